This is an optimization exercise on Yosys and OpenROAD, whose aim is small area, a short achievable clock period and few clock cycles per item, not a production implementation. Where RTL was checked, it was by simulation tests only, not by an equivalence proof against the original. Order is by start time. A run may have started before the one above it ended, and the first run may already hold edits. Not every run is shown, and edits may drop behaviour that the tests do not exercise. The RTL of runs 3 and 4 was laid out without a check of its function. Power and IR drop assume default switching activity.

==> design.v <==
package bsort_pkg;
    typedef enum logic [2:0] {
        ST_IDLE  = 3'd0,
        ST_LOAD  = 3'd1,
        ST_SORT  = 3'd2,
        ST_CHECK = 3'd3,
        ST_OUT   = 3'd4
    } state_t;
    localparam logic [1:0] KEY_FULL = 2'd0;
    localparam logic [1:0] KEY_R    = 2'd1;
    localparam logic [1:0] KEY_G    = 2'd2;
    localparam logic [1:0] KEY_B    = 2'd3;
endpackage
module bsort_cas
#(
    parameter int DATA_W = 24,
    parameter int IDX_W  = 5
) (
    input  logic [IDX_W-1:0]  a_idx_i,
    input  logic [DATA_W-1:0] a_pix_i,
    input  logic [IDX_W-1:0]  b_idx_i,
    input  logic [DATA_W-1:0] b_pix_i,
    input  logic [1:0]        key_sel_i,
    input  logic              descend_i,
    output logic [IDX_W-1:0]  lo_idx_o,
    output logic [DATA_W-1:0] lo_pix_o,
    output logic [IDX_W-1:0]  hi_idx_o,
    output logic [DATA_W-1:0] hi_pix_o,
    output logic              swap_o
);
    localparam int CH_W = DATA_W / 3;
    function automatic logic [DATA_W-1:0] key_of(input logic [DATA_W-1:0] pix,
                                                 input logic [1:0] ks);
        logic [DATA_W-1:0] key;
        case (ks)
            bsort_pkg::KEY_R:   key = DATA_W'(pix[3*CH_W-1 -: CH_W]);
            bsort_pkg::KEY_G:   key = DATA_W'(pix[2*CH_W-1 -: CH_W]);
            bsort_pkg::KEY_B:   key = DATA_W'(pix[CH_W-1 -: CH_W]);
            default: key = pix;
        endcase
        key_of = key;
    endfunction
    logic [DATA_W-1:0] key_a;
    logic [DATA_W-1:0] key_b;
    always_comb begin
        key_a  = key_of(a_pix_i, key_sel_i);
        key_b  = key_of(b_pix_i, key_sel_i);
        swap_o = descend_i ? (key_a < key_b) : (key_a > key_b);
        lo_idx_o = swap_o ? b_idx_i : a_idx_i;
        lo_pix_o = swap_o ? b_pix_i : a_pix_i;
        hi_idx_o = swap_o ? a_idx_i : b_idx_i;
        hi_pix_o = swap_o ? a_pix_i : b_pix_i;
    end
endmodule
module bsort_engine
#(
    parameter int DEPTH  = 32,
    parameter int DATA_W = 24,
    parameter int IDX_W  = $clog2(DEPTH)
) (
    input  logic              clk,
    input  logic              reset_n,
    input  logic              load,
    input  logic [DATA_W-1:0] in,
    input  logic [1:0]        key_sel,
    input  logic              descend,
    output logic              busy,
    output logic              out_valid,
    input  logic              out_ready,
    output logic [IDX_W-1:0]  image_out_index,
    output logic [DATA_W-1:0] out_data,
    output logic [1:0]        color_index,
    output logic              done
);
    localparam int              CH_W      = DATA_W / 3;
    localparam logic [IDX_W-1:0] LAST_IDX  = IDX_W'(DEPTH - 1);
    localparam logic [IDX_W-1:0] LAST_PASS = IDX_W'(DEPTH - 2);
    function automatic logic [1:0] color_of(input logic [DATA_W-1:0] pix,
                                            input logic [1:0] ks);
        logic [1:0] c;
        case (ks)
            bsort_pkg::KEY_G:   c = pix[2*CH_W-1 -: 2];
            bsort_pkg::KEY_B:   c = pix[CH_W-1 -: 2];
            default: c = pix[DATA_W-1 -: 2];
        endcase
        color_of = c;
    endfunction
    logic [IDX_W-1:0]  idx_mem [DEPTH];
    logic [DATA_W-1:0] pix_mem [DEPTH];
    bsort_pkg::state_t            state_q, state_d;
    logic [IDX_W-1:0]  wr_ptr_q, wr_ptr_d;
    logic [IDX_W-1:0]  j_q, j_d;
    logic [IDX_W-1:0]  p_q, p_d;
    logic [IDX_W-1:0]  k_q, k_d;
    logic              swapped_q, swapped_d;
    logic [1:0]        key_sel_q, key_sel_d;
    logic              descend_q, descend_d;
    logic              out_valid_q, out_valid_d;
    logic [IDX_W-1:0]  out_idx_q, out_idx_d;
    logic [DATA_W-1:0] out_data_q, out_data_d;
    logic [1:0]        out_color_q, out_color_d;
    logic              mem_load_we;
    logic              mem_swap_we;
    logic              done_c;
    logic [IDX_W-1:0]  wr_addr;
    logic [IDX_W-1:0]  j_next;
    logic [IDX_W-1:0]  k_next;
    logic [IDX_W-1:0]  lo_idx, hi_idx;
    logic [DATA_W-1:0] lo_pix, hi_pix;
    logic              cas_swap;
    assign j_next  = j_q + 1'b1;
    assign k_next  = k_q + 1'b1;
    assign wr_addr = (state_q == bsort_pkg::ST_IDLE) ? '0 : wr_ptr_q;
    bsort_cas #(
        .DATA_W (DATA_W),
        .IDX_W  (IDX_W)
    ) u_cas (
        .a_idx_i   (idx_mem[j_q]),
        .a_pix_i   (pix_mem[j_q]),
        .b_idx_i   (idx_mem[j_next]),
        .b_pix_i   (pix_mem[j_next]),
        .key_sel_i (key_sel_q),
        .descend_i (descend_q),
        .lo_idx_o  (lo_idx),
        .lo_pix_o  (lo_pix),
        .hi_idx_o  (hi_idx),
        .hi_pix_o  (hi_pix),
        .swap_o    (cas_swap)
    );
    always_comb begin
        state_d     = state_q;
        wr_ptr_d    = wr_ptr_q;
        j_d         = j_q;
        p_d         = p_q;
        k_d         = k_q;
        swapped_d   = swapped_q;
        key_sel_d   = key_sel_q;
        descend_d   = descend_q;
        out_valid_d = out_valid_q;
        out_idx_d   = out_idx_q;
        out_data_d  = out_data_q;
        out_color_d = out_color_q;
        mem_load_we = 1'b0;
        mem_swap_we = 1'b0;
        done_c      = 1'b0;
        case (state_q)
            bsort_pkg::ST_IDLE: begin
                if (load) begin
                    mem_load_we = 1'b1;
                    wr_ptr_d    = IDX_W'(1);
                    key_sel_d   = key_sel;
                    descend_d   = descend;
                    j_d         = '0;
                    p_d         = '0;
                    swapped_d   = 1'b0;
                    state_d     = bsort_pkg::ST_LOAD;
                end
            end
            bsort_pkg::ST_LOAD: begin
                if (load) begin
                    mem_load_we = 1'b1;
                    wr_ptr_d    = wr_ptr_q + 1'b1;
                    if (wr_ptr_q == LAST_IDX) state_d = bsort_pkg::ST_SORT;
                end
            end
            bsort_pkg::ST_SORT: begin
                if (cas_swap) begin
                    mem_swap_we = 1'b1;
                    swapped_d   = 1'b1;
                end
                if (j_q == LAST_PASS - p_q) state_d = bsort_pkg::ST_CHECK;
                else                        j_d     = j_next;
            end
            bsort_pkg::ST_CHECK: begin
                if (!swapped_q || p_q == LAST_PASS) begin
                    state_d     = bsort_pkg::ST_OUT;
                    k_d         = '0;
                    out_valid_d = 1'b1;
                    out_idx_d   = idx_mem[0];
                    out_data_d  = pix_mem[0];
                    out_color_d = color_of(pix_mem[0], key_sel_q);
                end else begin
                    p_d       = p_q + 1'b1;
                    j_d       = '0;
                    swapped_d = 1'b0;
                    state_d   = bsort_pkg::ST_SORT;
                end
            end
            bsort_pkg::ST_OUT: begin
                if (out_valid_q && out_ready) begin
                    if (k_q == LAST_IDX) begin
                        done_c      = 1'b1;
                        state_d     = bsort_pkg::ST_IDLE;
                        k_d         = '0;
                        out_valid_d = 1'b0;
                        out_idx_d   = '0;
                        out_data_d  = '0;
                        out_color_d = '0;
                    end else begin
                        k_d         = k_next;
                        out_idx_d   = idx_mem[k_next];
                        out_data_d  = pix_mem[k_next];
                        out_color_d = color_of(pix_mem[k_next], key_sel_q);
                    end
                end
            end
            default: state_d = bsort_pkg::ST_IDLE;
        endcase
    end
    always_ff @(posedge clk or negedge reset_n) begin
        if (!reset_n) begin
            state_q     <= bsort_pkg::ST_IDLE;
            wr_ptr_q    <= '0;
            j_q         <= '0;
            p_q         <= '0;
            k_q         <= '0;
            swapped_q   <= 1'b0;
            key_sel_q   <= bsort_pkg::KEY_FULL;
            descend_q   <= 1'b0;
            out_valid_q <= 1'b0;
            out_idx_q   <= '0;
            out_data_q  <= '0;
            out_color_q <= '0;
        end else begin
            state_q     <= state_d;
            wr_ptr_q    <= wr_ptr_d;
            j_q         <= j_d;
            p_q         <= p_d;
            k_q         <= k_d;
            swapped_q   <= swapped_d;
            key_sel_q   <= key_sel_d;
            descend_q   <= descend_d;
            out_valid_q <= out_valid_d;
            out_idx_q   <= out_idx_d;
            out_data_q  <= out_data_d;
            out_color_q <= out_color_d;
        end
    end
    always_ff @(posedge clk) begin
        if (mem_load_we) begin
            idx_mem[wr_addr] <= wr_addr;
            pix_mem[wr_addr] <= in;
        end else if (mem_swap_we) begin
            idx_mem[j_q]    <= lo_idx;
            pix_mem[j_q]    <= lo_pix;
            idx_mem[j_next] <= hi_idx;
            pix_mem[j_next] <= hi_pix;
        end
    end
    assign busy            = (state_q == bsort_pkg::ST_SORT) || (state_q == bsort_pkg::ST_CHECK) || (state_q == bsort_pkg::ST_OUT);
    assign out_valid       = out_valid_q;
    assign image_out_index = out_idx_q;
    assign out_data        = out_data_q;
    assign color_index     = out_color_q;
    assign done            = done_c;
endmodule
==> run.sh <==
#!/bin/bash
# synth_recipe.tcl (not shown) runs the flow's synth.tcl, then flattens the netlist and writes it again
# the make line also repeats each setting of config.mk as NAME=value (left out here)
make -C /OpenROAD-flow-scripts/flow DESIGN_CONFIG=/design/flow/config.mk WORK_HOME=/design/flow/orfs CLKGATE_MAP_FILE= SYNTH_SCRIPT=/design/flow/synth_recipe.tcl finish
==> config.mk <==
export PLATFORM = sky130hd
export DESIGN_NAME = bsort_engine
export DESIGN_NICKNAME = bsort_engine
export VERILOG_FILES = /design/flow/design.v
export SDC_FILE = /design/flow/constraint.sdc
export NUM_CORES = 4
export LEC_CHECK = 0
export CAP_MARGIN = 20
export CORE_MARGIN = 2
export CORE_UTILIZATION = 40
export SLEW_MARGIN = 20
==> constraint.sdc <==
create_clock -name core_clock -period 10.0 [get_ports {clk}]
set_input_delay 2.0000 -clock core_clock [delete_from_list [all_inputs] [get_ports {clk}]]
set_output_delay 2.0000 -clock core_clock [all_outputs]
set_load 0.01 [all_outputs]
==> metrics.csv, run 1 <==
metric;value;unit
num_vias;48200;
status;finished clean;
ys_seq_area_share;42.6;%
start_util;40.2;%
cp_num_cells;23;
crit_end;idx_mem[26][0];
worst_pin_slew;1.22;ns
die_y;419;um
synth.distinct_cells;71;
numPortBuffers;64;
antenna_found_initial;1;
worstSetupPathType;register to register;
die_x;419;um
cts_tree;done;
ys_seq_elements;987;
cts_resized;0;
slew-limit-headroom;18.7;%
wl;265000;um
crit_path_start;j_q[0];
finalSetupViolCount;0;
grt_pass1_vias;47200;
synth_fp_nets;4742;
grt_max_degree;125;
wl_per_cell;38.4;um
dpl.hpwl;162000;um
critPathCaptureType;register;
vias_per_cell;6.98;
crit_family;buffers and inverters;
syn_to_final_growth;10.8;%
syn_inst;4676;
grtUsageTotal;29.9;%
grt_setup_unrepaired;false;
clk_latency;0.79;ns
hold_path_class;register to register;
die_area;0.176;mm^2
worst_setup_path_start_kind;register;
drt_pass1_iterations;6;
timing.rr.end;idx_mem[26][0];
fin_area;0.0763;mm^2
yosysWarningCount;2;
regToRegSetupSlack;1.57;ns
rows;152;
power.density;251;mW/mm^2
cts_sinks;987;
synth_area;0.0689;mm^2
postRouteAntennaNets;0;
htreeDepth;3;
io_pins;65;
place_area;0.0723;mm^2
peakVddDrop;0.000193;V
leakagePower;23.1;nW
cap_viol_max_count;0;
period_minus_slack;8.43;ns
path_max_fanout;67;
fill_cells;15200;
yosys_most_used_dff;edfxtp_1;
required;10.60;ns
drtIter0Drc;7024;
worstPathArrival;9.04;ns
crit_path_frequent_cell;buf_4;
path_buf_inv;6;
r2r_cells;23;
nNetsFinal;4561;
synth-edff-count;928;
max_stage_delay;0.82;ns
drv_slew;0;
path_clk_slew;0.07;ns
skew;0.0455;ns
grt_first_pass_wirelength;370000;um
cts_root_buffer;clkbuf_16;
core_area;0.171;mm^2
hold_buffers;0;
drive_gt1_share;31.1;%
place_congestion;0.925;
fin_tns_setup;0;ns
post_cts_buffers;0;
timing.final.crit_share;84.3;%
fmax;119;MHz
synth_area_per_cell;14.7;um^2
path_cells;inv_1 > ha_4 > buf_12 > mux4_2 > nor2_1 > o21ai_0 > o21ai_1 > nor2_1 > a21oi_1 > a21oi_1 > ha_1 > nor2b_1 > o211ai_1 > a211oi_1 > o31a_4 > or3_1 > buf_4 > and2_4 > buf_4 > buf_4 > nand3_1 > buf_4 > o21ai_1;
async_flop_share;5.98;%
hold_viol;0;
r2r-start;j_q[0];
grt_overflow;0;
cpMaxStageDelayCell;ha_4;
cts_inserted_buffers;112;
cts_buffer_depth;3;
drc;0;
-- per-stage QoR --
step	util, %	hold slack [ns]	instances	worst slack [ns]	power (mW)
after floorplan	-	0.445	4676	1.75	12.2
after global placement	42.1	0.471	6685	1.86	14.3
after detailed placement	42.2	0.474	6689	1.80	14.5
after CTS	44.5	0.489	6901	1.76	19.0
after global routing	44.5	0.532	6903	1.20	19.9
final	44.5	0.490	6904	1.57	19.2
-- cell type report --
class	count	area [um^2]	share of cell area (%)
timing repair buffer	300	2830	3.71
antenna	1	2.50	0.00328
tap	2310	2890	3.79
clock buffer	141	3060	4.01
inverter	18	72.6	0.0951
clock inverter	71	908	1.19
sequential	987	29400	38.5
multi-input combinational	3076	37200	48.7
-- sequential cells by signal, indices dropped and copies added (netlist names), 5 cells and up --
signal and count:
pix_mem 768, idx_mem 160, out_data_q 24, j_q 5
k_q 5, out_idx_q 5, p_q 5, wr_ptr_q 5
-- placed cells by master, fill, tap and decap left out, types with 13 or more instances in the layout --
| cell type | instances |
|---|---|
| a21oi_1 | 133 |
| a31oi_1 | 19 |
| a32oi_1 | 13 |
| buf_12 | 25 |
| buf_4 | 205 |
| bufinv_16 | 21 |
| clkbuf_1 | 15 |
| clkbuf_16 | 113 |
| clkbuf_8 | 13 |
| clkdlybuf4s50_1 | 63 |
| clkinv_2 | 28 |
| dfrtp_1 | 52 |
| edfxtp_1 | 928 |
| ha_1 | 32 |
| mux2_2 | 33 |
| mux2i_1 | 1011 |
| mux2i_4 | 16 |
| mux4_1 | 22 |
| mux4_2 | 800 |
| nand2_1 | 277 |
| nand2b_1 | 28 |
| nand3_1 | 90 |
| nor2_1 | 142 |
| nor3_2 | 28 |
| nor3_4 | 17 |
| o21ai_0 | 79 |
| o21ai_1 | 138 |
| o221ai_4 | 29 |
-- worst min-delay path by stage --
stage             startpoint       endpoint  slack, ns  depth (start not counted)
5_1_grt        out_data_q[7]  out_data_q[7]       0.53                          2
3_5_place_dp   out_data_q[7]  out_data_q[7]       0.47                          2
4_1_cts        out_data_q[7]  out_data_q[7]       0.49                          2
3_3_place_gp   out_data_q[7]  out_data_q[7]       0.47                          2
2_1_floorplan         k_q[4]         k_q[4]       0.45                          2
6_report       out_data_q[7]  out_data_q[7]       0.49                          2
-- power breakdown --
group          total [mW]  internal (mW)  switching [mW]
clock network        4.58           2.70            1.87
logic                8.83           3.22            5.61
registers            5.76           5.50           0.264
-- kinds of logic after synthesis --
| logic type | after synthesis | share of synthesized area (%) |
|---|---|---|
| buffers and inverters | 613 | 4.83 |
| DFF | 987 | 42.6 |
| muxes | 1886 | 42.8 |
| and+or+nand+nor | 642 | 4.24 |
| adders and majority gates | 35 | 0.636 |
| xor gates and xnor gates | 15 | 0.223 |
| AOI/OAI and AO/OA | 498 | 4.66 |
-- worst min-delay path, delay by kind of cell, from the launching register on --
family	cells	cell delay, ns
flip-flops	1	0.35
AND/OR/NAND/NOR	1	0.05
AO/OA/AOI/OAI	1	0.06
-- layer usage --
metal / up-vias / share of wire [%] / global-route usage [%]
met1: 25400 / 36 / 38.7
li1: 18700 / - / -
met4: 0 / 5.9 / 15.8
met2: 3416 / 46 / 45.8
met5: - / 0 / 0
met3: 710 / 12 / 8.46
-- synthesized netlist by cell type (11+ instances only) --
library cell	n	area, um^2
a2111oi_4	11	303
a21oi_1	133	666
a31oi_1	20	125
a32oi_1	13	114
buf_1	39	146
buf_2	301	1510
buf_4	73	548
buf_6	34	383
clkbuf_1	137	514
dfrtp_1	59	1480
edfxtp_1	928	27900
ha_1	35	438
inv_1	12	45.0
mux2_2	33	372
mux2i_1	1012	10100
mux2i_4	15	338
mux4_1	22	578
mux4_2	800	18000
nand2_1	278	1040
nand2b_1	30	188
nand3_1	91	455
nor2_1	143	537
nor3_1	37	185
nor3_2	12	120
o21ai_0	81	405
o21ai_1	138	691
o221ai_1	29	254
Testbench counts, summed over its fixed seeds: cycles 109,452, images 192.
==> run 2: changes to the inputs <==
==> design.v (replaced) <==
package bsort_pkg;
    localparam logic [1:0] KEY_FULL = 2'd0;
    localparam logic [1:0] KEY_R    = 2'd1;
    localparam logic [1:0] KEY_G    = 2'd2;
    localparam logic [1:0] KEY_B    = 2'd3;
endpackage
module bsort_cas
#(
    parameter int DATA_W = 24
) (
    input  logic [DATA_W-1:0] a_pix_i,
    input  logic [DATA_W-1:0] b_pix_i,
    input  logic [1:0]        key_sel_i,
    output logic              gt_o
);
    localparam int CH_W = DATA_W / 3;
    logic g2, g1, g0, e2, e1;
    assign g2 = a_pix_i[3*CH_W-1 -: CH_W] >  b_pix_i[3*CH_W-1 -: CH_W];
    assign g1 = a_pix_i[2*CH_W-1 -: CH_W] >  b_pix_i[2*CH_W-1 -: CH_W];
    assign g0 = a_pix_i[CH_W-1   -: CH_W] >  b_pix_i[CH_W-1   -: CH_W];
    assign e2 = a_pix_i[3*CH_W-1 -: CH_W] == b_pix_i[3*CH_W-1 -: CH_W];
    assign e1 = a_pix_i[2*CH_W-1 -: CH_W] == b_pix_i[2*CH_W-1 -: CH_W];
    assign gt_o = (key_sel_i == bsort_pkg::KEY_R) ? g2 :
                  (key_sel_i == bsort_pkg::KEY_G) ? g1 :
                  (key_sel_i == bsort_pkg::KEY_B) ? g0 :
                  (g2 | (e2 & (g1 | (e1 & g0))));
endmodule
module bsort_engine
#(
    parameter int DEPTH  = 32,
    parameter int DATA_W = 24,
    parameter int IDX_W  = $clog2(DEPTH)
) (
    input  logic              clk,
    input  logic              reset_n,
    input  logic              load,
    input  logic [DATA_W-1:0] in,
    input  logic [1:0]        key_sel,
    input  logic              descend,
    output logic              busy,
    output logic              out_valid,
    input  logic              out_ready,
    output logic [IDX_W-1:0]  image_out_index,
    output logic [DATA_W-1:0] out_data,
    output logic [1:0]        color_index,
    output logic              done
);
    localparam int               CH_W     = DATA_W / 3;
    localparam int               ENT_W    = DATA_W + IDX_W;
    localparam logic [IDX_W-1:0] LAST_IDX = IDX_W'(DEPTH - 1);
    logic              busy_q;
    logic [IDX_W-1:0]  ld_cnt_q;      
    logic [IDX_W-1:0]  ins_cnt_q;     
    logic              ins_q;         
    logic              out_valid_q;
    logic [IDX_W-1:0]  out_cnt_q;
    logic [1:0]        key_sel_q;
    logic              descend_q;
    logic [ENT_W-1:0]  new_q;
    logic [ENT_W-1:0]  ent_q [DEPTH];
    logic              accept;
    logic              pop;
    logic              last_pop;
    logic              desc_now;
    assign accept   = load && !busy_q;
    assign pop      = out_valid_q && out_ready;
    assign last_pop = pop && (out_cnt_q == LAST_IDX);
    assign desc_now = (ld_cnt_q == '0) ? descend : descend_q;
    always_ff @(posedge clk or negedge reset_n) begin
        if (!reset_n) begin
            busy_q      <= 1'b0;
            ld_cnt_q    <= '0;
            ins_cnt_q   <= '0;
            ins_q       <= 1'b0;
            out_valid_q <= 1'b0;
            out_cnt_q   <= '0;
            key_sel_q   <= bsort_pkg::KEY_FULL;
            descend_q   <= 1'b0;
        end else begin
            ins_q <= accept;
            if (accept) begin
                ld_cnt_q <= ld_cnt_q + 1'b1;
                if (ld_cnt_q == '0) begin
                    key_sel_q <= key_sel;
                    descend_q <= descend;
                end
                if (ld_cnt_q == LAST_IDX) busy_q <= 1'b1;
            end
            if (ins_q) begin
                ins_cnt_q <= ins_cnt_q + 1'b1;
                if (ins_cnt_q == LAST_IDX) out_valid_q <= 1'b1;
            end
            if (pop) begin
                out_cnt_q <= out_cnt_q + 1'b1;
                if (out_cnt_q == LAST_IDX) begin
                    out_valid_q <= 1'b0;
                    busy_q      <= 1'b0;
                end
            end
        end
    end
    always_ff @(posedge clk) begin
        if (accept) new_q <= {in ^ {DATA_W{desc_now}}, ld_cnt_q};
    end
    logic [DEPTH-1:0] shift;
    for (genvar i = 0; i < DEPTH; i++) begin : g_cmp
        logic gt;
        bsort_cas #(.DATA_W(DATA_W)) u_cas (
            .a_pix_i   (ent_q[i][ENT_W-1 -: DATA_W]),
            .b_pix_i   (new_q[ENT_W-1 -: DATA_W]),
            .key_sel_i (key_sel_q),
            .gt_o      (gt)
        );
        assign shift[i] = (IDX_W'(i) >= ins_cnt_q) || !gt;
    end
    for (genvar i = 0; i < DEPTH; i++) begin : g_ent
        logic             sel_new, sel_prev, sel_hold;
        logic [ENT_W-1:0] prev;
        if (i == 0) begin : g_first
            assign sel_new  = ins_q && shift[0];
            assign sel_prev = 1'b0;
            assign prev     = '0;
        end else begin : g_rest
            assign sel_new  = ins_q && shift[i] && !shift[i-1];
            assign sel_prev = (ins_q && shift[i-1]) || pop;
            assign prev     = ent_q[i-1];
        end
        assign sel_hold = !(sel_new || sel_prev);
        always_ff @(posedge clk) begin
            ent_q[i] <= ({ENT_W{sel_hold}} & ent_q[i])
                      | ({ENT_W{sel_new}}  & new_q)
                      | ({ENT_W{sel_prev}} & prev);
        end
    end
    logic [DATA_W-1:0] head_pix;
    logic [1:0]        head_col;
    assign head_pix = ent_q[DEPTH-1][ENT_W-1 -: DATA_W] ^ {DATA_W{descend_q}};
    assign head_col = (key_sel_q == bsort_pkg::KEY_G) ? head_pix[2*CH_W-1 -: 2] :
                      (key_sel_q == bsort_pkg::KEY_B) ? head_pix[CH_W-1 -: 2] :
                                                        head_pix[DATA_W-1 -: 2];
    assign busy            = busy_q;
    assign out_valid       = out_valid_q;
    assign out_data        = head_pix & {DATA_W{out_valid_q}};
    assign image_out_index = ent_q[DEPTH-1][IDX_W-1:0] & {IDX_W{out_valid_q}};
    assign color_index     = head_col & {2{out_valid_q}};
    assign done            = last_pop;
endmodule
==> run 2 against run 1 <==
  * Still clean
  * Area after synthesis is 19% lower
  * Sequential share of layout area is 5.9 points lower
  * Count of clock-buffer cells in the layout is 13 higher
  * First-iteration DRC count is 5.5% higher
  * Synthesized cell count is 26% higher
  * Setup slack better by 2.8 ns
  * Worst hold slack worse by 0.039 ns
  * Clock skew is 0.022 ns lower
  * Critical path type is now input pin to output pin
  * Largest cell class unchanged
  * Highest routed layer is now met5
==> metrics.csv, run 2 <==
metric;value;unit
status;finished clean;
crit_path_frequent_cell;clkdlybuf4s50_1;
worstPathArrival;3.61;ns
finalSetupViolCount;0;
hold_buffers;0;
ys_seq_area_share;36.4;%
synth.distinct_cells;78;
most-common-layout-cells;dfxtp_1, ha_1, a221o_1, nor2_1, a21oi_1;
period_minus_slack;5.61;ns
async_flop_share;2.15;%
drive_gt1_share;8.16;%
fmax;178;MHz
timing.final.crit_share;56.1;%
yosysWarningCount;3;
cap_viol_max_count;0;
largest-register;ent_q;
io_pins;65;
required;8.00;ns
die_y;377;um
seqCellArea;0.0203;mm^2
yosys_most_used_dff;dfxtp_1;
worstSetupPathType;input pin to output pin;
start_util;40.4;%
cts_resized;0;
syn_inst;5890;
synth_top_area_cell;dfxtp_1;
syn_to_final_growth;12.0;%
postRouteAntennaNets;0;
grt_setup_unrepaired;false;
post_cts_buffers;0;
synth.most_common_cell;dfxtp_1;
ys_seq_elements;978;
critPathCaptureType;output pin;
dpl.hpwl;171000;um
wl_per_cell;33.5;um
clk_latency;0.76;ns
grt_max_degree;72;
cts_sinks;978;
path_max_fanout;29;
worst_pin_slew;1.25;ns
largestRegisters;ent_q (899), new_q (29);
synth_area_per_cell;9.44;um^2
largest_register_ffs;899;
path_clk_slew;0.06;ns
fin_util;45.2;%
grt_pass1_vias;48800;
die_area;0.142;mm^2
num_vias;53100;
grtUsageTotal;35.2;%
yosys.area.top_type_share;32.4;%
rows;136;
place_congestion;1.01;
fin_tns_setup;0;ns
drc;0;
worst_setup_path_start_kind;input pin;
numPortBuffers;64;
grt_overflow;0;
slew-limit-headroom;15.5;%
synth_fp_nets;6674;
max_stage_delay;0.55;ns
synth_common_cells;dfxtp_1, ha_1, a221o_1, nor2_1, clkbuf_1;
synth_area_leaders;dfxtp_1, ha_1, a221o_1, edfxtp_1, nor2_1;
cts_tree;done;
skew;0.0239;ns
cts_root_buffer;clkbuf_16;
die_x;377;um
multi_input_area;0.0335;mm^2
synth-edff-count;58;
hold_viol;0;
hold_path_class;register to register;
path_buf_inv;3;
htreeDepth;3;
nNetsFinal;6583;
fill_cells;13000;
synth_area;0.0556;mm^2
wl;258000;um
final_common_cell;dfxtp_1;
drv_slew;0;
cts_buffer_depth;3;
crit_family;buffers and inverters;
drt_pass1_iterations;6;
cpMaxStageDelayCell;clkdlybuf4s50_1;
grt_first_pass_wirelength;361000;um
cts_inserted_buffers;106;
antenna_found_initial;25;
core_area;0.138;mm^2
vias_per_cell;6.89;
drtIter0Drc;7411;
path_cells;clkdlybuf4s50_1 > buf_4 > and3_1 > clkdlybuf4s50_1;
-- run 2: cell count changes after synthesis, moves of 140 or more --
cell	delta
mux2i_1	-983
buf_2	-257
a21oi_1	+140
inv_1	+149
ha_1	+718
and3_1	+182
mux4_2	-800
clkbuf_1	+222
nand4_1	+154
a221o_1	+608
edfxtp_1	-870
dfxtp_1	+899
a21o_1	+163
nor2_1	+298
-- run 2: worst paths after layout --
| kind | start | endpoint | slack, ns | depth (start not counted) |
|---|---|---|---|---|
| worst max-delay path | out_ready | done | 4.39 | 4 |
| worst min-delay path | ent_q[4][0] | ent_q[4][0] | 0.45 | 2 |
| worst max register to register | new_q[19] | ent_q[30][0] | 4.52 | 14 |
| worst min register to register | ent_q[4][0] | ent_q[4][0] | 0.45 | 2 |
| max in group asynchronous | reset_n | key_sel_q[0] | 8.02 | 2 |
| min in group asynchronous | reset_n | ins_q | 1.65 | 2 |
-- run 2: metrics by stage --
step	area [um^2]	hold slack, ns	instances	setup slack (ns)
detailed placement	58500	0.442	7483	4.44
CTS	62200	0.450	7684	4.43
floorplan	55600	0.426	5890	5.34
finish	62300	0.451	7701	4.39
global placement	58400	0.433	7479	4.25
global route	62200	0.474	7686	4.25
-- run 2: final cells by class --
| class | count | share of cell area, % |
|---|---|---|
| flip-flops and latches | 978 | 32.6 |
| repair buffers | 227 | 3.10 |
| inverters | 162 | 0.977 |
| diodes | 15 | 0.0603 |
| clock buffers | 154 | 4.97 |
| clock inverters | 47 | 0.936 |
| multi-input cells | 4324 | 53.8 |
| well taps | 1794 | 3.61 |
-- run 2: worst reg2reg max path: stages (launching register included) --
cell	delay, ns
edfxtp_1	0.32
buf_4	0.49
inv_2	0.40
buf_4	0.46
ha_1	0.44
nand2_1	0.06
o21ai_0	0.28
nand2b_1	0.15
o311a_1	0.16
o221ai_1	0.11
a31oi_1	0.48
nand3_1	0.71
o21ai_2	0.79
buf_4	0.36
a221o_1	0.19
-- run 2: metal layers --
layer  global-route usage (%)  part of all wire, %  routed length, um
met2                     50.8                   41             105000
met1                     44.3                   38              98000
met5                        0                0.050                128
met3                     8.61                   11              29100
met4                     29.0                  9.8              25300
-- run 2: kinds of logic after synthesis --
kind of cell             Yosys count  share of synthesized area [%]
AO/OA/AOI/OAI                   1889                           26.6
XOR/XNOR                          57                          0.898
adder cells (fa/ha/maj)          753                           16.9
buffers and inverters            588                           4.08
flip-flops                       978                           36.4
multiplexers                      34                          0.623
AND/OR/NAND/NOR                 1591                           14.4
Testbench counts for the RTL of run 2, summed over its fixed seeds: cycles 12,480, images 192.
Power of run 2 is not shown: the default activity estimate is doubtful for this run.
==> run 3: changes to the inputs <==
==> design.v (replaced) <==
package bsort_pkg;
    localparam logic [1:0] KEY_FULL = 2'd0;
    localparam logic [1:0] KEY_R    = 2'd1;
    localparam logic [1:0] KEY_G    = 2'd2;
    localparam logic [1:0] KEY_B    = 2'd3;
endpackage
module bsort_cas
#(
    parameter int DATA_W = 24
) (
    input  logic [DATA_W-1:0] a_pix_i,
    input  logic [DATA_W-1:0] b_pix_i,
    input  logic [1:0]        key_sel_i,
    output logic              gt_o
);
    localparam int CH_W = DATA_W / 3;
    function automatic logic [1:0] cmp_ch(input logic [CH_W-1:0] a, input logic [CH_W-1:0] b);
        logic g, e;
        g = 1'b0;
        e = 1'b1;
        for (int i = CH_W - 1; i >= 0; i--) begin
            g = g | (e & a[i] & ~b[i]);
            e = e & ~(a[i] ^ b[i]);
        end
        cmp_ch = {g, e};
    endfunction
    logic g2, g1, g0, e2, e1;
    assign {g2, e2} = cmp_ch(a_pix_i[3*CH_W-1 -: CH_W], b_pix_i[3*CH_W-1 -: CH_W]);
    assign {g1, e1} = cmp_ch(a_pix_i[2*CH_W-1 -: CH_W], b_pix_i[2*CH_W-1 -: CH_W]);
    assign g0       = cmp_ch(a_pix_i[CH_W-1   -: CH_W], b_pix_i[CH_W-1   -: CH_W]) >> 1;
    assign gt_o = (key_sel_i == bsort_pkg::KEY_R) ? g2 :
                  (key_sel_i == bsort_pkg::KEY_G) ? g1 :
                  (key_sel_i == bsort_pkg::KEY_B) ? g0 :
                  (g2 | (e2 & (g1 | (e1 & g0))));
endmodule
module bsort_engine
#(
    parameter int DEPTH  = 32,
    parameter int DATA_W = 24,
    parameter int IDX_W  = $clog2(DEPTH)
) (
    input  logic              clk,
    input  logic              reset_n,
    input  logic              load,
    input  logic [DATA_W-1:0] in,
    input  logic [1:0]        key_sel,
    input  logic              descend,
    output logic              busy,
    output logic              out_valid,
    input  logic              out_ready,
    output logic [IDX_W-1:0]  image_out_index,
    output logic [DATA_W-1:0] out_data,
    output logic [1:0]        color_index,
    output logic              done
);
    localparam int               HALF     = DEPTH / 2;
    localparam int               PAS_N    = HALF - 1;            
    localparam int               CH_W     = DATA_W / 3;
    localparam int               HW       = IDX_W - 1;           
    localparam int               ENT_W    = DATA_W + HW;
    localparam logic [IDX_W-1:0] LAST_IDX = IDX_W'(DEPTH - 1);
    localparam logic [IDX_W-1:0] A_START  = IDX_W'(PAS_N);
    logic              busy_q;
    logic [IDX_W-1:0]  ld_cnt_q;      
    logic [IDX_W-1:0]  ins_cnt_q;     
    logic              ins_q;         
    logic              out_valid_q;
    logic [HW-1:0]     pas_cnt_q;     
    logic [HW:0]       act_cnt_q;     
    logic              new_tk_q;      
    logic [1:0]        key_sel_q;
    logic              descend_q;
    logic [ENT_W-1:0]        new_q;   
    logic [DATA_W+IDX_W-1:0] out_q;   
    logic [ENT_W-1:0]  act_q [HALF];
    logic [ENT_W-1:0]  pas_q [PAS_N];
    logic              accept;
    logic              pop;
    logic              prime;
    logic              fetch;
    logic              insert;
    logic              copy_run;
    logic              desc_now;
    logic              pas_ok, act_ok, new_ok;
    logic              gt_pa, gt_pn, gt_an;
    logic              take_pas, take_act, take_new;
    logic              last_pop;
    logic [HW-1:0]     run_n;
    logic [HW-1:0]     new_pos;
    assign accept   = load && !busy_q;
    assign pop      = out_valid_q && out_ready;
    assign prime    = ins_q && (ins_cnt_q == LAST_IDX);
    assign insert   = ins_q && (ins_cnt_q != LAST_IDX);
    assign copy_run = ins_q && (ins_cnt_q == A_START);
    assign run_n    = (ins_cnt_q < A_START) ? ins_cnt_q[HW-1:0] : HW'(ins_cnt_q - A_START);
    assign new_pos  = (ld_cnt_q < A_START) ? ld_cnt_q[HW-1:0] : HW'(ld_cnt_q - A_START);
    assign desc_now = (ld_cnt_q == '0) ? descend : descend_q;
    assign pas_ok   = pas_cnt_q != HW'(PAS_N);
    assign act_ok   = !act_cnt_q[HW];
    assign new_ok   = !new_tk_q;
    assign last_pop = pop && !pas_ok && !act_ok && !new_ok;
    assign fetch    = prime || (pop && !last_pop);
    assign take_pas = fetch && pas_ok && (!act_ok || !gt_pa) && (!new_ok || !gt_pn);
    assign take_act = fetch && !take_pas && act_ok && (!new_ok || !gt_an);
    assign take_new = fetch && !take_pas && !take_act;
    bsort_cas #(.DATA_W(DATA_W)) u_pa (
        .a_pix_i   (pas_q[PAS_N-1][ENT_W-1 -: DATA_W]),
        .b_pix_i   (act_q[HALF-1][ENT_W-1 -: DATA_W]),
        .key_sel_i (key_sel_q),
        .gt_o      (gt_pa)
    );
    bsort_cas #(.DATA_W(DATA_W)) u_pn (
        .a_pix_i   (pas_q[PAS_N-1][ENT_W-1 -: DATA_W]),
        .b_pix_i   (new_q[ENT_W-1 -: DATA_W]),
        .key_sel_i (key_sel_q),
        .gt_o      (gt_pn)
    );
    always_ff @(posedge clk or negedge reset_n) begin
        if (!reset_n) begin
            busy_q      <= 1'b0;
            ld_cnt_q    <= '0;
            ins_cnt_q   <= '0;
            ins_q       <= 1'b0;
            out_valid_q <= 1'b0;
            pas_cnt_q   <= '0;
            act_cnt_q   <= '0;
            new_tk_q    <= 1'b0;
            key_sel_q   <= bsort_pkg::KEY_FULL;
            descend_q   <= 1'b0;
        end else begin
            ins_q <= accept;
            if (accept) begin
                ld_cnt_q <= ld_cnt_q + 1'b1;
                if (ld_cnt_q == '0) begin
                    key_sel_q <= key_sel;
                    descend_q <= descend;
                end
                if (ld_cnt_q == LAST_IDX) busy_q <= 1'b1;
            end
            if (ins_q) ins_cnt_q <= ins_cnt_q + 1'b1;
            if (prime) out_valid_q <= 1'b1;
            if (take_pas) pas_cnt_q <= pas_cnt_q + 1'b1;
            if (take_act) act_cnt_q <= act_cnt_q + 1'b1;
            if (take_new) new_tk_q  <= 1'b1;
            if (last_pop) begin
                out_valid_q <= 1'b0;
                busy_q      <= 1'b0;
                pas_cnt_q   <= '0;
                act_cnt_q   <= '0;
                new_tk_q    <= 1'b0;
            end
        end
    end
    always_ff @(posedge clk) begin
        if (accept) new_q <= {in ^ {DATA_W{desc_now}}, new_pos};
    end
    logic [ENT_W-1:0] head;
    logic [IDX_W-1:0] head_idx;
    assign head     = take_pas ? pas_q[PAS_N-1] : take_act ? act_q[HALF-1] : new_q;
    assign head_idx = take_pas ? {1'b0, head[HW-1:0]} :
                      take_act ? IDX_W'({1'b0, head[HW-1:0]} + A_START) : LAST_IDX;
    always_ff @(posedge clk or negedge reset_n) begin
        if (!reset_n)      out_q <= '0;
        else if (fetch)    out_q <= {head[ENT_W-1 -: DATA_W] ^ {DATA_W{descend_q}}, head_idx};
        else if (last_pop) out_q <= '0;
    end
    logic [HALF-1:0] shift;
    for (genvar i = 0; i < HALF; i++) begin : g_cmp
        logic gt;
        bsort_cas #(.DATA_W(DATA_W)) u_cas (
            .a_pix_i   (act_q[i][ENT_W-1 -: DATA_W]),
            .b_pix_i   (new_q[ENT_W-1 -: DATA_W]),
            .key_sel_i (key_sel_q),
            .gt_o      (gt)
        );
        assign shift[i] = (HW'(i) >= run_n) || !gt;
        if (i == HALF - 1) begin : g_head
            assign gt_an = gt;
        end
    end
    for (genvar i = 0; i < HALF; i++) begin : g_act
        logic             sel_new, sel_prev, sel_hold;
        logic [ENT_W-1:0] prev;
        if (i == 0) begin : g_first
            assign sel_new  = insert && shift[0];
            assign sel_prev = 1'b0;
            assign prev     = '0;
        end else begin : g_rest
            assign sel_new  = insert && shift[i] && !shift[i-1];
            assign sel_prev = (insert && shift[i-1]) || take_act;
            assign prev     = act_q[i-1];
        end
        assign sel_hold = !(sel_new || sel_prev);
        always_ff @(posedge clk) begin
            act_q[i] <= ({ENT_W{sel_hold}} & act_q[i])
                      | ({ENT_W{sel_new}}  & new_q)
                      | ({ENT_W{sel_prev}} & prev);
        end
    end
    for (genvar i = 0; i < PAS_N; i++) begin : g_pas
        logic             sel_copy, sel_prev, sel_hold;
        logic [ENT_W-1:0] prev;
        assign sel_copy = copy_run;
        if (i == 0) begin : g_first
            assign sel_prev = 1'b0;
            assign prev     = '0;
        end else begin : g_rest
            assign sel_prev = take_pas;
            assign prev     = pas_q[i-1];
        end
        assign sel_hold = !(sel_copy || sel_prev);
        always_ff @(posedge clk) begin
            pas_q[i] <= ({ENT_W{sel_hold}} & pas_q[i])
                      | ({ENT_W{sel_copy}} & act_q[i])
                      | ({ENT_W{sel_prev}} & prev);
        end
    end
    logic [DATA_W-1:0] out_pix;
    assign out_pix = out_q[DATA_W+IDX_W-1 -: DATA_W];
    assign busy            = busy_q;
    assign out_valid       = out_valid_q;
    assign out_data        = out_pix;
    assign image_out_index = out_q[IDX_W-1:0];
    assign color_index     = (key_sel_q == bsort_pkg::KEY_G) ? out_pix[2*CH_W-1 -: 2] :
                             (key_sel_q == bsort_pkg::KEY_B) ? out_pix[CH_W-1 -: 2] :
                                                               out_pix[DATA_W-1 -: 2];
    assign done            = last_pop;
endmodule
--- a/config.mk
+++ b/config.mk
@@ -9,3 +9,4 @@
 export CORE_MARGIN = 2
-export CORE_UTILIZATION = 40
+export CORE_UTILIZATION = 55
+export SETUP_SLACK_MARGIN = 5
 export SLEW_MARGIN = 20
==> run 3 against run 2 <==
  * Clock skew up 0.0050 ns
  * Via count fell by 26%
  * Global-route usage is 1.5 points higher
  * Fmax is 14% higher
  * Area after synthesis is 17% lower
  * Cell area decreased by 18%
  * Critical endpoint is now act_q[7][16]
  * Flip-flop and latch count fell by 27
  * Sequential share of layout area up 7.0 points
  * Worst hold slack lost 0.010 ns
  * Count of clock-buffer cells in the layout shrank 17
==> metrics.csv, run 3 <==
metric;value;unit
fin_area;0.0510;mm^2
synth.most_common_cell;nand2_1;
yosysWarningCount;6;
synth_top_area_cell;dfxtp_1;
cts_sinks;951;
cap_viol_max_count;0;
required;10.56;ns
async_flop_share;5.78;%
syn_inst;5010;
path_clk_slew;0.06;ns
largestRegisters;act_q (420), pas_q (392), out_q (29);
synth.distinct_cells;103;
drt_pass1_iterations;7;
htreeDepth;3;
cts_root_buffer;clkbuf_16;
nNetsFinal;4983;
place_area;0.0474;mm^2
yosys.area.top_type_share;35.1;%
largest-register;act_q;
final_common_cell;nand2_1;
path_max_fanout;126;
yosys_most_used_dff;dfxtp_1;
clk_latency;0.68;ns
cts_buffer_depth;3;
hold_viol;0;
vias_per_cell;6.53;
ys_seq_elements;951;
worst_setup_path_start_kind;input pin;
hold_buffers;0;
postRouteAntennaNets;0;
drive_gt1_share;8.33;%
period_minus_slack;4.91;ns
grt_first_pass_wirelength;240000;um
cts_inserted_buffers;100;
worst_pin_slew;1.21;ns
core_area;0.0834;mm^2
dpl.hpwl;107000;um
place_congestion;0.907;
slew-limit-headroom;19.5;%
synth_area;0.0463;mm^2
drv_slew;0;
io_pins;65;
rows;106;
critPathCaptureType;register;
wl;162000;um
worstSetupPathType;input pin to register;
status;finished clean;
wl_per_cell;26.9;um
numPortBuffers;64;
grt_setup_unrepaired;true;
antenna_found_initial;0;
synth_area_per_cell;9.24;um^2
synth_common_cells;nand2_1, dfxtp_1, a22oi_1, a221o_1, nor2b_1;
grt_overflow;0;
die_area;0.0865;mm^2
drc;0;
grt_pass1_vias;35700;
drtIter0Drc;4252;
grtUsageTotal;36.7;%
start_util;55.5;%
timing.final.crit_share;49.1;%
synth_area_leaders;dfxtp_1, a22oi_1, nand2_1, edfxtp_1, a221o_1;
num_vias;39500;
skew;0.0289;ns
fin_tns_setup;0;ns
syn_to_final_growth;10.1;%
synth_fp_nets;5104;
hold_path_class;register to register;
die_y;294;um
ys_seq_area_share;43.5;%
cts_tree;done;
finalSetupViolCount;0;
fmax;204;MHz
largest_register_ffs;420;
grt_max_degree;189;
most-common-layout-cells;nand2_1, dfxtp_1, a22oi_1, a221o_1, a21o_1;
synth-edff-count;84;
worstPathArrival;5.47;ns
die_x;294;um
run 3: changes by cell type after synthesis, moves of 102 or more:
cell | previous run | this run
clkbuf_1 | 359 | 180
a22o_1 | 78 | 180
and3_1 | 188 | 31
nand2_1 | 276 | 847
nor2_1 | 441 | 117
buf_2 | 44 | 174
a22oi_1 | 138 | 474
a21oi_1 | 273 | 84
nand4_1 | 162 | 17
xnor2_1 | 32 | 161
maj3_1 | 0 | 116
a221o_1 | 613 | 193
ha_1 | 753 | 63
run 3: cell families after synthesis:
group	Yosys count	synth area share [%]
and+or+nand+nor	1471	14.7
xor gates and xnor gates	228	4.31
AOI/OAI and AO/OA	1549	26.2
adders and majority gates	190	4.48
DFF	951	43.5
muxes	61	1.39
buffers and inverters	560	5.41
run 3: per-stage QoR:
stage | std cells | hold WS [ns] | setup slack (ns) | utilization [%]
after floorplan | 5010 | 0.418 | 5.47 | -
after global placement | 5855 | 0.424 | 4.02 | 56.7
after detailed placement | 5856 | 0.430 | 3.95 | 56.8
after CTS | 6044 | 0.443 | 4.72 | 60.9
after global routing | 6050 | 0.455 | 4.91 | 61.1
final | 6051 | 0.441 | 5.09 | 61.1
run 3: worst paths after layout:
path | startpoint | to | slack (ns) | depth (start not counted)
worst max-delay path | out_ready | act_q[7][16] | 5.09 | 12
worst min-delay path | pas_q[3][9] | pas_q[3][9] | 0.44 | 2
worst max register to register | new_q[6] | act_q[13][3] | 5.11 | 13
worst min register to register | pas_q[3][9] | pas_q[3][9] | 0.44 | 2
max in group asynchronous | reset_n | ld_cnt_q[4] | 7.99 | 2
min in group asynchronous | reset_n | out_q[8] | 1.47 | 2
run 3: layer usage:
metal	part of all wire, %	GRT usage [%]	up-vias
li1	-	-	18100
met1	46	55.6	19200
met2	39	49.4	1892
met3	9.7	7.08	317
met4	5.3	17.6	0
met5	0	0	-
run 3: what timing repair did:
| item | 4_1_cts | 5_1_grt |
|---|---|---|
| gates resized for setup | 9 | 20 |
| setup buffers | 5 | 4 |
| pin swaps | 0 | 1 |
| setup endpoints to repair | 424 | 286 |
run 3: final cells by class:
cell class                 count  area [um^2]
clock inverter                46          562
antenna                        1         2.50
clock buffer                 137         2810
fill                        7277        32400
inverter                     144          548
tap                         1080         1350
timing repair buffer         193         1710
multi-input combinational   3499        23800
sequential                   951        20200
run 3: critical path, stage by stage:
cell             delay (ns)
clkdlybuf4s50_1        0.53
nand2_1                0.11
o21ai_1                0.29
nand4b_1               0.14
a311oi_1               0.26
o22ai_1                0.19
a31oi_4                0.32
buf_12                 0.52
o22ai_2                0.22
buf_4                  0.31
a22o_1                 0.30
a21o_1                 0.16
Power of run 3 is not shown: the default activity estimate is doubtful for this run.
==> run 4: changes to the inputs <==
--- a/design.v
+++ b/design.v
@@ -81,3 +81,2 @@
     logic              insert;
-    logic              copy_run;
     logic              desc_now;
@@ -93,3 +92,2 @@
     assign insert   = ins_q && (ins_cnt_q != LAST_IDX);
-    assign copy_run = ins_q && (ins_cnt_q == A_START);
     assign run_n    = (ins_cnt_q < A_START) ? ins_cnt_q[HW-1:0] : HW'(ins_cnt_q - A_START);
@@ -200,17 +198,13 @@
     for (genvar i = 0; i < PAS_N; i++) begin : g_pas
-        logic             sel_copy, sel_prev, sel_hold;
+        logic             sel_prev;
         logic [ENT_W-1:0] prev;
-        assign sel_copy = copy_run;
         if (i == 0) begin : g_first
-            assign sel_prev = 1'b0;
-            assign prev     = '0;
+            assign sel_prev = insert;
+            assign prev     = act_q[HALF-1];
         end else begin : g_rest
-            assign sel_prev = take_pas;
+            assign sel_prev = insert || take_pas;
             assign prev     = pas_q[i-1];
         end
-        assign sel_hold = !(sel_copy || sel_prev);
         always_ff @(posedge clk) begin
-            pas_q[i] <= ({ENT_W{sel_hold}} & pas_q[i])
-                      | ({ENT_W{sel_copy}} & act_q[i])
-                      | ({ENT_W{sel_prev}} & prev);
+            if (sel_prev) pas_q[i] <= prev;
         end
==> flow/run.sh (new file) <==
#!/bin/bash
# Standard layout, with timing repair aimed below the design's period.
set -euo pipefail
bash standard.sh SETUP_SLACK_MARGIN=5.6 finish > make_finish.log 2>&1
==> standard.sh (new file) <==
#!/bin/bash
# synth_recipe.tcl (not shown) runs the flow's synth.tcl, then flattens the netlist and writes it again
# the make line also repeats each setting of config.mk as NAME=value (left out here)
make -C /OpenROAD-flow-scripts/flow DESIGN_CONFIG=/design/flow/config.mk WORK_HOME=/design/flow/orfs CLKGATE_MAP_FILE= SYNTH_SCRIPT=/design/flow/synth_recipe.tcl "${@:-finish}"
--- a/config.mk
+++ b/config.mk
@@ -10,3 +10,2 @@
 export CORE_UTILIZATION = 55
-export SETUP_SLACK_MARGIN = 5
 export SLEW_MARGIN = 20
removed: run.sh
==> run 4 against run 3 <==
  * Die area is 6.3% lower
  * Wire length decreased by 22%
  * First-iteration DRC count down 18%
  * Flip-flop and latch count did not move
  * Clock skew increased by 0.028 ns
  * Fmax rose by 4.9%
  * Synthesized cell count decreased by 25%
  * Core utilization grew 3.1 points
  * Setup slack improved by 0.23 ns
  * Sequential share of layout area is 8.7 points higher
  * Area after synthesis down 6.4%
  * Highest routed layer is now met5
==> metrics.csv, run 4 <==
metric;value;unit
status;finished clean;
skew;0.0564;ns
worst_pin_slew;1.09;ns
hold_buffers;0;
timing.final.crit_share;46.8;%
dpl.hpwl;79900;um
fmax;214;MHz
rows;102;
worst_setup_path_start_kind;input pin;
wl;127000;um
drt_pass1_iterations;6;
slew-limit-headroom;26.7;%
final_common_cell;edfxtp_1;
io_pins;65;
antenna_cells;0;
place_congestion;0.882;
yosys_most_used_dff;edfxtp_1;
antenna_found_initial;1;
cts_inserted_buffers;100;
drtIter0Drc;3480;
dpl_worst_slack;2.62;ns
syn_to_final_growth;15.2;%
drive_gt1_share;11.3;%
cts_root_buffer;clkbuf_16;
wl_per_cell;25.6;um
fin_tns_setup;0;ns
hold_path_class;register to register;
drc;0;
die_y;285;um
grt_first_pass_wirelength;189000;um
grt_pass1_vias;30700;
synthXorXnorAreaFrac;4.93;%
htreeDepth;3;
die_x;285;um
synth_top_area_cell;edfxtp_1;
synth_common_cells;edfxtp_1, dfxtp_1, a21o_1, a22o_1, clkbuf_1;
vias_per_cell;6.51;
synth_fp_nets;3874;
yosysWarningCount;6;
synth_comb_area_leader;compound AO/OA/AOI/OAI gates;
yosys.area_share.simple;9.39;%
layout.cells.non_filler;4974;
cts_buffer_depth;3;
grt_overflow;0;
synth_compound_gate_area_share;20.5;%
required;8.00;ns
clk_latency;0.69;ns
worst_slack;5.32;ns
cts_sinks;951;
dp_cells;4705;
finalSetupViolCount;0;
postRouteAntennaNets;0;
nNetsFinal;3944;
synth.distinct_cells;82;
path_max_fanout;2;
cap_viol_max_count;0;
yosys.area.top_type_share;33.0;%
ys_seq_area_share;55.6;%
drv_slew;0;
synth_area;0.0433;mm^2
numPortBuffers;64;
synth.most_common_cell;edfxtp_1;
synth-edff-count;476;
grt_max_degree;100;
largestRegisters;act_q (420), pas_q (420), out_q (29);
worstSetupPathType;input pin to output pin;
die_area;0.0810;mm^2
syn_inst;3781;
critPathCaptureType;output pin;
num_vias;32400;
cts_tree;done;
synth_area_per_cell;11.5;um^2
worstPathArrival;2.68;ns
ys_seq_elements;951;
period_minus_slack;4.68;ns
synth_area_leaders;edfxtp_1, dfxtp_1, a22o_1, a221o_1, a21o_1;
hold_viol;0;
core_area;0.0777;mm^2
grtUsageTotal;30.0;%
async_flop_share;5.78;%
synth.mux.area_fraction;1.40;%
grt_setup_unrepaired;true;
most-common-layout-cells;edfxtp_1, dfxtp_1, a21o_1, a22o_1, nand2_1;
start_util;55.7;%
path_clk_slew;0.06;ns
synth-adder-area-share;4.49;%
[run 4: cell count changes in the layout (fill, tap and decap cells not counted), sizes merged, moves of 16 or more]
cell    change
inv        -29
edfxtp    +392
a22oi     -405
a221o      -33
dfxtp     -392
nor4       +26
a21o       +16
a21oi      +78
nor2b      -19
buf        +37
nand2     -655
a21boi     -25
o21ai      -20
[run 4: cells by family (layout without fill, tap and decap cells)]
kind of cell | count (synthesis) | after routing
and+or+nand+nor | 791 | 799
xor gates and xnor gates | 244 | 244
AOI/OAI and AO/OA | 1156 | 1156
DFF | 951 | 951
adders and majority gates | 179 | 179
buffers and inverters | 401 | 546
muxes | 59 | 59
[run 4: what timing repair did]
item,in CTS,in global routing
setup buffers,27,31
resized for setup,77,83
endpoints found under the setup margin,880,733
gates cloned,13,12
pin swaps,8,5
[run 4: final timing paths]
kind / depth (start not counted) / slack, ns / end / start
worst max-delay path: 5 / 5.32 / done / out_ready
worst max register to register: 15 / 5.68 / act_q[2][16] / pas_q[14][23]
max in group asynchronous: 2 / 7.92 / out_q[26] / reset_n
worst min register to register: 0 / 0.41 / pas_q[8][1] / pas_q[7][1]
worst min-delay path: 0 / 0.41 / pas_q[8][1] / pas_q[7][1]
min in group asynchronous: 2 / 1.47 / ld_cnt_q[1] / reset_n
[run 4: layer usage]
metal	routed length, um	vias up	global-route usage (%)	part of all wire, %
met5	18	-	0	0.014
met4	4670	2	11.4	3.7
met3	9740	274	4.49	7.7
met2	55600	1367	45.0	44
met1	57100	16300	44.1	45
li1	-	14500	-	-
[run 4: final cells by class]
type	instances	area, um^2
Clock buffer	138	2810
Clock inverter	47	515
Fill cell	5970	27800
Inverter	118	462
Multi-Input combinational cell	2437	18100
Sequential cell	951	24100
Tap cell	1040	1300
Timing Repair Buffer	243	2610
[run 4: stage by stage]
step           util, %  cell area (um^2)  hold WS [ns]
3_3_place_gp      57.9             45000         0.401
3_5_place_dp      57.9             45000         0.405
5_1_grt           64.2             49900         0.418
4_1_cts           63.2             49100         0.406
6_report          64.2             49900         0.412
2_1_floorplan        -             43400         0.400
[run 4: worst max-delay path, stage by stage]
cell     delay, ns
buf_6         0.07
nand2_4       0.04
or3_4         0.37
inv_8         0.07
buf_8         0.12
Power of run 4 is not shown: the default activity estimate is doubtful for this run.
==> run 5: changes to the inputs <==
==> design.v (replaced) <==
package bsort_pkg;
    localparam logic [1:0] KEY_FULL = 2'd0;
    localparam logic [1:0] KEY_R    = 2'd1;
    localparam logic [1:0] KEY_G    = 2'd2;
    localparam logic [1:0] KEY_B    = 2'd3;
endpackage
module bsort_cas
#(
    parameter int DATA_W = 24
) (
    input  logic [DATA_W-1:0] a_pix_i,
    input  logic [DATA_W-1:0] b_pix_i,
    input  logic [1:0]        key_sel_i,
    output logic              gt_o
);
    localparam int CH_W = DATA_W / 3;
    function automatic logic [1:0] cmp_ch(input logic [CH_W-1:0] a, input logic [CH_W-1:0] b);
        logic g, e;
        g = 1'b0;
        e = 1'b1;
        for (int i = CH_W - 1; i >= 0; i--) begin
            g = g | (e & a[i] & ~b[i]);
            e = e & ~(a[i] ^ b[i]);
        end
        cmp_ch = {g, e};
    endfunction
    logic g2, g1, g0, e2, e1;
    assign {g2, e2} = cmp_ch(a_pix_i[3*CH_W-1 -: CH_W], b_pix_i[3*CH_W-1 -: CH_W]);
    assign {g1, e1} = cmp_ch(a_pix_i[2*CH_W-1 -: CH_W], b_pix_i[2*CH_W-1 -: CH_W]);
    assign g0       = cmp_ch(a_pix_i[CH_W-1   -: CH_W], b_pix_i[CH_W-1   -: CH_W]) >> 1;
    assign gt_o = (key_sel_i == bsort_pkg::KEY_R) ? g2 :
                  (key_sel_i == bsort_pkg::KEY_G) ? g1 :
                  (key_sel_i == bsort_pkg::KEY_B) ? g0 :
                  (g2 | (e2 & (g1 | (e1 & g0))));
endmodule
module bsort_engine
#(
    parameter int DEPTH  = 32,
    parameter int DATA_W = 24,
    parameter int IDX_W  = $clog2(DEPTH)
) (
    input  logic              clk,
    input  logic              reset_n,
    input  logic              load,
    input  logic [DATA_W-1:0] in,
    input  logic [1:0]        key_sel,
    input  logic              descend,
    output logic              busy,
    output logic              out_valid,
    input  logic              out_ready,
    output logic [IDX_W-1:0]  image_out_index,
    output logic [DATA_W-1:0] out_data,
    output logic [1:0]        color_index,
    output logic              done
);
    localparam int               NRUN     = 4;
    localparam int               RUN_W    = $clog2(NRUN);
    localparam int               RUN_N    = DEPTH / NRUN;
    localparam int               POS_W    = IDX_W - RUN_W;       
    localparam int               CH_W     = DATA_W / 3;
    localparam int               ENT_W    = DATA_W + POS_W;
    localparam logic [IDX_W-1:0] LAST_IDX = IDX_W'(DEPTH - 1);
    logic              busy_q;
    logic [IDX_W-1:0]  ld_cnt_q;      
    logic              ins_q;         
    logic              prime_q;       
    logic              out_valid_q;
    logic              last_q;        
    logic [POS_W:0]    tk_cnt_q [NRUN];    
    logic [1:0]        key_sel_q;
    logic              descend_q;
    logic [ENT_W-1:0]        new_q;   
    logic [DATA_W+IDX_W-1:0] out_q;   
    logic [ENT_W-1:0]  ent_q [DEPTH];
    logic              accept;
    logic              pop;
    logic              fetch;
    logic              last_pop;
    logic              desc_now;
    logic [POS_W-1:0]  run_n;
    logic [NRUN-1:0]   run_ok;
    logic [NRUN-1:0]   take;
    logic [NRUN-1:0]   run_left;      
    logic [ENT_W-1:0]  head [NRUN];
    assign accept   = load && !busy_q;
    assign pop      = out_valid_q && out_ready;
    assign run_n    = new_q[POS_W-1:0];    
    assign desc_now = (ld_cnt_q == '0) ? descend : descend_q;
    assign last_pop = out_ready && last_q;    
    assign fetch    = prime_q || (pop && !last_pop);
    for (genvar r = 0; r < NRUN; r++) begin : g_run
        assign head[r]   = ent_q[DEPTH - 1 - r * RUN_N];
        assign run_ok[r] = !tk_cnt_q[r][POS_W];
        assign run_left[r] = run_ok[r] && !(take[r] && (tk_cnt_q[r][POS_W-1:0] == '1));
    end
    logic beats [NRUN][NRUN];
    for (genvar a = 0; a < NRUN; a++) begin : g_pa
        for (genvar b = a + 1; b < NRUN; b++) begin : g_pb
            logic gt;
            bsort_cas #(.DATA_W(DATA_W)) u_hc (
                .a_pix_i   (head[a][ENT_W-1 -: DATA_W]),
                .b_pix_i   (head[b][ENT_W-1 -: DATA_W]),
                .key_sel_i (key_sel_q),
                .gt_o      (gt)
            );
            assign beats[a][b] = !gt;
            assign beats[b][a] = gt;
        end
    end
    for (genvar a = 0; a < NRUN; a++) begin : g_win
        logic [NRUN-1:0] ok;
        for (genvar b = 0; b < NRUN; b++) begin : g_b
            if (a == b) begin : g_self
                assign ok[b] = run_ok[a];
            end else begin : g_other
                assign ok[b] = !run_ok[b] || beats[a][b];
            end
        end
        assign take[a] = fetch && (&ok);
    end
    always_ff @(posedge clk or negedge reset_n) begin
        if (!reset_n) begin
            busy_q      <= 1'b0;
            ld_cnt_q    <= '0;
            ins_q       <= 1'b0;
            prime_q     <= 1'b0;
            out_valid_q <= 1'b0;
            last_q      <= 1'b0;
            key_sel_q   <= bsort_pkg::KEY_FULL;
            descend_q   <= 1'b0;
            for (int r = 0; r < NRUN; r++) tk_cnt_q[r] <= '0;
        end else begin
            ins_q   <= accept;
            prime_q <= ins_q && busy_q;            
            if (accept) begin
                ld_cnt_q <= ld_cnt_q + 1'b1;
                if (ld_cnt_q == '0) begin
                    key_sel_q <= key_sel;
                    descend_q <= descend;
                end
                if (ld_cnt_q == LAST_IDX) busy_q <= 1'b1;
            end
            if (prime_q) out_valid_q <= 1'b1;
            for (int r = 0; r < NRUN; r++) begin
                if (take[r]) tk_cnt_q[r] <= tk_cnt_q[r] + 1'b1;
            end
            if (fetch) last_q <= (run_left == '0);
            if (last_pop) begin
                out_valid_q <= 1'b0;
                last_q      <= 1'b0;
                busy_q      <= 1'b0;
                for (int r = 0; r < NRUN; r++) tk_cnt_q[r] <= '0;
            end
        end
    end
    always_ff @(posedge clk) begin
        new_q <= {in ^ {DATA_W{desc_now}}, ld_cnt_q[POS_W-1:0]};    
    end
    logic [ENT_W-1:0] win;
    logic [RUN_W-1:0] win_run;
    always_comb begin
        win     = '0;
        win_run = '0;
        for (int r = 0; r < NRUN; r++) begin
            win     = win | (head[r] & {ENT_W{take[r]}});
            win_run = win_run | (RUN_W'(r) & {RUN_W{take[r]}});
        end
    end
    always_ff @(posedge clk or negedge reset_n) begin
        if (!reset_n)      out_q <= '0;
        else if (fetch)    out_q <= {win[ENT_W-1 -: DATA_W] ^ {DATA_W{descend_q}}, win_run, win[POS_W-1:0]};
        else if (last_pop) out_q <= '0;
    end
    logic [RUN_N-1:0] shift;
    for (genvar i = 0; i < RUN_N; i++) begin : g_cmp
        logic gt;
        bsort_cas #(.DATA_W(DATA_W)) u_cas (
            .a_pix_i   (ent_q[i][ENT_W-1 -: DATA_W]),
            .b_pix_i   (new_q[ENT_W-1 -: DATA_W]),
            .key_sel_i (key_sel_q),
            .gt_o      (gt)
        );
        assign shift[i] = (POS_W'(i) >= run_n) || !gt;
    end
    for (genvar i = 0; i < RUN_N; i++) begin : g_act
        logic             sel_new, sel_prev, sel_hold;
        logic [ENT_W-1:0] prev;
        if (i == 0) begin : g_first
            assign sel_new  = ins_q && shift[0];
            assign sel_prev = 1'b0;
            assign prev     = '0;
        end else begin : g_rest
            assign sel_new  = ins_q && shift[i] && !shift[i-1];
            assign sel_prev = (ins_q && shift[i-1]) || take[NRUN-1];
            assign prev     = ent_q[i-1];
        end
        assign sel_hold = !(sel_new || sel_prev);
        always_ff @(posedge clk) begin
            ent_q[i] <= ({ENT_W{sel_hold}} & ent_q[i])
                      | ({ENT_W{sel_new}}  & new_q)
                      | ({ENT_W{sel_prev}} & prev);
        end
    end
    for (genvar i = RUN_N; i < DEPTH; i++) begin : g_up
        localparam int R = NRUN - 1 - i / RUN_N;    
        logic sel_prev;
        if (i % RUN_N == 0) begin : g_bottom
            assign sel_prev = ins_q;
        end else begin : g_inner
            assign sel_prev = ins_q || take[R];
        end
        always_ff @(posedge clk) begin
            if (sel_prev) ent_q[i] <= ent_q[i-1];
        end
    end
    logic [DATA_W-1:0] out_pix;
    assign out_pix = out_q[DATA_W+IDX_W-1 -: DATA_W];
    assign busy            = busy_q;
    assign out_valid       = out_valid_q;
    assign out_data        = out_pix;
    assign image_out_index = out_q[IDX_W-1:0];
    assign color_index     = (key_sel_q == bsort_pkg::KEY_G) ? out_pix[2*CH_W-1 -: 2] :
                             (key_sel_q == bsort_pkg::KEY_B) ? out_pix[CH_W-1 -: 2] :
                                                               out_pix[DATA_W-1 -: 2];
    assign done            = last_pop;
endmodule
==> flow/run.sh (replaced) <==
#!/bin/bash
set -euo pipefail
CTS="-sink_clustering_enable -repair_clock_nets -dont_use_dummy_load -sink_clustering_size 16 -sink_clustering_max_diameter 50 -buf_list sky130_fd_sc_hd__clkbuf_8"
bash standard.sh "CTS_ARGS=$CTS" SETUP_SLACK_MARGIN=5.7 finish > make_finish.log 2>&1
==> run 5 against run 4 <==
  * Worst hold slack worse by 0.046 ns
  * Largest cell class unchanged
  * Cell area is 15% lower
  * Flip-flop and latch count fell by 2
  * Final cell count decreased by 21%
  * Setup slack better by 0.31 ns
  * Sequential share of layout area is 13 points higher
  * Global-route usage decreased by 5.0 points
  * Clock skew up 0.018 ns
  * Fmax is 7.1% higher
  * Still clean on timing, DRC and antenna
  * First-iteration DRC count fell by 45%
  * Non-clock buffer count is 109 lower
  * Critical path depth down 2
==> metrics.csv, run 5 <==
metric;value;unit
skew;0.0740;ns
synth_common_cells;edfxtp_1, dfxtp_1, nand2_1, inv_1, xnor2_1;
cts_buffer_depth;3;
drc;0;
antenna_found_initial;2;
synth_area_leaders;edfxtp_1, dfxtp_1, dfrtp_1, a221o_1, xnor2_1;
worst_pin_slew;0.906;ns
async_flop_share;6.11;%
core_area;0.0704;mm^2
vias_per_cell;6.12;
highest_layer;met4;
grt_setup_unrepaired;true;
synth-edff-count;675;
grt_overflow;0;
required;8.00;ns
cts_inserted_buffers;95;
timing.final.crit_share;43.7;%
hold_viol;0;
die_area;0.0736;mm^2
yosysWarningCount;10;
htreeDepth;3;
synth_area_per_cell;13.4;um^2
rows;97;
drive_gt1_share;9.32;%
worst_setup_path_start_kind;input pin;
grt_first_pass_wirelength;142000;um
wl_per_cell;23.8;um
final_common_cell;edfxtp_1;
synth-adder-area-share;4.02;%
drv_slew;0;
finalSetupViolCount;0;
yosys_most_used_dff;edfxtp_1;
grt_pass1_vias;23600;
synth_fp_nets;3016;
drt_pass1_iterations;7;
ys_seq_elements;949;
dp_cells;3779;
critPathCaptureType;output pin;
numPortBuffers;64;
cts_root_buffer;clkbuf_8;
period_minus_slack;4.37;ns
layout.cells.non_filler;3913;
hold_path_class;register to register;
drtIter0Drc;1925;
grtUsageTotal;25.1;%
most-common-layout-cells;edfxtp_1, dfxtp_1, nand2_1, inv_1, xnor2_1;
wl_met1;41100;um
io_pins;65;
largest_register_ffs;837;
wl_met3;5040;um
slew-limit-headroom;39.6;%
synth_compound_gate_area_share;11.5;%
syn_to_final_growth;8.29;%
synth.mux.area_fraction;1.03;%
yosys.area.top_type_share;51.6;%
postRouteAntennaNets;0;
fmax;229;MHz
cts_sinks;949;
grt_max_degree;144;
largest-register;ent_q;
worstSetupPathType;input pin to output pin;
place_congestion;0.915;
die_x;271;um
num_vias;24000;
clk_latency;0.71;ns
worst_slack;5.63;ns
path_clk_slew;0.07;ns
fin_util;60.4;%
largestRegisters;ent_q (837), out_q (29), new_q (27);
wl_met2;43900;um
dpl.hpwl;61900;um
synth_comb_area_leader;compound AO/OA/AOI/OAI gates;
synth_top_area_cell;edfxtp_1;
wl;93300;um
status;finished clean;
path_max_fanout;4;
synthXorXnorAreaFrac;4.15;%
synth.distinct_cells;86;
dpl_worst_slack;4.28;ns
cap_viol_max_count;0;
die_y;271;um
synth.most_common_cell;edfxtp_1;
nNetsFinal;3055;
yosys.area_share.simple;9.18;%
worstPathArrival;2.37;ns
fin_tns_setup;0;ns
cts_tree;done;
synth_area;0.0393;mm^2
ys_seq_area_share;66.3;%
syn_inst;2935;
start_util;55.8;%
run 5: changes by cell type in the layout (fill, tap and decap cells not counted), sizes merged, moves of 50 or more:
cell / change
a21o: -178
a21oi: -92
a22o: -173
buf: -96
clkbuf: -50
dfxtp: -204
edfxtp: +199
nor2: -65
nor2b: -97
run 5: worst paths after layout:
path | start | end | slack, ns | cells past startpoint
max reg2reg | ent_q[7][19] | ent_q[6][13] | 5.87 | 14
max in group asynchronous | reset_n | key_sel_q[0] | 7.79 | 2
min reg2reg | ent_q[16][10] | ent_q[17][10] | 0.37 | 0
min in group asynchronous | reset_n | out_q[6] | 1.48 | 2
max | out_ready | done | 5.63 | 3
min | ent_q[16][10] | ent_q[17][10] | 0.37 | 0
run 5: kinds of logic after synthesis:
group           after synthesis
flops                       949
simple gates                686
compound gates              572
buf+inv                     358
xor+xnor                    186
fa+ha+maj                   144
mux                          40
run 5: area by class of cell:
type	count	area (um^2)
clock buffers	95	1310
multi-input cells	1635	12000
repair buffers	134	1370
well taps	940	1180
diodes	1	2.50
flip-flops and latches	949	26100
inverters	159	598
fillers	5534	27900
run 5: critical path, cell delays in order:
cell,delay (ns)
buf_8,0.10
and2_4,0.14
buf_6,0.13
run 5: metal layers:
layer  track usage, %  vias to the layer above
met5                0                        -
met4             9.28                        0
met3             3.37                      203
met2             40.6                      715
met1             34.9                    11900
li1                 -                    11100
run 5: what timing repair did:
action,CTS,global route
setup endpoints to repair,526,548
resized for setup,40,34
hold buffers,0,0
cloned,7,2
setup buffers,8,21
pin swaps,4,2
run 5: through the flow:
step | hold slack [ns] | cell area, um^2
final | 0.366 | 42500
after global routing | 0.352 | 42500
after CTS | 0.352 | 42200
after detailed placement | 0.405 | 40600
after global placement | 0.400 | 40600
after floorplan | 0.392 | 39300
Testbench counts for the RTL of run 5, summed over its fixed seeds: cycles 12,672, images 192.
Power of run 5 is not shown: the default activity estimate is doubtful for this run.
==> run 6: changes to the inputs <==
--- a/config.mk
+++ b/config.mk
@@ -9,3 +9,4 @@
 export CORE_MARGIN = 2
-export CORE_UTILIZATION = 55
+export CORE_UTILIZATION = 70
+export PLACE_DENSITY = 0.76
 export SLEW_MARGIN = 20
==> run 6 against run 5 <==
  * Sequential share of layout area increased by 0.99 points
  * Die area shrank 21%
  * Wire length decreased by 3.9%
  * Cell area shrank 1.6%
  * Synthesized cell count unchanged
  * Critical path depth stayed put
  * Setup slack improved by 0.022 ns
  * Via count up 2.3%
  * Clock skew is 0.0051 ns lower
  * Highest routed layer is now met5
==> metrics.csv, run 6 <==
metric;value;unit
grt-busiest-layer;met2;
slew-limit-headroom;36.2;%
vias_per_cell;6.65;
crit_family;buffers and inverters;
largestRegisters;ent_q (837), out_q (29), new_q (27);
postRouteAntennaNets;0;
final_common_cell;edfxtp_1;
path_max_fanout;2;
start_util;71.0;%
synth-edff-count;675;
wl;89600;um
synth_fp_nets;3016;
globalRouteMet3Util;4.80;%
most-common-layout-cells;edfxtp_1, dfxtp_1, nand2_1, inv_1, xnor2_1;
seqCellArea;0.0261;mm^2
fin_tns_setup;0;ns
path_cells;buf_8 > and2_4 > buf_6;
max_stage_delay;0.14;ns
grtUsageTotal;30.9;%
skew;0.0688;ns
grt_use_met1;41.8;%
cts_tree;done;
period_minus_slack;4.35;ns
cts_inserted_buffers;82;
wl_per_cell;24.3;um
syn_to_final_growth;6.56;%
async_flop_share;6.11;%
critPathCaptureType;output pin;
cts_root_buffer;clkbuf_8;
cap_viol_max_count;0;
hold_viol;0;
worst_slack;5.65;ns
status;finished clean;
largest-register;ent_q;
die_x;241;um
ys_seq_elements;949;
nNetsFinal;3019;
synth_area_leaders;edfxtp_1, dfxtp_1, dfrtp_1, a221o_1, xnor2_1;
antenna_found_initial;2;
dpl.hpwl;60000;um
grt_pass1_vias;23900;
drv_slew;0;
numPortBuffers;64;
synth_area;0.0393;mm^2
use_met2;49.4;%
drtIter0Drc;2115;
rows;86;
finalSetupViolCount;0;
num_vias;24500;
timing.final.crit_share;43.5;%
largest_register_ffs;837;
grt_first_pass_wirelength;135000;um
cpMaxStageDelayCell;and2_4;
cts_sinks;949;
synth.distinct_cells;86;
cts_buffer_depth;3;
die_area;0.0580;mm^2
core_area;0.0553;mm^2
synth_common_cells;edfxtp_1, dfxtp_1, nand2_1, inv_1, xnor2_1;
yosys.area.top_type_share;51.6;%
synth_area_per_cell;13.4;um^2
yosysWarningCount;10;
clk_latency;0.72;ns
drc;0;
synth.most_common_cell;edfxtp_1;
io_pins;65;
dpl_worst_slack;4.31;ns
fmax;230;MHz
die_y;241;um
hold_path_class;register to register;
yosys_most_used_dff;edfxtp_1;
worst_setup_path_start_kind;input pin;
syn_inst;2935;
grt_max_degree;83;
drive_gt1_share;8.00;%
htreeDepth;3;
worstPathArrival;2.35;ns
worstSetupPathType;input pin to output pin;
required;8.00;ns
synth_top_area_cell;edfxtp_1;
path_clk_slew;0.09;ns
fill_cells;3330;
place_congestion;0.940;
grt_setup_unrepaired;true;
grt_overflow;0;
worst_pin_slew;0.949;ns
drt_pass1_iterations;6;
path_buf_inv;2;
multi_input_area;0.0120;mm^2
ys_seq_area_share;66.3;%
## run 6: cell counts after synthesis
No cell type changed its count.
## run 6: worst paths after layout
kind	from	endpoint	slack (ns)	cells past startpoint
worst max-delay path	out_ready	done	5.65	3
worst min-delay path	ent_q[14][13]	ent_q[15][13]	0.38	0
min in group asynchronous	reset_n	out_q[5]	1.47	2
worst max register to register	new_q[26]	ent_q[7][4]	5.77	11
worst min register to register	ent_q[14][13]	ent_q[15][13]	0.38	0
max in group asynchronous	reset_n	out_q[21]	7.87	2
## run 6: cells by family (layout without fill, tap and decap cells)
group | after synthesis | in the layout | synth area share, %
other | 0 | 1 | 0
AO/OA/AOI/OAI | 572 | 572 | 11.5
buffers and inverters | 358 | 353 | 3.83
flip-flops | 949 | 949 | 66.3
multiplexers | 40 | 40 | 1.03
AND/OR/NAND/NOR | 686 | 692 | 9.18
XOR/XNOR | 186 | 186 | 4.15
adder cells (fa/ha/maj) | 144 | 144 | 4.02
## run 6: layout make-up
class,count,area share [%]
diodes,1,0.00598
clock buffers,82,2.70
inverters,159,1.44
multi-input cells,1634,28.7
flip-flops and latches,949,62.3
well taps,748,2.24
repair buffers,112,2.69
## run 6: per-layer routing
layer | vias up | routed length, um
li1 | 11000 | -
met2 | 1084 | 42300
met4 | 2 | 4450
met5 | - | 13
met3 | 281 | 6010
met1 | 12100 | 36900
## run 6: worst register-to-register path, stage by stage, from the launching register on
cell,delay [ns]
dfxtp_1,0.47
inv_1,0.24
ha_1,0.36
nand3_1,0.12
nor4_1,0.84
and3_1,0.32
and3_1,0.16
a41oi_1,0.09
a211oi_4,0.33
buf_4,0.62
o21ai_0,0.21
a221o_1,0.34
## run 6: repair_timing
action / CTS / global route
hold endpoints to repair: 0 / 0
gates resized for setup: 47 / 35
pin swaps: 3 / 3
hold buffers: 0 / 0
cloned: 5 / 1
setup endpoints to repair: 590 / 631
setup buffers: 2 / 9
## run 6: stage by stage
step                      instances  util [%]  hold slack (ns)  instance area, um^2
after global routing           3685      75.7            0.366                41900
after CTS                      3674      75.3            0.366                41600
after floorplan                2935         -            0.392                39300
final                          3685      75.7            0.376                41900
after global placement         3585      72.9            0.400                40300
after detailed placement       3585      72.9            0.405                40300
Power of run 6 is not shown: the default activity estimate is doubtful for this run.
==> run 7: changes to the inputs <==
==> flow/run.sh (replaced) <==
#!/bin/bash
set -euo pipefail
CTS="-sink_clustering_enable -repair_clock_nets -dont_use_dummy_load -sink_clustering_size 16 -sink_clustering_max_diameter 50 -buf_list sky130_fd_sc_hd__clkbuf_8"
bash standard.sh "CTS_ARGS=$CTS" "BUFFER_PORTS_ARGS=-inputs -outputs -buffer_cell sky130_fd_sc_hd__buf_1" SETUP_SLACK_MARGIN=5.7 finish > make_finish.log 2>&1
--- a/config.mk
+++ b/config.mk
@@ -9,4 +9,4 @@
 export CORE_MARGIN = 2
-export CORE_UTILIZATION = 70
-export PLACE_DENSITY = 0.76
+export CORE_UTILIZATION = 80
+export PLACE_DENSITY = 0.86
 export SLEW_MARGIN = 20
==> run 7 against run 6 <==
  * Via count grew 5.9%
  * Sequential share of layout area grew 0.87 points
  * Global-route usage rose by 6.8 points
  * Die area decreased by 12%
  * Critical path depth unchanged
  * Fmax fell by 0.18%
  * Critical endpoint unchanged
  * Register-to-register slack got worse by 0.11 ns
  * Wire length up 9.3%
  * Core utilization rose by 9.0 points
  * First-iteration DRC count increased by 89%
  * Clock skew increased by 0.043 ns
==> metrics.csv, run 7 <==
metric;value;unit
regToRegSetupSlack;5.66;ns
required;8.00;ns
cap_viol_max_count;0;
die_x;226;um
ys_seq_elements;949;
fill_cells;2254;
syn_inst;2935;
max_stage_delay;0.14;ns
path_clk_slew;0.09;ns
fmax;229;MHz
synth.distinct_cells;86;
async_flop_share;6.11;%
cts_root_buffer;clkbuf_8;
final_common_cell;edfxtp_1;
nNetsFinal;3015;
postRouteAntennaNets;0;
synth_area;0.0393;mm^2
wl_per_cell;27.2;um
finalSetupViolCount;0;
ys_seq_area_share;66.3;%
htreeDepth;3;
cts_inserted_buffers;76;
largest-register;ent_q;
drt_pass1_iterations;8;
fin_tns_setup;0;ns
place_congestion;0.955;
skew;0.112;ns
grt_pass1_vias;25200;
cts_buffer_depth;3;
synth_common_cells;edfxtp_1, dfxtp_1, nand2_1, inv_1, xnor2_1;
dpl.hpwl;62700;um
grt_first_pass_wirelength;143000;um
yosys.area.top_type_share;51.6;%
path_buf_inv;2;
synth_fp_nets;3016;
io_pins;65;
worst_pin_slew;0.963;ns
place_area;0.0398;mm^2
start_util;80.6;%
clk_latency;0.73;ns
path_max_fanout;2;
numPortBuffers;64;
synth_area_leaders;edfxtp_1, dfxtp_1, dfrtp_1, a221o_1, xnor2_1;
synth_top_area_cell;edfxtp_1;
synth_area_per_cell;13.4;um^2
hold_path_class;register to register;
path_cells;buf_8 > and2_4 > buf_6;
worstPathArrival;2.36;ns
core_area;0.0487;mm^2
yosys_most_used_dff;edfxtp_1;
crit_family;buffers and inverters;
die_area;0.0509;mm^2
drtIter0Drc;4005;
syn_to_final_growth;5.11;%
synth-edff-count;675;
antenna_found_initial;0;
drive_gt1_share;7.78;%
cts_tree;done;
die_y;226;um
hold_viol;0;
rows;81;
timing.final.crit_share;43.6;%
worstSetupPathType;input pin to output pin;
most-common-layout-cells;edfxtp_1, dfxtp_1, nand2_1, inv_1, xnor2_1;
num_vias;25900;
grt_setup_unrepaired;true;
yosysWarningCount;10;
status;finished clean;
drv_slew;0;
cts_sinks;949;
period_minus_slack;4.36;ns
slew-limit-headroom;35.8;%
largestRegisters;ent_q (837), out_q (29), new_q (27);
grt_max_degree;91;
fin_area;0.0413;mm^2
wl;97900;um
critPathCaptureType;output pin;
cpMaxStageDelayCell;and2_4;
drc;0;
synth.most_common_cell;edfxtp_1;
grt_overflow;0;
vias_per_cell;7.21;
worst_setup_path_start_kind;input pin;
largest_register_ffs;837;
grtUsageTotal;37.6;%
[run 7: cell counts after synthesis]
Identical to the previous run, type by type.
[run 7: final timing paths]
| kind | cells after the start | startpoint | end |
|---|---|---|---|
| setup / recovery | 3 | out_ready | done |
| max in group asynchronous | 2 | reset_n | ins_q |
| hold reg to reg | 0 | ent_q[22][23] | ent_q[23][23] |
| setup reg to reg | 13 | ent_q[7][25] | ent_q[6][21] |
| hold / removal | 0 | ent_q[22][23] | ent_q[23][23] |
| min in group asynchronous | 2 | reset_n | prime_q |
[run 7: metrics by stage]
stage	util (%)	std cells	setup slack, ns	hold WS (ns)
finish	84.7	3597	5.64	0.364
global route	84.7	3596	5.62	0.367
CTS	84.3	3587	5.54	0.365
detailed placement	81.7	3502	4.50	0.405
global placement	81.7	3502	4.76	0.400
floorplan	-	2935	5.44	0.392
[run 7: cells by family after synthesis]
family / synth area share, %
DFF: 66.3
and+or+nand+nor: 9.18
AOI/OAI and AO/OA: 11.5
buffers and inverters: 3.83
xor gates and xnor gates: 4.15
adders and majority gates: 4.02
muxes: 1.03
[run 7: what timing repair did]
item,in CTS,in global routing
hold buffers,0,0
gates cloned,5,3
pin swaps,2,2
resized for setup,35,28
endpoints found under the setup margin,559,538
setup buffers,4,5
[run 7: metal layers]
metal  part of all wire (%)  GRT usage [%]  wire length [um]  vias to the layer above
li1                       -              -                 -                    11000
met1                     35           48.8             34300                    12300
met2                     46           59.9             45500                     2054
met3                     12           8.43             11600                      575
met4                    6.7           20.6              6530                        0
met5                      0              0                 0                        -
[run 7: worst reg2reg max path: stages, from the launching register on]
cell and delay (ns):
dfxtp_1 0.65, inv_1 0.27, maj3_1 0.40, a21oi_1 0.31, o31ai_1 0.13, o31ai_1 0.56
and4_4 0.38, a2111oi_4 0.06, buf_6 0.19, buf_16 0.17, nand2b_1 0.26, buf_8 0.21
nor2_4 0.42, a221o_1 0.26
[run 7: layout make-up]
cell class,count,area [um^2],share of cell area [%]
Inverter,159,598,1.45
Multi-Input combinational cell,1634,11900,28.9
Antenna cell,1,2.50,0.00606
Timing Repair Buffer,114,793,1.92
Tap cell,664,831,2.01
Clock buffer,76,1050,2.53
Sequential cell,949,26100,63.1
Power of run 7 is not shown: the default activity estimate is doubtful for this run.
==> run 8: changes to the inputs <==
==> flow/run.sh (replaced) <==
#!/bin/bash
set -euo pipefail
CTS="-sink_clustering_enable -repair_clock_nets -dont_use_dummy_load -sink_clustering_size 24 -sink_clustering_max_diameter 35 -buf_list sky130_fd_sc_hd__clkbuf_8"
bash standard.sh "CTS_ARGS=$CTS" "BUFFER_PORTS_ARGS=-inputs -outputs -buffer_cell sky130_fd_sc_hd__buf_1" SETUP_SLACK_MARGIN=5.7 finish > make_finish.log 2>&1
--- a/config.mk
+++ b/config.mk
@@ -9,4 +9,4 @@
 export CORE_MARGIN = 2
-export CORE_UTILIZATION = 80
-export PLACE_DENSITY = 0.86
+export CORE_UTILIZATION = 70
+export PLACE_DENSITY = 0.76
 export SLEW_MARGIN = 20
==> run 8 against run 7 <==
  * Still clean on timing, DRC and antenna
  * Wire length is 5.3% lower
  * Register-to-register slack gained 0.17 ns
  * Die area up 14%
  * Critical endpoint unchanged
  * Largest cell class unchanged
==> metrics.csv, run 8 <==
metric;value;unit
required;8.00;ns
num_vias;24900;
grt_setup_unrepaired;true;
drv_slew;0;
synth.most_common_cell;edfxtp_1;
wl_met1;37500;um
worst_slack;5.63;ns
syn_inst;2935;
clk_latency;0.76;ns
synth-edff-count;675;
period_minus_slack;4.37;ns
path_max_fanout;2;
synth_common_cells;edfxtp_1, dfxtp_1, nand2_1, inv_1, xnor2_1;
vias_per_cell;6.67;
nNetsFinal;3059;
wl_per_cell;24.9;um
synth_area_leaders;edfxtp_1, dfxtp_1, dfrtp_1, a221o_1, xnor2_1;
synth_top_area_cell;edfxtp_1;
fin_tns_setup;0;ns
die_x;241;um
critPathCaptureType;output pin;
status;finished clean;
core_area;0.0553;mm^2
dpl.hpwl;60300;um
drive_gt1_share;9.21;%
die_y;241;um
ys_seq_area_share;66.3;%
cts_sinks;949;
postRouteAntennaNets;0;
synth_area_per_cell;13.4;um^2
finalSetupViolCount;0;
start_util;71.0;%
die_area;0.0580;mm^2
hold_viol;0;
grtUsageTotal;31.8;%
largest-register;ent_q;
worstSetupPathType;input pin to output pin;
synth_area;0.0393;mm^2
htreeDepth;3;
yosysWarningCount;10;
place_congestion;0.945;
numPortBuffers;64;
synth_fp_nets;3016;
most-common-layout-cells;edfxtp_1, dfxtp_1, nand2_1, inv_1, xnor2_1;
final_common_cell;edfxtp_1;
async_flop_share;6.11;%
syn_to_final_growth;7.09;%
cts_inserted_buffers;121;
fin_area;0.0421;mm^2
rows;86;
largestRegisters;ent_q (837), out_q (29), new_q (27);
drt_pass1_iterations;6;
fmax;229;MHz
worst_setup_path_start_kind;input pin;
hold_path_class;register to register;
yosys.area.top_type_share;51.6;%
worst_pin_slew;0.900;ns
cts_root_buffer;clkbuf_8;
cts_buffer_depth;3;
wl;92800;um
synthXorXnorAreaFrac;4.15;%
wl_met2;43600;um
synth_comb_area_leader;compound AO/OA/AOI/OAI gates;
synth_compound_gate_area_share;11.5;%
grt_first_pass_wirelength;139000;um
worstPathArrival;2.37;ns
dpl_worst_slack;4.52;ns
synth-adder-area-share;4.02;%
grt_pass1_vias;24600;
highest_layer;met4;
grt_overflow;0;
synth.distinct_cells;86;
yosys_most_used_dff;edfxtp_1;
skew;0.0981;ns
largest_register_ffs;837;
cts_tree;done;
grt_max_degree;85;
wl_met3;6940;um
timing.final.crit_share;43.7;%
path_clk_slew;0.08;ns
drc;0;
slew-limit-headroom;40.0;%
antenna_found_initial;3;
io_pins;65;
synth.mux.area_fraction;1.03;%
cap_viol_max_count;0;
yosys.area_share.simple;9.18;%
drtIter0Drc;2500;
place_area;0.0399;mm^2
ys_seq_elements;949;
## run 8: cell types whose count changed in the layout (fill, tap and decap cells not counted), sizes merged
cell    delta
bufbuf     +1
or2        +2
buf        -5
clkbuf    +46
## run 8: routing by layer
layer | GRT usage (%) | vias up
li1 | - | 11100
met1 | 42.7 | 12300
met2 | 50.3 | 1169
met3 | 5.14 | 279
met4 | 17.4 | 0
met5 | 0 | -
## run 8: path summary, 6_finish.rpt
check,from,to,slack (ns),cells after the start
worst max-delay path,out_ready,done,5.63,3
worst min-delay path,ent_q[24][19],ent_q[25][19],0.35,0
worst max register to register,ent_q[7][19],ent_q[6][14],5.83,13
worst min register to register,ent_q[24][19],ent_q[25][19],0.35,0
max in group asynchronous,reset_n,out_q[18],7.87,2
min in group asynchronous,reset_n,out_q[10],1.46,2
## run 8: logic make-up after synthesis
kind of cell	after synthesis
and+or+nand+nor	686
xor gates and xnor gates	186
buffers and inverters	358
AOI/OAI and AO/OA	572
adders and majority gates	144
DFF	949
muxes	40
## run 8: area by class of cell
class / count / area, um^2
well taps: 748 / 936
fillers: 3385 / 13200
diodes: 1 / 2.50
multi-input cells: 1636 / 12000
repair buffers: 111 / 806
inverters: 159 / 599
clock buffers: 121 / 1670
flip-flops and latches: 949 / 26100
## run 8: what timing repair did
item                                    4_1_cts  5_1_grt
pin swaps                                     4        4
gates cloned                                  7        5
setup buffers                                 3        7
gates resized for setup                      44       24
hold buffers                                  0        0
endpoints found under the setup margin      647      579
## run 8: critical path, stage by stage
cell,delay (ns)
buf_8,0.10
and2_4,0.15
buf_6,0.12
## run 8: metrics by stage
step | hold slack [ns] | utilization, % | cells
floorplan | 0.392 | - | 2935
global placement | 0.400 | 72.1 | 3581
detailed placement | 0.405 | 72.1 | 3581
CTS | 0.339 | 75.6 | 3712
global route | 0.346 | 76.0 | 3725
finish | 0.348 | 76.0 | 3725
Power of run 8 is not shown: the default activity estimate is doubtful for this run.
==> run 9: changes to the inputs <==
==> run.sh (new file) <==
#!/bin/bash
# synth_recipe.tcl (not shown) runs the flow's synth.tcl, then flattens the netlist and writes it again
# the make line also repeats each setting of config.mk as NAME=value (left out here)
make -C /OpenROAD-flow-scripts/flow DESIGN_CONFIG=/design/flow/config.mk WORK_HOME=/design/flow/orfs CLKGATE_MAP_FILE= SYNTH_SCRIPT=/design/flow/synth_recipe.tcl finish
--- a/config.mk
+++ b/config.mk
@@ -10,3 +10,7 @@
 export CORE_UTILIZATION = 70
+export CTS_BUF_LIST = sky130_fd_sc_hd__clkbuf_8
+export CTS_CLUSTER_DIAMETER = 50
+export CTS_CLUSTER_SIZE = 16
 export PLACE_DENSITY = 0.76
+export SETUP_SLACK_MARGIN = 5
 export SLEW_MARGIN = 20
removed: flow/run.sh
removed: standard.sh
==> run 9 against run 8 <==
  * Cell area about the same
  * Setup slack worse by 0.50 ns
  * Critical path type unchanged
  * Via count decreased by 2.0%
  * Final cell count up 0.51%
  * Global-route usage fell by 2.0 points
  * Fmax is 10% lower
  * Still clean on timing, DRC and antenna
==> metrics.csv, run 9 <==
metric;value;unit
status;finished clean;
cts_inserted_buffers;81;
vias_per_cell;6.50;
clk_latency;0.73;ns
most-common-layout-cells;edfxtp_1, dfxtp_1, inv_1, nand2_1, xnor2_1;
largest-register;ent_q;
fin_tns_setup;0;ns
cts_tree;done;
yosys.area.top_type_share;51.6;%
cts_sinks;949;
hold_path_class;register to register;
largestRegisters;ent_q (837), out_q (29), new_q (27);
synth_area;0.0393;mm^2
synth_common_cells;edfxtp_1, dfxtp_1, nand2_1, inv_1, xnor2_1;
yosys_most_used_dff;edfxtp_1;
drc;0;
cts_buffer_depth;3;
synth.distinct_cells;86;
use_met2;47.7;%
hold-path-endpoint;ent_q[21][1];
hold_viol;0;
synth_fp_nets;3016;
die_y;241;um
skew;0.0469;ns
io_pins;65;
drtIter0Drc;2660;
ys_seq_elements;949;
synth_top_area_cell;edfxtp_1;
critPathCaptureType;output pin;
largest_register_ffs;837;
worst_pin_slew;1.19;ns
yosysWarningCount;10;
cts_root_buffer;clkbuf_8;
finalSetupViolCount;0;
worst_setup_path_start_kind;input pin;
grtUsageTotal;29.8;%
min_from;ent_q[20][1];
die_x;241;um
r2r_cells;13;
path_max_fanout;3;
synth-edff-count;675;
grt_overflow;0;
wl;85500;um
rows;86;
num_vias;24300;
drive_gt1_share;7.91;%
required;8.00;ns
htreeDepth;3;
syn_inst;2935;
synth_area_per_cell;13.4;um^2
numPortBuffers;64;
die_area;0.0580;mm^2
grt_setup_unrepaired;true;
cap_viol_max_count;0;
min_path_cells;0;
drt_pass1_iterations;5;
grt_max_degree;89;
worstSetupPathType;input pin to output pin;
antenna_cells;0;
path_clk_slew;0.11;ns
slew-limit-headroom;20.9;%
core_area;0.0553;mm^2
postRouteAntennaNets;0;
worstPathArrival;2.87;ns
grt_pass1_vias;23800;
final_common_cell;edfxtp_1;
async_flop_share;6.11;%
nNetsFinal;3010;
timing.final.crit_share;48.7;%
dpl.hpwl;58400;um
period_minus_slack;4.87;ns
grt_use_met1;40.4;%
fmax;205;MHz
globalRouteMet3Util;4.52;%
start_util;71.0;%
r2r-start;ent_q[23][23];
timing.rr.end;ent_q[6][22];
ys_seq_area_share;66.3;%
synth_area_leaders;edfxtp_1, dfxtp_1, dfrtp_1, a221o_1, xnor2_1;
regToRegSetupSlack;5.27;ns
syn_to_final_growth;7.17;%
grt_first_pass_wirelength;132000;um
wl_per_cell;22.8;um
grt-busiest-layer;met2;
synth.most_common_cell;edfxtp_1;
antenna_found_initial;0;
place_congestion;0.954;
drv_slew;0;
## run 9: cell count changes in the layout (fill, tap and decap cells not counted), sizes merged, moves of 2 or more
cell	change
clkdlybuf4s50	+62
clkinv	+14
bufbuf	-2
clkinvlp	+5
buf	-65
clkbuf	-35
bufinv	+4
inv	+41
or2	-3
## run 9: logic make-up (layout without fill, tap and decap cells)
logic type                 Yosys count  after routing  share of synthesized area (%)
muxes                               40             40                           1.03
adders and majority gates          144            144                           4.02
and+or+nand+nor                    686            689                           9.18
buffers and inverters              358            415                           3.83
xor gates and xnor gates           186            186                           4.15
DFF                                949            949                           66.3
AOI/OAI and AO/OA                  572            573                           11.5
## run 9: metrics by stage
step	hold WS [ns]	worst slack, ns	utilization [%]	area (um^2)	std cells
5_1_grt	0.394	5.00	76.1	42100	3744
6_report	0.401	5.13	76.1	42100	3744
3_3_place_gp	0.401	4.27	72.9	40300	3589
4_1_cts	0.402	5.00	76.0	42000	3741
3_5_place_dp	0.405	4.13	72.9	40300	3589
2_1_floorplan	0.392	5.04	-	39300	2935
## run 9: worst max-delay path by stage
stage                     cells past startpoint           from            end  slack [ns]
after global placement                        7      out_ready  ent_q[17][21]        4.27
after detailed placement                      7      out_ready  ent_q[17][21]        4.13
after floorplan                               6      out_ready   ent_q[25][0]        5.04
final                                         3      out_ready           done        5.13
after global routing                         13  ent_q[31][20]   ent_q[6][19]        5.00
after CTS                                     3      out_ready           done        5.00
## run 9: final cells by class
cell class	count	area (um^2)
Clock buffer	86	1180
Clock inverter	64	505
Fill cell	3409	13200
Inverter	159	597
Multi-Input combinational cell	1632	11900
Sequential cell	949	26000
Tap cell	748	936
Timing Repair Buffer	106	971
## run 9: critical path, stage by stage
cell	delay [ns]
clkbuf_2	0.16
and2_1	0.17
clkdlybuf4s50_1	0.54
## run 9: timing repair
item                       CTS  global route
setup endpoints to repair  241           283
gates cloned                 2             2
setup buffers                0             0
pin swaps                    2             1
resized for setup            6             7
hold buffers                 0             0
## run 9: per-layer routing
layer	up-vias	part of all wire, %
li1	11100	-
met1	12000	41
met2	1005	47
met3	271	6.3
met4	0	5.2
met5	-	0
Power of run 9 is not shown: the default activity estimate is doubtful for this run.
==> run 10: changes to the inputs <==
==> flow/run.sh (new file) <==
#!/bin/bash
set -euo pipefail
CTS="-sink_clustering_enable -repair_clock_nets -dont_use_dummy_load -sink_clustering_size 16 -sink_clustering_max_diameter 50 -buf_list sky130_fd_sc_hd__clkbuf_8"
bash standard.sh "CTS_ARGS=$CTS" "BUFFER_PORTS_ARGS=-inputs -outputs -buffer_cell sky130_fd_sc_hd__buf_1" SETUP_SLACK_MARGIN=5.7 finish > make_finish.log 2>&1
==> standard.sh (new file) <==
#!/bin/bash
# synth_recipe.tcl (not shown) runs the flow's synth.tcl, then flattens the netlist and writes it again
# the make line also repeats each setting of config.mk as NAME=value (left out here)
make -C /OpenROAD-flow-scripts/flow DESIGN_CONFIG=/design/flow/config.mk WORK_HOME=/design/flow/orfs CLKGATE_MAP_FILE= SYNTH_SCRIPT=/design/flow/synth_recipe.tcl "${@:-finish}"
--- a/config.mk
+++ b/config.mk
@@ -10,7 +10,3 @@
 export CORE_UTILIZATION = 70
-export CTS_BUF_LIST = sky130_fd_sc_hd__clkbuf_8
-export CTS_CLUSTER_DIAMETER = 50
-export CTS_CLUSTER_SIZE = 16
 export PLACE_DENSITY = 0.76
-export SETUP_SLACK_MARGIN = 5
 export SLEW_MARGIN = 20
removed: run.sh
==> run 10 against run 9 <==
  * Clock skew increased by 0.032 ns
  * Largest cell class unchanged
  * Setup slack improved by 0.50 ns
  * Non-clock buffer count fell by 1
==> metrics.csv, run 10 <==
metric;value;unit
status;finished clean;
cpMaxStageDelayCell;and2_4;
drtIter0Drc;2613;
yosys.area.top_type_share;51.6;%
synth_area;0.0393;mm^2
drv_slew;0;
cap_viol_max_count;0;
hold_viol;0;
timing.final.crit_share;43.7;%
cts_buffer_depth;3;
syn_inst;2935;
syn_to_final_growth;5.46;%
path_buf_inv;2;
numPortBuffers;64;
largest_register_ffs;837;
fin_tns_setup;0;ns
grtUsageTotal;31.5;%
cts_inserted_buffers;81;
cts_sinks;949;
cts_tree;done;
place_congestion;0.945;
most-common-layout-cells;edfxtp_1, dfxtp_1, nand2_1, inv_1, xnor2_1;
worst_pin_slew;0.963;ns
synth-edff-count;675;
synth_top_area_cell;edfxtp_1;
die_x;241;um
worstPathArrival;2.37;ns
max_stage_delay;0.15;ns
largest-register;ent_q;
clk_latency;0.70;ns
finalSetupViolCount;0;
synth_area_per_cell;13.4;um^2
largestRegisters;ent_q (837), out_q (29), new_q (27);
die_y;241;um
start_util;71.0;%
grt_overflow;0;
path_cells;buf_8 > and2_4 > buf_6;
grt_setup_unrepaired;true;
vias_per_cell;6.70;
wl_per_cell;24.9;um
cts_root_buffer;clkbuf_8;
fmax;229;MHz
ys_seq_elements;949;
required;8.00;ns
synth.distinct_cells;86;
hold_buffers;0;
yosys_most_used_dff;edfxtp_1;
async_flop_share;6.11;%
worstSetupPathType;input pin to output pin;
worst_setup_path_start_kind;input pin;
grt_first_pass_wirelength;138000;um
yosysWarningCount;10;
path_max_fanout;2;
postRouteAntennaNets;0;
period_minus_slack;4.37;ns
wl;91500;um
ys_seq_area_share;66.3;%
synth.most_common_cell;edfxtp_1;
grt_pass1_vias;24200;
final_common_cell;edfxtp_1;
crit_family;buffers and inverters;
num_vias;24600;
dpl.hpwl;60300;um
drt_pass1_iterations;9;
synth_area_leaders;edfxtp_1, dfxtp_1, dfrtp_1, a221o_1, xnor2_1;
nNetsFinal;3013;
skew;0.0790;ns
htreeDepth;3;
io_pins;65;
die_area;0.0580;mm^2
path_clk_slew;0.08;ns
rows;86;
drc;0;
grt_max_degree;85;
critPathCaptureType;output pin;
synth_common_cells;edfxtp_1, dfxtp_1, nand2_1, inv_1, xnor2_1;
core_area;0.0553;mm^2
slew-limit-headroom;35.7;%
drive_gt1_share;7.78;%
synth_fp_nets;3016;
hold_path_class;register to register;
antenna_found_initial;3;
==> run 10: changes by cell type in the layout (fill, tap and decap cells not counted), moves of 6 or more <==
cell	previous run	this run
inv_6	10	0
inv_1	179	152
clkbuf_8	87	81
dfxtp_1	216	206
clkdlybuf4s50_1	62	0
dfxtp_2	0	10
buf_1	0	61
clkinv_4	6	0
buf_4	38	28
==> run 10: per-stage QoR <==
step	hold slack (ns)	utilization [%]	instance area (um^2)	instances	worst slack [ns]
2_1_floorplan	0.392	-	39300	2935	5.44
3_3_place_gp	0.400	72.1	39900	3581	4.63
3_5_place_dp	0.405	72.1	39900	3581	4.52
4_1_cts	0.356	74.6	41300	3672	5.63
5_1_grt	0.352	74.9	41400	3679	5.63
6_report	0.369	74.9	41400	3680	5.63
==> run 10: logic make-up (layout without fill, tap and decap cells) <==
family,Yosys count,after routing,synth area share [%]
and+or+nand+nor,686,694,9.18
xor gates and xnor gates,186,186,4.15
muxes,40,40,1.03
DFF,949,949,66.3
buffers and inverters,358,345,3.83
other,0,2,0
AOI/OAI and AO/OA,572,572,11.5
adders and majority gates,144,144,4.02
==> run 10: worst paths after layout <==
path / start / endpoint / slack [ns] / cells after the start
setup / recovery: out_ready / done / 5.63 / 3
hold / removal: ent_q[12][26] / ent_q[13][26] / 0.37 / 0
setup reg to reg: ent_q[7][19] / out_q[28] / 5.79 / 12
hold reg to reg: ent_q[12][26] / ent_q[13][26] / 0.37 / 0
max in group asynchronous: reset_n / out_q[24] / 7.84 / 2
min in group asynchronous: reset_n / out_q[10] / 1.49 / 2
==> run 10: layer usage <==
metal | part of all wire [%] | wire [um] | global-route usage [%] | up-vias
met2 | 47 | 43000 | 50.1 | 1196
li1 | - | - | - | 11000
met4 | 4.9 | 4460 | 15.5 | 0
met3 | 7.5 | 6890 | 4.47 | 270
met1 | 41 | 37200 | 43.2 | 12200
met5 | 0 | 0 | 0 | -
==> run 10: layout make-up <==
cell class / instances / area [um^2]
Inverter: 159 / 599
Timing Repair Buffer: 105 / 727
Antenna cell: 2 / 5.00
Multi-Input combinational cell: 1636 / 12000
Sequential cell: 949 / 26100
Tap cell: 748 / 936
Fill cell: 3480 / 13900
Clock buffer: 81 / 1110
==> run 10: what timing repair did <==
action                                  in CTS  in global routing
cloned                                       7                  3
pin swaps                                    4                  3
resized for setup                           42                 22
setup buffers                                3                  3
endpoints found under the setup margin     646                607
Power of run 10 is not shown: the default activity estimate is doubtful for this run.
==> run 11: changes to the inputs <==
==> flow/run.sh (replaced) <==
#!/bin/bash
set -euo pipefail
CTS="-sink_clustering_enable -repair_clock_nets -dont_use_dummy_load -sink_clustering_size 20 -sink_clustering_max_diameter 40 -buf_list sky130_fd_sc_hd__clkbuf_8"
bash standard.sh "CTS_ARGS=$CTS" "BUFFER_PORTS_ARGS=-inputs -outputs -buffer_cell sky130_fd_sc_hd__buf_1" SETUP_SLACK_MARGIN=5.7 finish > make_finish.log 2>&1
==> run 11 against run 10 <==
  * Register-to-register slack got worse by 0.03 ns
  * Cell area increased by 1.2%
  * Core utilization increased by 0.90 points
  * Fmax about the same
  * Synthesized cell count unchanged
  * Wire length increased by 1.1%
  * Critical path depth unchanged
  * Critical endpoint unchanged
  * Highest routed layer unchanged
==> metrics.csv, run 11 <==
metric;value;unit
status;finished clean;
cts_root_buffer;clkbuf_8;
slew-limit-headroom;39.7;%
synth.most_common_cell;edfxtp_1;
die_y;241;um
largestRegisters;ent_q (837), out_q (29), new_q (27);
worst_pin_slew;0.905;ns
synth_common_cells;edfxtp_1, dfxtp_1, nand2_1, inv_1, xnor2_1;
fill_cells;3413;
fin_area;0.0419;mm^2
grt_setup_unrepaired;true;
syn_inst;2935;
nNetsFinal;3047;
largest-register;ent_q;
hold_buffers;0;
vias_per_cell;6.67;
htreeDepth;3;
fin_tns_setup;0;ns
critPathCaptureType;output pin;
drv_slew;0;
numPortBuffers;64;
seqCellArea;0.0261;mm^2
dp_cells;3581;
yosys.area.top_type_share;51.6;%
whs;0.338;ns
grtUsageTotal;31.8;%
dpl.hpwl;60300;um
core_area;0.0553;mm^2
path_clk_slew;0.09;ns
period_minus_slack;4.37;ns
die_x;241;um
synth_area;0.0393;mm^2
synth-edff-count;675;
syn_to_final_growth;6.73;%
worstSetupPathType;input pin to output pin;
antenna_found_initial;2;
cts_sinks;949;
clk_latency;0.76;ns
grt_max_degree;85;
cts_tree;done;
skew;0.110;ns
drt_pass1_iterations;6;
cts_buffer_depth;3;
drc;0;
async_flop_share;6.11;%
most-common-layout-cells;edfxtp_1, dfxtp_1, nand2_1, inv_1, xnor2_1;
synth.distinct_cells;86;
multi_input_area;0.0120;mm^2
place_congestion;0.945;
place_area;0.0399;mm^2
start_util;71.0;%
wl_per_cell;24.9;um
timing.final.crit_share;43.7;%
largest_register_ffs;837;
rows;86;
hold_path_class;register to register;
ys_seq_area_share;66.3;%
cap_viol_max_count;0;
worst_setup_path_start_kind;input pin;
wl;92600;um
ys_seq_elements;949;
num_vias;24800;
drive_gt1_share;8.84;%
postRouteAntennaNets;0;
required;8.00;ns
synth_area_leaders;edfxtp_1, dfxtp_1, dfrtp_1, a221o_1, xnor2_1;
worstPathArrival;2.37;ns
die_area;0.0580;mm^2
grt_pass1_vias;24500;
synth_area_per_cell;13.4;um^2
yosysWarningCount;10;
synth_fp_nets;3016;
path_max_fanout;2;
synth_top_area_cell;edfxtp_1;
layout.cells.non_filler;3713;
grt_first_pass_wirelength;139000;um
cts_inserted_buffers;110;
fmax;229;MHz
grt_overflow;0;
io_pins;65;
hold_viol;0;
yosys_most_used_dff;edfxtp_1;
final_common_cell;edfxtp_1;
finalSetupViolCount;0;
drtIter0Drc;2550;
## run 11: metrics by stage
stage	setup WS [ns]	util, %
2_1_floorplan	5.44	-
3_3_place_gp	4.63	72.1
3_5_place_dp	4.52	72.1
4_1_cts	5.63	75.4
5_1_grt	5.63	75.8
6_report	5.63	75.8
## run 11: cell type report
type	count	area share, %
Inverter	159	1.43
Timing Repair Buffer	111	1.96
Tap cell	748	2.23
Clock buffer	110	3.61
Multi-Input combinational cell	1635	28.6
Antenna cell	1	0.00597
Sequential cell	949	62.2
## run 11: what timing repair did
item                                    in CTS  in global routing
pin swaps                                    4                  3
gates cloned                                 7                  4
endpoints found under the setup margin     648                462
setup buffers                                3                  7
resized for setup                           48                 21
## run 11: final timing paths
path | startpoint | end | slack, ns | cells past startpoint
max | out_ready | done | 5.63 | 3
min | ent_q[17][16] | ent_q[18][16] | 0.34 | 0
max reg2reg | ent_q[7][25] | ent_q[31][22] | 5.76 | 9
min reg2reg | ent_q[17][16] | ent_q[18][16] | 0.34 | 0
max in group asynchronous | reset_n | out_q[24] | 7.89 | 2
min in group asynchronous | reset_n | out_q[3] | 1.45 | 2
## run 11: logic make-up after synthesis
kind of cell               synth area share (%)
muxes                                      1.03
buffers and inverters                      3.83
adders and majority gates                  4.02
xor gates and xnor gates                   4.15
AOI/OAI and AO/OA                          11.5
and+or+nand+nor                            9.18
DFF                                        66.3
## run 11: metal layers
metal,up-vias,GRT usage (%),share of wire [%]
met5,-,0,0
met4,0,16.8,4.9
met1,12200,43.0,40
met3,274,4.43,7.7
met2,1234,50.9,47
li1,11100,-,-
## run 11: worst max-delay path, stage by stage
cell and delay (ns):
buf_8 0.10, and2_4 0.15, buf_6 0.12
Power of run 11 is not shown: the default activity estimate is doubtful for this run.
==> run 12: changes to the inputs <==
==> flow/run.sh (replaced) <==
#!/bin/bash
set -euo pipefail
CTS="-sink_clustering_enable -repair_clock_nets -dont_use_dummy_load -sink_clustering_size 16 -sink_clustering_max_diameter 50 -buf_list sky130_fd_sc_hd__clkbuf_8"
bash standard.sh "CTS_ARGS=$CTS" "BUFFER_PORTS_ARGS=-inputs -outputs -buffer_cell sky130_fd_sc_hd__buf_1" SETUP_SLACK_MARGIN=5.8 finish > make_finish.log 2>&1
==> run 12 against run 11 <==
  * Worst hold slack gained 0.023 ns
  * Area after synthesis is the same
  * Cell area shrank 0.76%
  * Non-clock buffer count grew 1
  * Fmax grew 0.11%
==> metrics.csv, run 12 <==
metric;value;unit
skew;0.0759;ns
io_pins;65;
fin_tns_setup;0;ns
period_minus_slack;4.36;ns
min_path_cells;0;
place_congestion;0.945;
core_area;0.0553;mm^2
numPortBuffers;64;
cts_tree;done;
ys_seq_area_share;66.3;%
rows;86;
synth_area;0.0393;mm^2
die_area;0.0580;mm^2
cts_sinks;949;
worstSetupPathType;input pin to output pin;
grt_setup_unrepaired;true;
synth_top_area_cell;edfxtp_1;
r2r_cells;16;
path_max_fanout;2;
grt_pass1_vias;24200;
finalSetupViolCount;0;
largest-register;ent_q;
synth_common_cells;edfxtp_1, dfxtp_1, nand2_1, inv_1, xnor2_1;
path_clk_slew;0.09;ns
hold_buffers;0;
grtUsageTotal;31.6;%
yosys.area.top_type_share;51.6;%
largestRegisters;ent_q (837), out_q (29), new_q (27);
die_y;241;um
crit_path_start;out_ready;
synth_fp_nets;3016;
async_flop_share;6.11;%
drtIter0Drc;2509;
worst_setup_path_start_kind;input pin;
fmax;229;MHz
drt_pass1_iterations;8;
fill_cells;3457;
fin_area;0.0416;mm^2
wl_per_cell;25.0;um
drc;0;
critPathCaptureType;output pin;
status;finished clean;
hold-path-endpoint;ent_q[13][26];
min_from;ent_q[12][26];
syn_to_final_growth;5.92;%
num_vias;24700;
drive_gt1_share;8.34;%
hold_path_class;register to register;
drv_slew;0;
synth.distinct_cells;86;
synth.most_common_cell;edfxtp_1;
wl;92100;um
worst_slack;5.64;ns
cts_inserted_buffers;81;
r2r-start;ent_q[7][26];
clk_latency;0.69;ns
syn_inst;2935;
timing.final.crit_share;43.6;%
place_area;0.0399;mm^2
start_util;71.0;%
cts_root_buffer;clkbuf_8;
timing.rr.end;ent_q[6][20];
htreeDepth;3;
grt_first_pass_wirelength;138000;um
grt_max_degree;85;
final_common_cell;edfxtp_1;
yosysWarningCount;10;
required;8.00;ns
worstPathArrival;2.36;ns
dpl_worst_slack;4.52;ns
most-common-layout-cells;edfxtp_1, dfxtp_1, nand2_1, inv_1, xnor2_1;
vias_per_cell;6.69;
slew-limit-headroom;41.4;%
antenna_found_initial;3;
cts_buffer_depth;3;
dpl.hpwl;60300;um
synth_area_per_cell;13.4;um^2
synth-edff-count;675;
ys_seq_elements;949;
nNetsFinal;3021;
hold_viol;0;
cap_viol_max_count;0;
regToRegSetupSlack;5.91;ns
worst_pin_slew;0.879;ns
whs;0.362;ns
grt_overflow;0;
yosys_most_used_dff;edfxtp_1;
largest_register_ffs;837;
die_x;241;um
postRouteAntennaNets;0;
synth_area_leaders;edfxtp_1, dfxtp_1, dfrtp_1, a221o_1, xnor2_1;
[run 12: cells by family (layout without fill, tap and decap cells)]
family | count (synthesis) | after routing | share of synthesized area (%)
adder cells (fa/ha/maj) | 144 | 144 | 4.02
other | 0 | 1 | 0
XOR/XNOR | 186 | 186 | 4.15
multiplexers | 40 | 40 | 1.03
AO/OA/AOI/OAI | 572 | 573 | 11.5
buffers and inverters | 358 | 352 | 3.83
flip-flops | 949 | 949 | 66.3
AND/OR/NAND/NOR | 686 | 694 | 9.18
[run 12: repair_timing]
item	in CTS	in global routing
setup buffers	3	8
cloned	9	4
pin swaps	4	6
gates resized for setup	50	34
setup endpoints to repair	678	556
[run 12: worst max-delay path, cell delays in order]
cell	delay (ns)
buf_8	0.10
and2_4	0.15
buf_6	0.12
[run 12: worst max path at each step]
| stage | end | cells past startpoint |
|---|---|---|
| CTS | done | 3 |
| floorplan | ent_q[25][0] | 6 |
| global route | done | 3 |
| global placement | ent_q[17][0] | 11 |
| detailed placement | ent_q[18][0] | 11 |
| finish | done | 3 |
[run 12: metrics by stage]
stage	util (%)	cells
after global placement	72.1	3581
final	75.2	3687
after CTS	74.7	3674
after floorplan	-	2935
after global routing	75.2	3687
after detailed placement	72.1	3581
[run 12: metal layers]
layer	track usage, %	vias up	routed length, um
met1	43.2	12100	37000
met3	4.48	266	7260
met5	0	-	0
met4	15.5	0	4520
met2	50.3	1236	43300
li1	-	11000	-
[run 12: cell type report]
class | instances | area, um^2 | share of cell area (%)
Inverter | 159 | 607 | 1.46
Clock buffer | 81 | 1110 | 2.68
Sequential cell | 949 | 26100 | 62.7
Antenna cell | 1 | 2.50 | 0.00602
Multi-Input combinational cell | 1637 | 12000 | 28.9
Tap cell | 748 | 936 | 2.25
Timing Repair Buffer | 112 | 832 | 2.00
Power of run 12 is not shown: the default activity estimate is doubtful for this run.
==> run 13: changes to the inputs <==
--- a/design.v
+++ b/design.v
@@ -168,6 +168,4 @@
     end
-    always_ff @(posedge clk or negedge reset_n) begin
-        if (!reset_n)      out_q <= '0;
-        else if (fetch)    out_q <= {win[ENT_W-1 -: DATA_W] ^ {DATA_W{descend_q}}, win_run, win[POS_W-1:0]};
-        else if (last_pop) out_q <= '0;
+    always_ff @(posedge clk) begin
+        if (fetch) out_q <= {win[ENT_W-1 -: DATA_W] ^ {DATA_W{descend_q}}, win_run, win[POS_W-1:0]};
     end
@@ -216,3 +214,3 @@
     logic [DATA_W-1:0] out_pix;
-    assign out_pix = out_q[DATA_W+IDX_W-1 -: DATA_W];
+    assign out_pix = out_q[DATA_W+IDX_W-1 -: DATA_W] & {DATA_W{out_valid_q}};
     assign busy            = busy_q;
@@ -220,3 +218,3 @@
     assign out_data        = out_pix;
-    assign image_out_index = out_q[IDX_W-1:0];
+    assign image_out_index = out_q[IDX_W-1:0] & {IDX_W{out_valid_q}};
     assign color_index     = (key_sel_q == bsort_pkg::KEY_G) ? out_pix[2*CH_W-1 -: 2] :
==> flow/run.sh (replaced) <==
#!/bin/bash
set -euo pipefail
CTS="-sink_clustering_enable -repair_clock_nets -dont_use_dummy_load -sink_clustering_size 16 -sink_clustering_max_diameter 50 -buf_list sky130_fd_sc_hd__clkbuf_8"
bash standard.sh "CTS_ARGS=$CTS" "BUFFER_PORTS_ARGS=-inputs -outputs -buffer_cell sky130_fd_sc_hd__buf_1" SETUP_SLACK_MARGIN=5.7 finish > make_finish.log 2>&1
==> run 13 against run 12 <==
  * Still clean on timing, DRC and antenna
  * Global-route usage increased by 0.067 points
  * Core utilization increased by 0.13 points
  * First-iteration DRC count decreased by 1.8%
  * Clock skew increased by 0.010 ns
  * Sequential share of layout area increased by 0.59 points
  * Largest cell class unchanged
==> metrics.csv, run 13 <==
metric;value;unit
synth_area_per_cell;13.9;um^2
grt_max_degree;101;
drt_pass1_iterations;7;
drc;0;
finalSetupViolCount;0;
final_common_cell;edfxtp_1;
yosys.area.top_type_share;54.3;%
core_area;0.0550;mm^2
ys_seq_elements;949;
largest-register;ent_q;
worstSetupPathType;input pin to output pin;
hold_path_class;register to register;
yosysWarningCount;10;
path_clk_slew;0.09;ns
nNetsFinal;2940;
fmax;223;MHz
die_y;240;um
synth.distinct_cells;94;
worst_setup_path_start_kind;input pin;
worstPathArrival;2.48;ns
ys_seq_area_share;67.3;%
grt_setup_unrepaired;true;
worst_pin_slew;0.895;ns
start_util;70.8;%
fin_util;75.3;%
synth.most_common_cell;edfxtp_1;
crit_family;buffers and inverters;
antenna_found_initial;3;
synth-edff-count;704;
critPathCaptureType;output pin;
drive_gt1_share;8.16;%
num_vias;23800;
path_max_fanout;2;
worst_slack;5.52;ns
dpl_worst_slack;4.39;ns
cts_tree;done;
hold_viol;0;
synth_fp_nets;2881;
numPortBuffers;64;
period_minus_slack;4.48;ns
path_cells;buf_8 > and2_4 > buf_12 > buf_6;
die_x;240;um
rows;86;
syn_inst;2800;
path_buf_inv;3;
clk_latency;0.70;ns
drv_slew;0;
fin_tns_setup;0;ns
wl_per_cell;25.2;um
cts_sinks;949;
synth_top_area_cell;edfxtp_1;
slew-limit-headroom;40.4;%
cpMaxStageDelayCell;and2_4;
cts_root_buffer;clkbuf_8;
die_area;0.0575;mm^2
grt_overflow;0;
drtIter0Drc;2465;
synth_area;0.0389;mm^2
largest_register_ffs;837;
grt_pass1_vias;23100;
timing.final.crit_share;44.8;%
max_stage_delay;0.14;ns
required;8.00;ns
vias_per_cell;6.61;
wl;90800;um
io_pins;65;
async_flop_share;3.06;%
grtUsageTotal;31.6;%
cts_inserted_buffers;84;
yosys_most_used_dff;edfxtp_1;
most-common-layout-cells;edfxtp_1, dfxtp_1, xnor2_1, inv_1, a21o_1;
cts_buffer_depth;3;
synth_common_cells;edfxtp_1, dfxtp_1, xnor2_1, inv_1, a21o_1;
cap_viol_max_count;0;
postRouteAntennaNets;0;
skew;0.0861;ns
largestRegisters;ent_q (837), out_q (29), new_q (27);
htreeDepth;3;
grt_first_pass_wirelength;136000;um
synth_area_leaders;edfxtp_1, dfxtp_1, xnor2_1, a22o_1, a21o_1;
status;finished clean;
syn_to_final_growth;6.45;%
dpl.hpwl;59400;um
place_congestion;0.922;
==> run 13: changes by cell type after synthesis, sizes merged, moves of 47 or more <==
cell / delta
a221o: -79
a22o: +105
nor3: -96
nand2: -98
a21o: +99
nand4: -47
==> run 13: stage by stage <==
stage / area (um^2) / hold slack, ns / cells
global placement: 39800 / 0.400 / 3488
floorplan: 39000 / 0.392 / 2800
CTS: 41200 / 0.360 / 3592
detailed placement: 39800 / 0.405 / 3489
finish: 41400 / 0.360 / 3606
global route: 41400 / 0.366 / 3606
==> run 13: logic make-up (layout without fill, tap and decap cells) <==
family / Yosys count / in the layout / synth area share (%)
XOR/XNOR: 199 / 199 / 4.48
flip-flops: 949 / 949 / 67.3
buffers and inverters: 315 / 361 / 3.42
AO/OA/AOI/OAI: 696 / 698 / 13.7
adder cells (fa/ha/maj): 135 / 135 / 3.81
other: 0 / 1 / 0
multiplexers: 13 / 13 / 0.347
AND/OR/NAND/NOR: 493 / 502 / 6.91
==> run 13: worst reg2reg max path, cell delays in order (launching register included) <==
cell	delay, ns
dfxtp_1	0.49
inv_1	0.15
ha_1	0.34
and3_1	0.21
nand4_1	0.18
o41ai_1	0.62
o41ai_1	0.28
nand3b_1	0.30
and4bb_4	0.47
nand2b_1	0.16
buf_4	0.35
nor2_1	0.08
buf_4	0.23
a21o_1	0.21
==> run 13: area by class of cell <==
class                      instances  area (um^2)
sequential                       949        26200
multi-input combinational       1547        11700
inverter                         142          537
fill                            3295        13600
tap                              748          936
timing repair buffer             135          918
clock buffer                      84         1160
antenna                            1         2.50
==> run 13: what timing repair did <==
action | in CTS | in global routing
pin swaps | 5 | 5
hold buffers | 0 | 0
gates cloned | 9 | 3
setup buffers | 10 | 9
setup endpoints to repair | 682 | 536
gates resized for setup | 41 | 16
==> run 13: path summary, 6_finish.rpt <==
| kind | slack [ns] | endpoint | startpoint | cells past startpoint |
|---|---|---|---|---|
| setup / recovery | 5.52 | done | out_ready | 4 |
| hold / removal | 0.36 | ent_q[28][8] | ent_q[27][8] | 0 |
| setup reg to reg | 5.78 | ent_q[6][26] | ent_q[7][26] | 13 |
| hold reg to reg | 0.36 | ent_q[28][8] | ent_q[27][8] | 0 |
| max in group asynchronous | 8.06 | tk_cnt_q[0][3] | reset_n | 1 |
| min in group asynchronous | 1.37 | prime_q | reset_n | 1 |
==> run 13: metal layers <==
metal | track usage, % | vias to the layer above | share of wire, %
met4 | 14.3 | 0 | 5.1
li1 | - | 10600 | -
met1 | 42.9 | 11700 | 41
met2 | 50.7 | 1193 | 46
met5 | 0 | - | 0
met3 | 5.43 | 304 | 8.0
Testbench counts for the RTL of run 13, summed over its fixed seeds: cycles 12,672, images 192.
Power of run 13 is not shown: the default activity estimate is doubtful for this run.
==> run 14: changes to the inputs <==
==> flow/run.sh (replaced) <==
#!/bin/bash
set -euo pipefail
CTS="-sink_clustering_enable -repair_clock_nets -dont_use_dummy_load -sink_clustering_size 16 -sink_clustering_max_diameter 50 -buf_list sky130_fd_sc_hd__clkbuf_8"
bash standard.sh "CTS_ARGS=$CTS" "BUFFER_PORTS_ARGS=-inputs -outputs -buffer_cell sky130_fd_sc_hd__buf_1" SETUP_SLACK_MARGIN=5.6 finish > make_finish.log 2>&1
==> run 14 against run 13 <==
  * Via count shrank 0.33%
  * Largest cell class unchanged
  * Fmax rose by 0.34%
  * Count of clock-buffer cells in the layout is 1 lower
  * Flip-flop and latch count is the same
  * Synthesized cell count is the same
  * Core utilization decreased by 0.25 points
==> metrics.csv, run 14 <==
metric;value;unit
cpMaxStageDelayCell;and2_4;
yosys.area_share.simple;6.91;%
drt_pass1_iterations;6;
grt_max_degree;89;
status;finished clean;
cts_buffer_depth;3;
rows;86;
timing.final.crit_share;44.6;%
worstPathArrival;2.46;ns
drive_gt1_share;7.79;%
ys_seq_elements;949;
path_max_fanout;2;
yosys.area.top_type_share;54.3;%
grtUsageTotal;31.7;%
synth_comb_area_leader;compound AO/OA/AOI/OAI gates;
max_stage_delay;0.13;ns
cts_sinks;949;
cts_root_buffer;clkbuf_8;
synth.distinct_cells;94;
final_common_cell;edfxtp_1;
wl;90300;um
drc;0;
drv_slew;0;
grt_overflow;0;
synth_fp_nets;2881;
die_x;240;um
cap_viol_max_count;0;
nNetsFinal;2932;
synth-adder-area-share;3.81;%
clk_latency;0.72;ns
antenna_found_initial;6;
die_y;240;um
synth_area_per_cell;13.9;um^2
worst_pin_slew;0.925;ns
synth_top_area_cell;edfxtp_1;
dp_cells;3491;
place_area;0.0398;mm^2
drtIter0Drc;2489;
synth_area_leaders;edfxtp_1, dfxtp_1, xnor2_1, a22o_1, a21o_1;
skew;0.0924;ns
crit_path_frequent_cell;buf_8;
ys_seq_area_share;67.3;%
layout.cells.non_filler;3598;
largestRegisters;ent_q (837), out_q (29), new_q (27);
slew-limit-headroom;38.4;%
hold_path_class;register to register;
postRouteAntennaNets;0;
grt_first_pass_wirelength;136000;um
vias_per_cell;6.60;
synth-edff-count;704;
path_clk_slew;0.10;ns
place_congestion;0.935;
num_vias;23700;
core_area;0.0550;mm^2
fin_tns_setup;0;ns
finalSetupViolCount;0;
htreeDepth;3;
numPortBuffers;64;
synth_common_cells;edfxtp_1, dfxtp_1, xnor2_1, inv_1, a21o_1;
most-common-layout-cells;edfxtp_1, dfxtp_1, xnor2_1, inv_1, a21o_1;
start_util;70.8;%
synth.mux.area_fraction;0.347;%
grt_pass1_vias;23400;
required;8.00;ns
critPathCaptureType;output pin;
yosys_most_used_dff;edfxtp_1;
largest_register_ffs;837;
fill_cells;3403;
synth_area;0.0389;mm^2
largest-register;ent_q;
yosysWarningCount;10;
synthXorXnorAreaFrac;4.48;%
path_cells;buf_8 > and2_4 > buf_8 > buf_6;
grt_setup_unrepaired;true;
cts_tree;done;
cts_inserted_buffers;83;
worst_setup_path_start_kind;input pin;
async_flop_share;3.06;%
synth.most_common_cell;edfxtp_1;
fmax;224;MHz
syn_to_final_growth;6.10;%
die_area;0.0575;mm^2
syn_inst;2800;
io_pins;65;
wl_per_cell;25.1;um
period_minus_slack;4.46;ns
worstSetupPathType;input pin to output pin;
synth_compound_gate_area_share;13.7;%
fin_area;0.0413;mm^2
dpl.hpwl;59300;um
hold_viol;0;
-- run 14: cell counts after synthesis --
No cell type changed its count.
-- run 14: through the flow --
step	worst slack, ns	util [%]	hold slack (ns)
2_1_floorplan	3.72	-	0.392
3_3_place_gp	4.66	72.3	0.400
3_5_place_dp	4.59	72.3	0.405
4_1_cts	5.52	74.9	0.343
5_1_grt	5.53	75.1	0.354
6_report	5.54	75.1	0.354
-- run 14: worst paths after layout --
kind                               startpoint             to  slack [ns]  cells past startpoint
min in group asynchronous             reset_n   key_sel_q[0]        1.38                      1
worst max-delay path                out_ready           done        5.54                      4
worst max register to register   key_sel_q[0]      out_q[27]        5.68                     11
worst min register to register  ent_q[17][18]  ent_q[18][18]        0.35                      0
worst min-delay path            ent_q[17][18]  ent_q[18][18]        0.35                      0
max in group asynchronous             reset_n          ins_q        8.03                      1
-- run 14: worst max-delay path: cells and delay by family --
kind | cells | cell delay (ns)
buffers and inverters | 3 | 0.33
and+or+nand+nor | 1 | 0.13
-- run 14: logic make-up after synthesis --
| kind of cell | after synthesis |
|---|---|
| AND/OR/NAND/NOR | 493 |
| buffers and inverters | 315 |
| AO/OA/AOI/OAI | 696 |
| multiplexers | 13 |
| XOR/XNOR | 199 |
| flip-flops | 949 |
| adder cells (fa/ha/maj) | 135 |
-- run 14: what timing repair did --
item                       in CTS  in global routing
setup endpoints to repair     574                480
cloned                          9                  1
hold buffers                    0                  0
pin swaps                       4                  5
setup buffers                   5                  8
resized for setup              31                 11
-- run 14: layer usage --
layer	GRT usage (%)	vias to the layer above	share of wire (%)
li1	-	10600	-
met1	42.6	11700	40
met2	50.0	1169	46
met3	6.14	294	8.4
met4	15.6	6	5.0
met5	0	-	0.033
-- run 14: layout make-up --
| class | count | area [um^2] | share of cell area, % |
|---|---|---|---|
| Timing Repair Buffer | 130 | 850 | 2.06 |
| Tap cell | 748 | 936 | 2.27 |
| Inverter | 142 | 533 | 1.29 |
| Multi-Input combinational cell | 1545 | 11600 | 28.2 |
| Antenna cell | 1 | 2.50 | 0.00606 |
| Clock buffer | 83 | 1140 | 2.77 |
| Sequential cell | 949 | 26200 | 63.5 |
Power of run 14 is not shown: the default activity estimate is doubtful for this run.

what the ideal ports hide:
How much do the figures lean on ideal ports? The routed layouts below were timed once more, with nothing changed but the port constraints.
Step 1 (the two cells are an assumption about what drives the block):
set clk [get_ports {clk}]
set_driving_cell -lib_cell sky130_fd_sc_hd__clkbuf_16 $clk
set_driving_cell -lib_cell sky130_fd_sc_hd__buf_2 [delete_from_list [all_inputs] $clk]
Step 2, shift: input delay + t, output delay - t, t = (earliest + latest rising clock arrival at the registers) / 2. This alone moves slack from input paths to output paths.
a / b / c = ideal / step 1 / step 2; a / b = the first two.
run	t, ns	setup slack, ns	pins driven straight from the clock port
run 1	0.853	1.566 / 1.566 / 1.566	1
run 2	0.844	4.394 / 4.372 / 4.346	1
run 3	0.736	5.089 / 5.072 / 4.400	1
run 4	0.728	5.317 / 5.273 / 5.057	1
run 5	0.739	5.627 / 5.534 / 5.490	1
run 6	0.740	5.650 / 5.586 / 5.533	1
run 7	0.731	5.642 / 5.599 / 5.428	1
run 8	0.769	5.632 / 5.545 / 5.545	1
run 9	0.756	5.133 / 5.104 / 4.999	1
run 10	0.717	5.632 / 5.550 / 5.455	1
run 11	0.761	5.632 / 5.548 / 5.491	1
run 12	0.712	5.637 / 5.556 / 5.556	1
run 13	0.725	5.521 / 5.444 / 5.444	1
run 14	0.736	5.536 / 5.455 / 5.455	1
After both steps every run listed still meets setup and hold. The setup slack of run 3, which loses most, moves by -0.017 ns with the drivers and by -0.689 ns with both steps.
